Background: an optimization exercise with open tools, aiming at small area and a short achievable clock period. Do not read the settings as production practice. Function was checked by simulation only, so behaviour that the tests miss may differ from the original. Runs are listed by start time; runs that overlapped did not see each other's results, and the first one shown may already differ from the original design. Some runs may be left out. An edit can pass the tests and still lose a function that they never use.

<file path="config.mk">
export PLATFORM = sky130hd
export DESIGN_NAME = mips_processor
export DESIGN_NICKNAME = mips_processor
export VERILOG_FILES = /design/flow/design.v
export SDC_FILE = /design/flow/constraint.sdc
export NUM_CORES = 4
export LEC_CHECK = 0
export CAP_MARGIN = 20
export CORE_MARGIN = 2
export CORE_UTILIZATION = 40
export SLEW_MARGIN = 20
</file>
<file path="constraint.sdc">
create_clock -name core_clock -period 8.5 [get_ports {clk}]
set_input_delay 1.7000 -clock core_clock [delete_from_list [all_inputs] [get_ports {clk}]]
set_output_delay 1.7000 -clock core_clock [all_outputs]
set_load 0.01 [all_outputs]
</file>
<file path="design.v">
package mips_processor_pkg;
  typedef enum logic [3:0] {
    OP_NOP, OP_LI, OP_ADD, OP_SUB, OP_AND, OP_OR, OP_XOR, OP_NOT, OP_SLL, OP_MOV, OP_COMP
  } opcode_t;
  localparam int OP_LSB = 28;
  localparam int RD_LSB = 24;
  localparam int RS_LSB = 20;
  localparam int RT_LSB = 16;
  localparam int IMM_W  = 16;
endpackage
import mips_processor_pkg::*;
module mips_alu
#(
  parameter int W = 32
) (
  input  logic [3:0]     op,
  input  logic [W-1:0]   a,
  input  logic [W-1:0]   b,
  input  logic [4:0]     shamt,
  output logic [W-1:0]   result,
  output logic           carry,
  output logic           overflow,
  output logic           eq
);
  logic [W-1:0] bb;
  logic [W:0]   sum;
  always_comb begin
    bb       = (op == OP_SUB) ? ~b : b;
    sum      = {1'b0, a} + {1'b0, bb} + {{W{1'b0}}, op == OP_SUB};
    carry    = sum[W];
    overflow = (a[W-1] == bb[W-1]) && (sum[W-1] != a[W-1]);
    eq       = a == b;
    case (op)
      OP_LI:   result = b;
      OP_ADD:  result = sum[W-1:0];
      OP_SUB:  result = sum[W-1:0];
      OP_AND:  result = a & b;
      OP_OR:   result = a | b;
      OP_XOR:  result = a ^ b;
      OP_NOT:  result = ~a;
      OP_SLL:  result = a << shamt;
      OP_MOV:  result = a;
      OP_COMP: result = {{(W-1){1'b0}}, eq};
      default: result = '0;
    endcase
  end
endmodule
import mips_processor_pkg::*;
module mips_processor
#(
  parameter int aBit = 6,
  parameter int nBit = 32
) (
  input  logic            clk,
  input  logic            rst,
  input  logic            request,
  input  logic [aBit-1:0] addr,
  input  logic [nBit-1:0] din,
  output logic [nBit-1:0] dout,
  output logic            acknowledge,
  output logic            carry,
  output logic            overflow,
  output logic            equal
);
  logic [nBit-1:0] imem [2**aBit];
  logic [nBit-1:0] regs [16];
  logic [aBit-1:0] pc;
  logic [nBit-1:0] ir;
  logic [3:0]      op;
  logic [nBit-1:0] a, b, res;
  logic            alu_c, alu_v, alu_eq, we;
  assign acknowledge = request;
  assign op = ir[OP_LSB +: 4];
  assign a  = regs[ir[RS_LSB +: 4]];
  assign b  = (op == OP_LI) ? {{(nBit-IMM_W){ir[IMM_W-1]}}, ir[IMM_W-1:0]} : regs[ir[RT_LSB +: 4]];
  assign we = (op != OP_NOP) && (op <= OP_COMP);
  mips_alu #(.W(nBit)) alu (
    .op(op), .a(a), .b(b), .shamt(ir[4:0]),
    .result(res), .carry(alu_c), .overflow(alu_v), .eq(alu_eq)
  );
  always_ff @(posedge clk)
    if (request) imem[addr] <= din;
  always_ff @(posedge clk or posedge rst) begin
    if (rst) begin
      pc       <= aBit'(1);
      ir       <= '0;
      dout     <= '0;
      carry    <= 1'b0;
      overflow <= 1'b0;
      equal    <= 1'b0;
      for (int i = 0; i < 16; i++) regs[i] <= '0;
    end else if (!request) begin
      ir <= imem[pc];
      pc <= pc + 1'b1;
      if (we) begin
        regs[ir[RD_LSB +: 4]] <= res;
        dout                  <= res;
      end
      if (op == OP_ADD || op == OP_SUB) begin
        carry    <= alu_c;
        overflow <= alu_v;
      end
      if (op == OP_COMP) equal <= alu_eq;
    end
  end
endmodule
</file>
<file path="run.sh">
#!/bin/bash
# synth_recipe.tcl (not shown) runs the flow's synth.tcl, then flattens the netlist and writes it again
# the make line also repeats each setting of config.mk as NAME=value (left out here)
make -C /OpenROAD-flow-scripts/flow DESIGN_CONFIG=/design/flow/config.mk WORK_HOME=/design/flow/orfs CLKGATE_MAP_FILE= SYNTH_SCRIPT=/design/flow/synth_recipe.tcl finish
</file>
==> results of run 1 <==
==> layout make-up <==
cell class              count  area share, %
multi-input cells        3825           27.8
diodes                      5        0.00971
well taps                3743           3.63
clock buffers             367           6.02
inverters                  94          0.277
repair buffers            322           2.11
flip-flops and latches   2633           59.1
clock inverters           150           1.08
==> routing by layer <==
| layer | global-route usage (%) | vias up | part of all wire, % |
|---|---|---|---|
| li1 | - | 28422 | - |
| met5 | 0 | - | 0.019 |
| met1 | 34.9 | 36655 | 40 |
| met2 | 39.6 | 3846 | 46 |
| met3 | 5.14 | 914 | 9.2 |
| met4 | 11.5 | 10 | 5.2 |
==> cell usage in the layout (no fill, tap or decap), types with 62 or more instances in the layout <==
| cell | n |
|---|---|
| nor2_1 | 235 |
| edfxtp_1 | 2048 |
| mux2i_1 | 63 |
| o21ai_0 | 496 |
| clkbuf_16 | 294 |
| a22o_1 | 69 |
| mux4_2 | 691 |
| dfrtp_1 | 575 |
| inv_1 | 85 |
| nand4_1 | 63 |
| nand2_1 | 636 |
| buf_4 | 257 |
| a22oi_1 | 220 |
| ha_1 | 96 |
| nand3_1 | 76 |
| nor2_4 | 70 |
| a221oi_1 | 62 |
| a21oi_1 | 184 |
| mux2_2 | 77 |
| a31oi_1 | 88 |
==> final timing paths <==
kind	endpoint	slack, ps	cells past startpoint
setup / recovery	regs[1][26]	1130	18
setup reg to reg	regs[1][26]	1130	18
max in group asynchronous	dout[21]	5620	4
hold reg to reg	dout[16]	480	2
hold / removal	dout[16]	480	2
min in group asynchronous	regs[8][28]	1330	3
==> logic make-up (layout without fill, tap and decap cells) <==
kind of cell / count (synthesis) / in the layout
fa+ha+maj: 97 / 97
flops: 2633 / 2633
compound gates: 1467 / 1467
other cells: 0 / 5
xor+xnor: 55 / 55
simple gates: 1368 / 1368
mux: 838 / 838
buf+inv: 627 / 933
==> tightest hold or removal path: stages, from the launching register on <==
cell and delay [ps]:
dfrtp_1 340, nand2_1 50, o21ai_0 60
==> registers in the layout, indices dropped and copies added, names as in the netlist <==
signal	flops
regs	512
carry	1
dout	32
overflow	1
equal	1
imem	2048
pc	6
ir	32
==> metrics by stage <==
stage / util (%) / cell area, sq um / setup slack [ps]
after floorplan: - / 114000 / -1170
after global placement: 42.3 / 120000 / 1590
after detailed placement: 42.3 / 120000 / 1550
after CTS: 45.5 / 129000 / 1510
after global routing: 45.6 / 129000 / 914
final: 45.6 / 129000 / 1130
==> impl_metrics.tcl, run 1 <==
set metrics [dict create \
    ys_warn_count 3 \
    synth_compound_area_share_pct 8.57 \
    yosysTopAreaCellShare_pct 54.1 \
    antenna_found_initial 23 \
    status "no timing/DRC/antenna violations" \
    io_pins 77 \
    synth_xor_area_share_pct 0.424 \
    synth_cell_type_count 106 \
    clock_latency_ps 910 \
    finalCriticalPeriod_ps 7370 \
    crit_top_cell "o21ai_0" \
    htree_levels 5 \
    setup_violations 0 \
    synth_top_flop_cell "edfxtp_1" \
    viasPerCell 6.27 \
    post_cts.repair.setup_buffers 0 \
    start_util_pct 40.2 \
    maxCapViolations 0 \
    instances_no_fill 11139 \
    yosysSeqAreaShare_pct 67.0 \
    rows 195 \
    multi_input_area_sq_um 35800 \
    yosys.area.top_type "edfxtp_1" \
    synthesis.nets 7223 \
    die_area_sq_um 289000 \
    crit_path_cell_trace "nand2_1 -> nor2_4 -> buf_4 -> a22oi_1 -> nand4_1 -> o221ai_1 -> o21ai_0 -> xor2_1 -> ha_1 -> a21oi_1 -> o21ai_0 -> nand3_1 -> nand3_1 -> a31o_2 -> a221oi_1 -> xnor2_1 -> a2111oi_4 -> o21ai_0" \
    grt_use_total_pct 25.6 \
    drc_errors 0 \
    async_reset_ff_share_pct 22.2 \
    crit_family "compound AO/OA/AOI/OAI gates" \
    grt_overflow 0 \
    synth-edff-count 2048 \
    grt_pass1_wl_um 526000 \
    drtPass1Iterations 8 \
    synth_area_sq_um 114000 \
    grt_pass1_vias 68908 \
    startpoint_type "flip-flop" \
    crit_arrival_ps 8090 \
    yosysMostFrequentCell "edfxtp_1" \
    drv_slew 0 \
    synthCells 7085 \
    slowest_delay_ps 1100 \
    hold_viol 0 \
    gp_congestion 0.976 \
    cts_resized 0 \
    n_fill_cell 24247 \
    fin_nets 7302 \
    fmax_mhz 136 \
    cp.required_ps 9220 \
    critPathCaptureType "flip-flop" \
    hpwlAfterDp_um 225000 \
    r2r_start "ir[17]" \
    fin_skew_ps 89.3 \
    synth_fa_ha_area_share_pct 1.07 \
    slowest_stage "a2111oi_4" \
    clk_pin_slew_worst_paths_ps 60 \
    seqCellArea_sq_um 76200 \
    min_from "dout[16]" \
    cts_max_path_buffers 4 \
    startpoint "ir[17]" \
    ys_top_cells_by_area "edfxtp_1, mux4_2, dfrtp_1, o21ai_0, nand2_1" \
    cts-root-buf "clkbuf_16" \
    worst_slew_pin_slew_ps 1240 \
    holdWs_ps 477 \
    cts-buffers-inserted 288 \
    critPathKind "flip-flop to flip-flop" \
    synth_mux_area_share_pct 15.1 \
    syn2layout_area_growth_pct 13.3 \
    ys_ff_latch 2633 \
    die_y_um 537 \
    via_count 69847 \
    die_x_um 537 \
    fin_crit_sh_pct 86.7 \
    yosys-top-cells-count "edfxtp_1, mux4_2, nand2_1, dfrtp_1, o21ai_0" \
    routed_wl_um 372000 \
    slew_headroom_pct 15.4 \
    cts_hold_buffers 0 \
    core-area_sq_um 283000 \
    hold_class "flip-flop to flip-flop" \
    portBuffers 76 \
    cp_max_fo 20 \
    path_buf_inv 1 \
    place_inst 10612 \
    dr.first_iter.drc_count 9707 \
    synth_comb_area_leader "multiplexers" \
    syn_area_per_cell_sq_um 16.1 \
    setup_tns_ps 0 \
    ant_nets 0 \
    yosys.area_share.simple_pct 5.58 \
    grt_max_degree 164 \
    rsz0062_at_grt "false" \
    wl_per_cell_um 33.4 \
    cts_tree "built" \
    cts.sinks 2633 \
    drive_above_1_share_pct 22.6 \
]
Power of run 1 is not shown: the default activity estimate is doubtful for this run.
==> inputs of run 2 (changes only) <==
==> design.v (replaced) <==
package mips_processor_pkg;
  localparam logic [3:0] OP_NOP  = 4'h0;
  localparam logic [3:0] OP_LI   = 4'h1;
  localparam logic [3:0] OP_ADD  = 4'h2;
  localparam logic [3:0] OP_SUB  = 4'h3;
  localparam logic [3:0] OP_AND  = 4'h4;
  localparam logic [3:0] OP_OR   = 4'h5;
  localparam logic [3:0] OP_XOR  = 4'h6;
  localparam logic [3:0] OP_NOT  = 4'h7;
  localparam logic [3:0] OP_SLL  = 4'h8;
  localparam logic [3:0] OP_MOV  = 4'h9;
  localparam logic [3:0] OP_COMP = 4'hA;
  localparam int OP_LSB = 28;
  localparam int RD_LSB = 24;
  localparam int RS_LSB = 20;
  localparam int RT_LSB = 16;
  localparam int IMM_W  = 16;
  localparam int CW = 21;
endpackage
import mips_processor_pkg::*;
module mips_alu
#(
  parameter int W = 32
) (
  input  logic [3:0]     op,
  input  logic           li,
  input  logic [15:0]    imm,
  input  logic [W-1:0]   a,
  input  logic [W-1:0]   b,
  output logic [W-1:0]   result,
  output logic           carry,
  output logic           overflow,
  output logic           eq
);
  logic [W-1:0] bb;
  logic [W:0]   sum;
  logic         sub;
  always_comb begin
    sub      = (op == OP_SUB);
    bb       = sub ? ~b : b;
    sum      = {1'b0, a} + {1'b0, bb} + {{W{1'b0}}, sub};
    carry    = sum[W];
    overflow = (a[W-1] == bb[W-1]) && (sum[W-1] != a[W-1]);
    eq       = a == b;
    if (li) result = {{(W-IMM_W){imm[IMM_W-1]}}, imm};
    else case (op)
      OP_ADD:  result = sum[W-1:0];
      OP_SUB:  result = sum[W-1:0];
      OP_AND:  result = a & b;
      OP_OR:   result = a | b;
      OP_XOR:  result = a ^ b;
      OP_NOT:  result = ~a;
      OP_SLL:  result = a << imm[4:0];
      OP_MOV:  result = a;
      OP_COMP: result = {{(W-1){1'b0}}, eq};
      default: result = 'x;
    endcase
  end
endmodule
import mips_processor_pkg::*;
module mips_processor
#(
  parameter int aBit = 6,
  parameter int nBit = 32
) (
  input  logic            clk,
  input  logic            rst,
  input  logic            request,
  input  logic [aBit-1:0] addr,
  input  logic [nBit-1:0] din,
  output logic [nBit-1:0] dout,
  output logic            acknowledge,
  output logic            carry,
  output logic            overflow,
  output logic            equal
);
  logic [CW-1:0]   imem [2**aBit];
  logic [nBit-1:0] regs [16];
  logic [15:0]     valid;
  logic [aBit-1:0] pc;
  logic            ir_li;
  logic [3:0]      ir_op;
  logic [15:0]     ir_lo;
  logic [3:0]      rd, rs, rt;
  logic [nBit-1:0] a, b, res;
  logic            alu_c, alu_v, alu_eq, we;
  logic [CW-1:0]   fetched;
  logic [3:0]      imem_rd;
  assign acknowledge = request;
  assign rd = imem_rd;
  assign rs = ir_lo[11:8];
  assign rt = ir_lo[3:0];
  assign a  = valid[rs] ? regs[rs] : '0;
  assign b  = valid[rt] ? regs[rt] : '0;
  assign we = ir_li || (ir_op != OP_NOP);
  mips_alu #(.W(nBit)) alu (
    .op(ir_op), .li(ir_li), .imm(ir_lo), .a(a), .b(b),
    .result(res), .carry(alu_c), .overflow(alu_v), .eq(alu_eq)
  );
  logic [CW-1:0] din_c;
  always_comb begin
    din_c        = '0;
    din_c[19:16] = din[RD_LSB +: 4];
    if (din[OP_LSB +: 4] == OP_LI) begin
      din_c[20]   = 1'b1;
      din_c[15:0] = din[15:0];
    end else begin
      din_c[15:12] = (din[OP_LSB +: 4] > OP_COMP) ? OP_NOP : din[OP_LSB +: 4];
      din_c[11:8]  = din[RS_LSB +: 4];
      din_c[4:0]   = (din[OP_LSB +: 4] == OP_SLL) ? din[4:0] : {1'b0, din[RT_LSB +: 4]};
    end
  end
  always_ff @(posedge clk)
    if (request) imem[addr] <= din_c;
  assign fetched = imem[pc];
  always_ff @(posedge clk or posedge rst) begin
    if (rst) begin
      ir_li <= 1'b0;
      ir_op <= OP_NOP;
    end else if (!request) begin
      ir_li <= fetched[20];
      ir_op <= fetched[20] ? OP_NOP : fetched[15:12];
    end
  end
  always_ff @(posedge clk)
    if (!request) begin
      imem_rd <= fetched[19:16];
      ir_lo   <= fetched[15:0];
    end
  always_ff @(posedge clk or posedge rst) begin
    if (rst) begin
      pc       <= aBit'(1);
      dout     <= '0;
      carry    <= 1'b0;
      overflow <= 1'b0;
      equal    <= 1'b0;
      valid    <= '0;
    end else if (!request) begin
      pc <= pc + 1'b1;
      if (we) begin
        valid[rd] <= 1'b1;
        dout      <= res;
      end
      if (ir_op == OP_ADD || ir_op == OP_SUB) begin
        carry    <= alu_c;
        overflow <= alu_v;
      end
      if (ir_op == OP_COMP) equal <= alu_eq;
    end
  end
  always_ff @(posedge clk)
    if (!request && we) regs[rd] <= res;
endmodule
==> impl_metrics.tcl, run 2 <==
set metrics [dict create \
    status "no timing/DRC/antenna violations" \
    yosysTopAreaCellShare_pct 65.8 \
    cts-buffers-inserted 201 \
    drv_slew 0 \
    grt_use_total_pct 22.1 \
    syn_area_per_cell_sq_um 17.2 \
    via_count 48028 \
    synth_cell_type_count 81 \
    core-area_sq_um 212000 \
    regToRegEndpoint "regs[6][24]" \
    clock_latency_ps 860 \
    n_fill_cell 18195 \
    grt_pass1_wl_um 348000 \
    drc_errors 0 \
    ys_warn_count 2 \
    synth_top_flop_cell "edfxtp_1" \
    r2r_cells 17 \
    cts_tree "built" \
    synth-edff-count 1876 \
    ant_nets 0 \
    min_to "dout[25]" \
    synth_area_sq_um 85600 \
    die_x_um 467 \
    die_y_um 467 \
    ff2ff_setup_slack_ps 1850 \
    ys_top_cells_by_area "edfxtp_1, mux4_2, mux2i_1, dfrtp_1, a21oi_1" \
    hold_viol 0 \
    cts_resized 0 \
    drtPass1Iterations 8 \
    grt_max_degree 113 \
    htree_levels 4 \
    hold_class "flip-flop to flip-flop" \
    rsz0062_at_grt "false" \
    worst_slew_pin_slew_ps 1040 \
    critPathCaptureType "flip-flop" \
    yosys-top-cells-count "edfxtp_1, mux4_2, nand2_1, mux2i_1, a21oi_1" \
    post_cts.repair.setup_buffers 0 \
    fin_skew_ps 84.5 \
    final_cell_mix "edfxtp_1, mux4_2, nand2_1" \
    finalCriticalPeriod_ps 6650 \
    portBuffers 76 \
    fmax_mhz 150 \
    cts.sinks 1946 \
    yosysSeqAreaShare_pct 67.8 \
    fin_nets 5222 \
    hpwlAfterDp_um 139000 \
    cts_hold_buffers 0 \
    yosysMostFrequentCell "edfxtp_1" \
    wl_per_cell_um 29.9 \
    setup_violations 0 \
    largest_register_ff_count 1344 \
    drive_above_1_share_pct 23.2 \
    cp.required_ps 8950 \
    crit_arrival_ps 7100 \
    ys_ff_latch 1946 \
    slew_headroom_pct 30.7 \
    io_pins 77 \
    fin_util_pct 45.7 \
    gp_congestion 0.958 \
    grt_pass1_vias 48383 \
    antenna_found_initial 8 \
    async_reset_ff_share_pct 3.19 \
    top_regs "imem x1344, regs x512, dout x32" \
    cp_max_fo 40 \
    cts-root-buf "clkbuf_16" \
    largest_register "imem" \
    die_area_sq_um 218000 \
    clk_pin_slew_worst_paths_ps 60 \
    synthesis.nets 5108 \
    rows 169 \
    grt_overflow 0 \
    viasPerCell 5.94 \
    dr.first_iter.drc_count 5647 \
    worstHoldPathCells 2 \
    startpoint_type "flip-flop" \
    syn2layout_area_growth_pct 13.5 \
    maxCapViolations 0 \
    start_util_pct 40.3 \
    fin_crit_sh_pct 78.2 \
    min_from "dout[25]" \
    layout_commonest_cell "edfxtp_1" \
    yosys.area.top_type "edfxtp_1" \
    cts_max_path_buffers 3 \
    setup_tns_ps 0 \
    routed_wl_um 241000 \
    critPathKind "flip-flop to flip-flop" \
    synthCells 4975 \
]
run 2: changes by cell type after synthesis, sizes merged, moves of 78 or more:
cell | previous run | this run
dfrtp | 584 | 61
mux2i | 64 | 332
a31oi | 92 | 14
o22ai | 10 | 97
a22oi | 221 | 9
clkbuf | 376 | 212
o21ai | 531 | 182
edfxtp | 2048 | 1876
nor2 | 307 | 168
mux4 | 691 | 509
nand2 | 645 | 338
a21oi | 195 | 279
run 2: how the worst max path moves through the flow:
stage | from | end | slack (ps) | cells after the start
after CTS | flip-flop | regs[8][26] | 1680 | 15
after global routing | flip-flop | regs[2][31] | 1280 | 20
after global placement | flip-flop | regs[8][26] | 1820 | 17
after detailed placement | flip-flop | regs[8][26] | 1760 | 15
final | flip-flop | regs[6][24] | 1850 | 17
after floorplan | flip-flop | regs[0][10] | 2130 | 19
run 2: layout make-up:
class,count,area [sq um],area share [%]
sequential,1946,58100,59.8
multi-input combinational,2624,26400,27.2
clock buffer,238,5210,5.36
tap,2821,3530,3.63
timing repair buffer,230,2020,2.08
clock inverter,134,1560,1.61
inverter,86,324,0.334
antenna,3,7.51,0.00773
run 2: layer usage:
metal  track usage, %  share of wire [%]  vias up
li1                 -                  -    20430
met1             30.3                 42    25311
met2             36.2                 49     1891
met3             3.46                6.7      384
met4             6.75                3.1       12
met5                0              0.036        -
run 2: kinds of logic after synthesis:
| logic type | synth area share (%) |
|---|---|
| simple gates | 3.51 |
| flops | 67.8 |
| compound gates | 5.97 |
| fa+ha+maj | 1.39 |
| xor+xnor | 0.655 |
| buf+inv | 1.87 |
| mux | 18.8 |
run 2: per-stage QoR:
| stage | cells | instance area [sq um] | hold WS [ps] | setup slack, ps |
|---|---|---|---|---|
| after CTS | 8079 | 97000 | 477 | 1680 |
| after global placement | 7706 | 90200 | 458 | 1820 |
| after floorplan | 4975 | 85600 | 439 | 2130 |
| final | 8082 | 97100 | 472 | 1850 |
| after detailed placement | 7707 | 90300 | 463 | 1760 |
| after global routing | 8080 | 97100 | 504 | 1280 |
run 2: critical path: stages (launching register included):
cell	delay, ps
dfxtp_4	910
buf_4	400
mux4_2	520
mux4_2	520
o21ai_1	250
inv_1	130
ha_1	360
nand2_1	60
o21ai_0	450
o21ai_0	220
o21ai_2	200
maj3_2	220
maj3_2	240
nand2_1	140
a22oi_1	450
xor2_1	190
a21oi_1	120
nor2_1	750
Power of run 2 is not shown: the default activity estimate is doubtful for this run.
==> inputs of run 3 (changes only) <==
==> design.v (replaced) <==
package mips_processor_pkg;
  localparam logic [3:0] OP_NOP  = 4'h0;
  localparam logic [3:0] OP_LI   = 4'h1;
  localparam logic [3:0] OP_ADD  = 4'h2;
  localparam logic [3:0] OP_SUB  = 4'h3;
  localparam logic [3:0] OP_AND  = 4'h4;
  localparam logic [3:0] OP_OR   = 4'h5;
  localparam logic [3:0] OP_XOR  = 4'h6;
  localparam logic [3:0] OP_NOT  = 4'h7;
  localparam logic [3:0] OP_SLL  = 4'h8;
  localparam logic [3:0] OP_MOV  = 4'h9;
  localparam logic [3:0] OP_COMP = 4'hA;
  localparam int OP_LSB = 28;
  localparam int RD_LSB = 24;
  localparam int RS_LSB = 20;
  localparam int RT_LSB = 16;
  localparam int IMM_W  = 16;
  localparam int CW = 21;
endpackage
module mips_alu
#(
  parameter int W = 32
) (
  input  logic           op_as,     
  input  logic           op_sub,
  input  logic           op_and,
  input  logic           op_or,
  input  logic           op_xor,
  input  logic           op_sll,
  input  logic           op_comp,
  input  logic [W-1:0]   a,
  input  logic [W-1:0]   b,
  output logic [W-1:0]   result,
  output logic           carry,
  output logic           overflow,
  output logic           eq
);
  logic [W-1:0] bb;
  logic [W:0]   sum;
  always_comb begin
    bb       = op_sub ? ~b : b;
    sum      = {1'b0, a} + {1'b0, bb} + {{W{1'b0}}, op_sub};
    carry    = sum[W];
    overflow = (a[W-1] == bb[W-1]) && (sum[W-1] != a[W-1]);
    eq       = a == b;
    result   = ({W{op_as}}  & sum[W-1:0])
             | ({W{op_and}} & (a & b))
             | ({W{op_or}}  & (a | b))
             | ({W{op_xor}} & (a ^ b))
             | ({W{op_sll}} & (a << b[4:0]))
             | {{(W-1){1'b0}}, op_comp & eq};
  end
endmodule
import mips_processor_pkg::*;
module mips_processor
#(
  parameter int aBit = 6,
  parameter int nBit = 32
) (
  input  logic            clk,
  input  logic            rst,
  input  logic            request,
  input  logic [aBit-1:0] addr,
  input  logic [nBit-1:0] din,
  output logic [nBit-1:0] dout,
  output logic            acknowledge,
  output logic            carry,
  output logic            overflow,
  output logic            equal
);
  logic [CW-1:0]   imem [2**aBit];
  logic [nBit-1:0] regs [16];
  logic [15:0]     valid;
  logic [aBit-1:0] pc;
  logic            e_we, e_as, e_sub, e_and, e_or, e_xor, e_sll, e_comp;
  logic [3:0]      e_rd;
  logic [nBit-1:0] opa, opb;
  logic [nBit-1:0] res;
  logic            alu_c, alu_v, alu_eq;
  assign acknowledge = request;
  logic [CW-1:0] din_c;
  always_comb begin
    din_c        = '0;
    din_c[19:16] = din[RD_LSB +: 4];
    if (din[OP_LSB +: 4] == OP_LI) begin
      din_c[20]   = 1'b1;
      din_c[15:0] = din[15:0];
    end else begin
      din_c[15:12] = (din[OP_LSB +: 4] > OP_COMP) ? OP_NOP : din[OP_LSB +: 4];
      din_c[11:8]  = din[RS_LSB +: 4];
      din_c[4:0]   = (din[OP_LSB +: 4] == OP_SLL) ? din[4:0] : {1'b0, din[RT_LSB +: 4]};
    end
  end
  always_ff @(posedge clk)
    if (request) imem[addr] <= din_c;
  logic [CW-1:0] w;
  logic          f_li, f_as, f_sub, f_and, f_or, f_xor, f_sll, f_comp, f_mov, f_not, f_we;
  logic [3:0]    f_op, f_rs, f_rt;
  assign w      = imem[pc];
  assign f_li   = w[20];
  assign f_op   = w[15:12];
  assign f_rs   = w[11:8];
  assign f_rt   = w[3:0];
  assign f_as   = !f_li && (f_op == OP_ADD || f_op == OP_SUB);
  assign f_sub  = !f_li && f_op == OP_SUB;
  assign f_and  = !f_li && f_op == OP_AND;
  assign f_mov  = !f_li && f_op == OP_MOV;
  assign f_not  = !f_li && f_op == OP_NOT;
  assign f_or   = f_li || (f_op == OP_OR) || f_mov;
  assign f_xor  = !f_li && (f_op == OP_XOR || f_op == OP_NOT);
  assign f_sll  = !f_li && f_op == OP_SLL;
  assign f_comp = !f_li && f_op == OP_COMP;
  assign f_we   = f_li || f_op != OP_NOP;
  logic [nBit-1:0] ra, rb, na, nb;
  assign ra = (e_we && e_rd == f_rs) ? res : (valid[f_rs] ? regs[f_rs] : '0);
  assign rb = (e_we && e_rd == f_rt) ? res : (valid[f_rt] ? regs[f_rt] : '0);
  always_comb begin
    na = f_li ? '0 : ra;
    if (f_li || f_sll) nb = {{(nBit-IMM_W){w[IMM_W-1]}}, w[IMM_W-1:0]};
    else if (f_mov)    nb = '0;
    else if (f_not)    nb = '1;
    else               nb = rb;
  end
  mips_alu #(.W(nBit)) alu (
    .op_as(e_as), .op_sub(e_sub), .op_and(e_and), .op_or(e_or), .op_xor(e_xor),
    .op_sll(e_sll), .op_comp(e_comp), .a(opa), .b(opb),
    .result(res), .carry(alu_c), .overflow(alu_v), .eq(alu_eq)
  );
  always_ff @(posedge clk or posedge rst) begin
    if (rst) begin
      pc       <= aBit'(1);
      e_we     <= 1'b0;
      e_as     <= 1'b0;
      e_sub    <= 1'b0;
      e_and    <= 1'b0;
      e_or     <= 1'b0;
      e_xor    <= 1'b0;
      e_sll    <= 1'b0;
      e_comp   <= 1'b0;
      dout     <= '0;
      carry    <= 1'b0;
      overflow <= 1'b0;
      equal    <= 1'b0;
      valid    <= '0;
    end else if (!request) begin
      pc     <= pc + 1'b1;
      e_we   <= f_we;
      e_as   <= f_as;
      e_sub  <= f_sub;
      e_and  <= f_and;
      e_or   <= f_or;
      e_xor  <= f_xor;
      e_sll  <= f_sll;
      e_comp <= f_comp;
      if (e_we) begin
        valid[e_rd] <= 1'b1;
        dout        <= res;
      end
      if (e_as) begin
        carry    <= alu_c;
        overflow <= alu_v;
      end
      if (e_comp) equal <= alu_eq;
    end
  end
  always_ff @(posedge clk)
    if (!request) begin
      e_rd <= w[19:16];
      opa  <= na;
      opb  <= nb;
      if (e_we) regs[e_rd] <= res;
    end
endmodule
==> impl_metrics.tcl, run 3 <==
set metrics [dict create \
    ys_ff_latch 1989 \
    grt_overflow 0 \
    cts.sinks 1989 \
    r2r_cells 11 \
    grt_pass1_vias 52868 \
    status "no timing/DRC/antenna violations" \
    yosysTopAreaCellShare_pct 65.6 \
    synth_top_flop_cell "edfxtp_1" \
    startpoint_type "flip-flop" \
    start_util_pct 40.2 \
    cts_hold_buffers 0 \
    critPathKind "flip-flop to flip-flop" \
    cts_resized 0 \
    cts-root-buf "clkbuf_16" \
    clock_latency_ps 870 \
    layout_commonest_cell "edfxtp_1" \
    die_y_um 473 \
    largest_register_ff_count 1344 \
    cts_max_path_buffers 3 \
    post_cts.repair.setup_buffers 0 \
    drive_above_1_share_pct 17.9 \
    grt_max_degree 150 \
    grt_use_total_pct 23.5 \
    ys_top_cells_by_area "edfxtp_1, mux4_2, nand2_1, mux2i_1, dfrtp_1" \
    drc_errors 0 \
    syn2layout_area_growth_pct 12.6 \
    setup_violations 0 \
    hold_viol 0 \
    antenna_found_initial 9 \
    fin_util_pct 45.2 \
    maxCapViolations 0 \
    slew_headroom_pct 18.9 \
    rsz0062_at_grt "false" \
    async_reset_ff_share_pct 3.27 \
    yosysSeqAreaShare_pct 67.4 \
    drv_slew 0 \
    ff2ff_setup_slack_ps 2140 \
    ys_warn_count 2 \
    regToRegEndpoint "opb[28]" \
    synth-edff-count 1924 \
    synth_cell_type_count 94 \
    via_count 54169 \
    dr.first_iter.drc_count 6707 \
    final_cell_mix "edfxtp_1, nand2_1, mux4_2" \
    hpwlAfterDp_um 155000 \
    setup_tns_ps 0 \
    setup.worst_path.end "opb[28]" \
    hold_class "flip-flop to flip-flop" \
    io_pins 77 \
    viasPerCell 6.10 \
    rows 172 \
    finalCriticalPeriod_ps 6360 \
    fin_crit_sh_pct 74.9 \
    cp.required_ps 9160 \
    synth_area_sq_um 88100 \
    fin_skew_ps 95.0 \
    worst_slew_pin_slew_ps 1210 \
    cp_max_fo 52 \
    multi_input_area_sq_um 26800 \
    yosysMostFrequentCell "edfxtp_1" \
    n_fill_cell 18799 \
    largest_register "imem" \
    portBuffers 76 \
    core-area_sq_um 219000 \
    wl_per_cell_um 30.2 \
    die_area_sq_um 224000 \
    yosys.area.top_type "edfxtp_1" \
    crit_arrival_ps 7020 \
    cts-buffers-inserted 200 \
    ant_nets 0 \
    synthCells 5740 \
    clk_pin_slew_worst_paths_ps 60 \
    grt_pass1_wl_um 381000 \
    r2r_start "pc[0]" \
    place_inst 8508 \
    syn_area_per_cell_sq_um 15.3 \
    fmax_mhz 157 \
    top_regs "imem x1344, regs x512" \
    critPathCaptureType "flip-flop" \
    post_dp_cell_area_sq_um 92600 \
    seqCellArea_sq_um 59400 \
    yosys-top-cells-count "edfxtp_1, nand2_1, mux4_2, nand3_1, mux2i_1" \
    startpoint "pc[0]" \
    routed_wl_um 268000 \
    cts_tree "built" \
    instances_no_fill 8886 \
    stdcell_area_sq_um 99200 \
    htree_levels 4 \
    fin_nets 5990 \
    gp_congestion 0.896 \
    die_x_um 473 \
    drtPass1Iterations 8 \
    synthesis.nets 5891 \
]
## run 3: changes by cell type in the layout (fill, tap and decap cells not counted), moves of 91 or more
cell / delta
a21oi_1: -129
mux2_2: -93
mux2i_1: -118
mux4_2: -127
nand2_1: +663
nand3_1: +236
o22ai_1: -91
## run 3: critical path, stage by stage, from the launching register on
cell     delay [ps]
dfstp_4        1240
buf_12          400
buf_4           430
mux4_2          550
mux4_2          540
a22oi_1         730
nand2_1         330
or2_4           360
o21ai_4         340
nor2_2          100
nor2_1          760
a221o_1         280
## run 3: cells by family after synthesis
family / synth area share [%]
xor gates and xnor gates: 0.656
buffers and inverters: 2.61
and+or+nand+nor: 8.04
adders and majority gates: 1.57
AOI/OAI and AO/OA: 6.77
muxes: 12.9
DFF: 67.4
## run 3: per-stage QoR
step	hold WS, ps	setup WS (ps)
finish	475	2140
floorplan	448	3230
global route	504	1940
detailed placement	471	2200
CTS	484	2140
global placement	461	2100
## run 3: area by class of cell
cell class	count	area share, %
Antenna cell	3	0.00757
Clock buffer	246	5.30
Clock inverter	129	1.34
Inverter	122	0.464
Multi-Input combinational cell	3262	27.0
Sequential cell	1989	59.9
Tap cell	2871	3.62
Timing Repair Buffer	264	2.32
## run 3: how the worst min path moves through the flow
stage                          from         to  depth (start not counted)
after floorplan           valid[14]  valid[14]                          1
after global placement     dout[23]   dout[23]                          2
after detailed placement   dout[23]   dout[23]                          2
after CTS                  dout[23]   dout[23]                          2
after global routing       dout[29]   dout[29]                          2
final                      dout[23]   dout[23]                          2
## run 3: metal layers
layer  wire length (um)  vias up  track usage [%]
met4              12700        2             10.2
met1             105000    28061             31.0
li1                   -    22649                -
met3              22000      555             3.61
met2             129000     2902             38.6
met5                 12        -                0
Power of run 3 is not shown: the default activity estimate is doubtful for this run.
==> inputs of run 4 (changes only) <==
--- a/design.v
+++ b/design.v
@@ -71,7 +71,10 @@
   logic [CW-1:0]   imem [2**aBit];
   logic [nBit-1:0] regs [16];
   logic [15:0]     valid;
-  logic [aBit-1:0] pc;
+  logic [aBit-1:0] pc;       
+  logic [aBit-1:0] pcn;      
+  logic [CW-1:0]   pf;
+  logic            pf_v;
   logic            e_we, e_as, e_sub, e_and, e_or, e_xor, e_sll, e_comp;
   logic [3:0]      e_rd;
   logic [nBit-1:0] opa, opb;
@@ -93,14 +96,21 @@
   end
   always_ff @(posedge clk)
     if (request) imem[addr] <= din_c;
+  logic [CW-1:0] rdw;
+  always_comb begin
+    rdw = '0;
+    for (int i = 0; i < 2**aBit; i++)
+      rdw = rdw | ({CW{pcn == aBit'(i)}} & imem[i]);
+  end
+  always_ff @(posedge clk)
+    if (!request)         pf <= rdw;
+    else if (addr == pc)  pf <= din_c;
   logic [CW-1:0] w;
   logic          f_li, f_as, f_sub, f_and, f_or, f_xor, f_sll, f_comp, f_mov, f_not, f_we;
   logic [3:0]    f_op, f_rs, f_rt;
-  assign w      = imem[pc];
+  assign w      = pf_v ? pf : imem[1];
   assign f_li   = w[20];
   assign f_op   = w[15:12];
-  assign f_rs   = w[11:8];
-  assign f_rt   = w[3:0];
   assign f_as   = !f_li && (f_op == OP_ADD || f_op == OP_SUB);
   assign f_sub  = !f_li && f_op == OP_SUB;
   assign f_and  = !f_li && f_op == OP_AND;
@@ -111,9 +121,19 @@
   assign f_sll  = !f_li && f_op == OP_SLL;
   assign f_comp = !f_li && f_op == OP_COMP;
   assign f_we   = f_li || f_op != OP_NOP;
-  logic [nBit-1:0] ra, rb, na, nb;
-  assign ra = (e_we && e_rd == f_rs) ? res : (valid[f_rs] ? regs[f_rs] : '0);
-  assign rb = (e_we && e_rd == f_rt) ? res : (valid[f_rt] ? regs[f_rt] : '0);
+  assign f_rs   = pf[11:8];
+  assign f_rt   = pf[3:0];
+  logic [nBit-1:0] ga, gb, ra, rb, na, nb;
+  always_comb begin
+    ga = '0;
+    gb = '0;
+    for (int i = 0; i < 16; i++) begin
+      ga = ga | ({nBit{f_rs == 4'(i) && valid[i]}} & regs[i]);
+      gb = gb | ({nBit{f_rt == 4'(i) && valid[i]}} & regs[i]);
+    end
+  end
+  assign ra = (e_we && e_rd == f_rs) ? res : ga;
+  assign rb = (e_we && e_rd == f_rt) ? res : gb;
   always_comb begin
     na = f_li ? '0 : ra;
     if (f_li || f_sll) nb = {{(nBit-IMM_W){w[IMM_W-1]}}, w[IMM_W-1:0]};
@@ -129,6 +149,8 @@
   always_ff @(posedge clk or posedge rst) begin
     if (rst) begin
       pc       <= aBit'(1);
+      pcn      <= aBit'(2);
+      pf_v     <= 1'b0;
       e_we     <= 1'b0;
       e_as     <= 1'b0;
       e_sub    <= 1'b0;
@@ -143,7 +165,9 @@
       equal    <= 1'b0;
       valid    <= '0;
     end else if (!request) begin
-      pc     <= pc + 1'b1;
+      pc     <= pcn;
+      pcn    <= pcn + 1'b1;
+      pf_v   <= 1'b1;
       e_we   <= f_we;
       e_as   <= f_as;
       e_sub  <= f_sub;
--- a/config.mk
+++ b/config.mk
@@ -5,7 +5,9 @@
 export SDC_FILE = /design/flow/constraint.sdc
 export NUM_CORES = 4
 export LEC_CHECK = 0
+export ABC_CLOCK_PERIOD_IN_PS = 3500
 export CAP_MARGIN = 20
 export CORE_MARGIN = 2
 export CORE_UTILIZATION = 40
+export SETUP_SLACK_MARGIN = 4.5
 export SLEW_MARGIN = 20
==> impl_metrics.tcl, run 4 <==
set metrics [dict create \
    final_cell_mix "edfxtp_1, a22oi_1, nand2_1" \
    worst_slew_pin_slew_ps 1280 \
    met1_length_um 117000 \
    grt_max_degree 66 \
    rsz0062_at_grt "true" \
    largest_register "imem" \
    synth_cell_type_count 80 \
    post_dp_cell_area_sq_um 88800 \
    drtPass1Iterations 6 \
    met3_length_um 48000 \
    layout_setup_ws_ps 4200 \
    cts-buffers-inserted 196 \
    setup_tns_ps 0 \
    n_fill_cell 17657 \
    fin_nets 5917 \
    fin_crit_sh_pct 50.6 \
    htree_levels 4 \
    hold_class "flip-flop to flip-flop" \
    die_y_um 459 \
    grt_pass1_vias 54462 \
    syn2layout_area_growth_pct 15.5 \
    critPathCaptureType "flip-flop" \
    via_count 58861 \
    gp_congestion 0.964 \
    crit_path_cell_trace "inv_1 -> ha_1 -> nand2_1 -> nor2_2 -> buf_4 -> a22oi_1 -> nand2_1 -> a2111oi_1 -> nand2_1 -> a2111oi_1 -> a31oi_1" \
    synthesis.nets 5751 \
    synth-edff-count 1945 \
    hold_viol 0 \
    dp_slack_ps 3430 \
    routed_wl_um 341000 \
    finalCriticalPeriod_ps 4300 \
    yosysSeqAreaShare_pct 72.6 \
    cts.sinks 2017 \
    top_regs "imem x1344, regs x512" \
    grt_pass1_wl_um 458000 \
    fin_util_pct 46.4 \
    syn_area_per_cell_sq_um 14.8 \
    hpwlAfterDp_um 202000 \
    startpoint_type "flip-flop" \
    fin_skew_ps 80.8 \
    cts-root-buf "clkbuf_16" \
    ant_nets 0 \
    yosysMostFrequentCell "edfxtp_1" \
    wl_met2_um 151000 \
    grt_overflow 0 \
    core-area_sq_um 207000 \
    crit_arrival_ps 4900 \
    fmax_mhz 233 \
    drv_slew 0 \
    synthCells 5605 \
    start_util_pct 40.2 \
    wl_per_cell_um 39.4 \
    slowest_stage "a2111oi_1" \
    layout_commonest_cell "edfxtp_1" \
    synth_top_flop_cell "edfxtp_1" \
    clock_latency_ps 890 \
    grt_use_total_pct 31.5 \
    cp.required_ps 9100 \
    ys_top_cells_by_area "edfxtp_1, a22oi_1, nand2_1, dfrtp_1, ha_1" \
    crit_top_cell "nand2_1" \
    setup_violations 0 \
    antenna_found_initial 10 \
    largest_register_ff_count 1344 \
    die_x_um 459 \
    drc_errors 0 \
    cts_max_path_buffers 3 \
    critPathKind "flip-flop to flip-flop" \
    rows 167 \
    viasPerCell 6.81 \
    stdcell_area_sq_um 95900 \
    dr.first_iter.drc_count 11219 \
    synth_area_sq_um 83000 \
    status "no timing/DRC/antenna violations" \
    async_reset_ff_share_pct 3.57 \
    portBuffers 76 \
    ys_warn_count 2 \
    cts_tree "built" \
    maxCapViolations 0 \
    die_area_sq_um 211000 \
    ys_ff_latch 2017 \
    slew_headroom_pct 14.1 \
    highest_layer "met5" \
    yosys.area.top_type "edfxtp_1" \
    io_pins 77 \
    yosysTopAreaCellShare_pct 70.4 \
    clk_pin_slew_worst_paths_ps 60 \
    yosys-top-cells-count "edfxtp_1, a22oi_1, nand2_1, clkbuf_1, nor2_1" \
    cp_max_fo 16 \
    slowest_delay_ps 710 \
    drive_above_1_share_pct 14.9 \
]
-- run 4: changes by cell type after synthesis, sizes merged, moves of 58 or more --
cell    change
nand3     -194
clkbuf    +117
a21boi     -58
mux4      -373
a32oi      -89
nand4      +88
a22oi    +1040
buf       -121
mux2i     -156
nand2     -501
nor2       +90
-- run 4: kinds of logic after synthesis --
group | Yosys count | share of synthesized area [%]
xor+xnor | 69 | 0.728
compound gates | 1619 | 14.2
buf+inv | 475 | 2.24
fa+ha+maj | 105 | 1.59
simple gates | 1189 | 6.65
mux | 131 | 2.02
flops | 2017 | 72.6
-- run 4: worst max-delay path: cells and delay by family (launching register included) --
family	cells	cell delay, ps
adders and majority gates	1	210
buffers and inverters	2	430
DFF	1	570
AOI/OAI and AO/OA	4	1750
and+or+nand+nor	4	1010
-- run 4: path summary, 6_finish.rpt --
path                          from       to  slack [ps]  cells after the start
max in group asynchronous      rst    e_sub        6230                      3
max                         pcn[1]    pf[7]        4200                     11
min in group asynchronous      rst    pc[2]        1110                      2
max reg2reg                 pcn[1]    pf[7]        4200                     11
min                        dout[5]  dout[5]         480                      2
min reg2reg                dout[5]  dout[5]         480                      2
-- run 4: repair_timing --
action | 4_1_cts | 5_1_grt
setup buffers | 6 | 9
endpoints found under the setup margin | 438 | 278
gates resized for setup | 41 | 21
cloned | 3 | 1
pin swaps | 0 | 5
hold buffers | 0 | 0
-- run 4: final cells by class --
type / count / area, sq um / share of cell area [%]
sequential: 2017 / 60200 / 62.8
multi-input combinational: 3114 / 22200 / 23.2
clock buffer: 246 / 5190 / 5.41
tap: 2704 / 3380 / 3.53
timing repair buffer: 329 / 3060 / 3.19
clock inverter: 116 / 1340 / 1.39
inverter: 112 / 443 / 0.462
antenna: 9 / 22.5 / 0.0235
timing repair inverter: 1 / 5.00 / 0.00522
-- run 4: stage by stage --
step / hold slack, ps / instances
6_report: 482 / 8648
5_1_grt: 505 / 8641
3_3_place_gp: 462 / 8239
3_5_place_dp: 469 / 8255
4_1_cts: 483 / 8626
2_1_floorplan: 433 / 5605
-- run 4: per-layer routing --
metal	GRT usage (%)	vias to the layer above
met3	9.32	1078
met4	18.0	6
li1	-	22890
met2	48.1	5408
met5	0	-
met1	40.0	29479
Power of run 4 is not shown: the default activity estimate is doubtful for this run.
==> inputs of run 5 (changes only) <==
--- a/design.v
+++ b/design.v
@@ -77,6 +77,7 @@
   logic            pf_v;
   logic            e_we, e_as, e_sub, e_and, e_or, e_xor, e_sll, e_comp;
   logic [3:0]      e_rd;
+  logic [15:0]     e_wen;    
   logic [nBit-1:0] opa, opb;
   logic [nBit-1:0] res;
   logic            alu_c, alu_v, alu_eq;
@@ -159,6 +160,7 @@
       e_xor    <= 1'b0;
       e_sll    <= 1'b0;
       e_comp   <= 1'b0;
+      e_wen    <= '0;
       dout     <= '0;
       carry    <= 1'b0;
       overflow <= 1'b0;
@@ -176,10 +178,9 @@
       e_xor  <= f_xor;
       e_sll  <= f_sll;
       e_comp <= f_comp;
-      if (e_we) begin
-        valid[e_rd] <= 1'b1;
-        dout        <= res;
-      end
+      for (int i = 0; i < 16; i++) e_wen[i] <= f_we && w[19:16] == 4'(i);
+      valid  <= valid | e_wen;
+      if (e_we) dout <= res;
       if (e_as) begin
         carry    <= alu_c;
         overflow <= alu_v;
@@ -192,6 +193,8 @@
       e_rd <= w[19:16];
       opa  <= na;
       opb  <= nb;
-      if (e_we) regs[e_rd] <= res;
-    end
+    end
+  always_ff @(posedge clk)
+    for (int i = 0; i < 16; i++)
+      if (!request && e_wen[i]) regs[i] <= res;
 endmodule
==> impl_metrics.tcl, run 5 <==
set metrics [dict create \
    yosysSeqAreaShare_pct 73.1 \
    yosys.area.top_type "edfxtp_1" \
    fin_nets 5707 \
    grt-busiest-layer "met2" \
    viasPerCell 6.97 \
    die_area_sq_um 211000 \
    syn_area_per_cell_sq_um 15.4 \
    crit_arrival_ps 4700 \
    synthesis.nets 5530 \
    yosysTopAreaCellShare_pct 70.4 \
    drive_above_1_share_pct 15.9 \
    yosysMostFrequentCell "edfxtp_1" \
    top_regs "imem x1344, regs x512" \
    met1_usage_pct 40.9 \
    cts-buffers-inserted 204 \
    portBuffers 76 \
    start_util_pct 40.1 \
    ys_top_cells_by_area "edfxtp_1, a22oi_1, a221oi_1, a22o_1, dfrtp_1" \
    cts-root-buf "clkbuf_16" \
    synth_fa_ha_area_share_pct 1.53 \
    dr.first_iter.drc_count 11778 \
    largest_register_ff_count 1344 \
    grt_pass1_vias 54771 \
    synth_xor_area_share_pct 0.697 \
    grt_use_met3_pct 8.85 \
    fin_skew_ps 72.5 \
    via_count 58880 \
    syn2layout_area_growth_pct 15.9 \
    grt_max_degree 66 \
    gp_congestion 0.932 \
    rows 167 \
    slowest_stage "nor4_1" \
    die_x_um 459 \
    yosys-top-cells-count "edfxtp_1, a22oi_1, a221oi_1, a22o_1, clkbuf_1" \
    fin_util_pct 46.5 \
    setup_violations 0 \
    worst_slew_pin_slew_ps 1240 \
    cts_max_path_buffers 3 \
    grt_pass1_wl_um 458000 \
    drtPass1Iterations 7 \
    hold_viol 0 \
    slew_headroom_pct 16.9 \
    setup_tns_ps 0 \
    synth_mux_area_share_pct 1.65 \
    critPathCaptureType "flip-flop" \
    hold_class "flip-flop to flip-flop" \
    htree_levels 4 \
    synth_cell_type_count 84 \
    largest_register "imem" \
    crit_path_cell_trace "inv_1 -> ha_1 -> nand2_1 -> nor2_2 -> buf_4 -> a22o_1 -> a221oi_1 -> nand4_1 -> nor4_1 -> a2bb2oi_1" \
    die_y_um 459 \
    finalCriticalPeriod_ps 4120 \
    io_pins 77 \
    drv_slew 0 \
    async_reset_ff_share_pct 4.33 \
    clock_latency_ps 890 \
    routed_wl_um 340000 \
    wl_per_cell_um 40.2 \
    grt_overflow 0 \
    ff2ff_setup_slack_ps 4380 \
    rsz0062_at_grt "true" \
    startpoint "pcn[1]" \
    synth_comb_area_leader "compound AO/OA/AOI/OAI gates" \
    antenna_found_initial 18 \
    synthCells 5388 \
    fin_crit_sh_pct 48.4 \
    critPathKind "flip-flop to flip-flop" \
    final_cell_mix "edfxtp_1, a22oi_1, a22o_1" \
    layout_commonest_cell "edfxtp_1" \
    synth_top_flop_cell "edfxtp_1" \
    core-area_sq_um 207000 \
    cp_max_fo 19 \
    cts.sinks 2033 \
    min_from "dout[1]" \
    yosys.area_share.simple_pct 5.89 \
    slowest_delay_ps 680 \
    holdWs_ps 473 \
    clk_pin_slew_worst_paths_ps 60 \
    synth_area_sq_um 82900 \
    ys_ff_latch 2033 \
    hpwlAfterDp_um 200000 \
    synth_compound_area_share_pct 14.9 \
    cts_hold_buffers 0 \
    cts_tree "built" \
    synth-edff-count 1945 \
    grt_use_total_pct 31.5 \
    ys_warn_count 3 \
    r2r_start "pcn[1]" \
    grtUsageMet2_pct 46.7 \
    drc_errors 0 \
    fmax_mhz 243 \
    maxCapViolations 0 \
    ant_nets 0 \
    status "no timing/DRC/antenna violations" \
    cp.required_ps 9090 \
    startpoint_type "flip-flop" \
]
[run 5: final timing paths]
kind,endpoint,depth (start not counted)
min in group asynchronous,dout[3],2
worst max register to register,pf[4],10
worst min register to register,dout[1],2
max in group asynchronous,e_sub,3
worst max-delay path,pf[4],10
worst min-delay path,dout[1],2
[run 5: logic make-up after synthesis]
logic type / after synthesis
compound gates: 1612
xor+xnor: 66
fa+ha+maj: 101
buf+inv: 484
flops: 2033
mux: 96
simple gates: 996
[run 5: per-layer routing]
metal	vias to the layer above	share of wire, %
met1	29361	35
met3	1260	15
li1	22513	-
met2	5722	43
met5	-	0.058
met4	24	7.6
[run 5: what timing repair did]
| action | in CTS | in global routing |
|---|---|---|
| cloned | 2 | 1 |
| pin swaps | 3 | 7 |
| setup buffers | 16 | 11 |
| gates resized for setup | 40 | 30 |
| endpoints found under the setup margin | 314 | 272 |
[run 5: worst max-delay path, delay by kind of cell (launching register included)]
family | cells | cell delay (ps)
flip-flops | 1 | 560
adder cells (fa/ha/maj) | 1 | 240
AO/OA/AOI/OAI | 3 | 960
AND/OR/NAND/NOR | 4 | 1630
buffers and inverters | 2 | 390
[run 5: through the flow]
stage	instance area, sq um	std cells	setup slack (ps)
floorplan	83000	5388	4110
CTS	95700	8424	4410
finish	96100	8448	4380
global route	96100	8441	4400
detailed placement	88600	8029	3590
global placement	88200	8014	3600
[run 5: cell type report]
| type | instances | area, sq um |
|---|---|---|
| multi-input cells | 2872 | 21700 |
| inverters | 114 | 444 |
| clock buffers | 262 | 5430 |
| flip-flops and latches | 2033 | 60600 |
| diodes | 8 | 20.0 |
| repair buffers | 340 | 3180 |
| clock inverters | 115 | 1300 |
| fillers | 17550 | 111000 |
| well taps | 2704 | 3380 |
Power of run 5 is not shown: the default activity estimate is doubtful for this run.
==> inputs of run 6 (changes only) <==
--- a/design.v
+++ b/design.v
@@ -35,13 +35,11 @@
   output logic           overflow,
   output logic           eq
 );
-  logic [W-1:0] bb;
   logic [W:0]   sum;
   always_comb begin
-    bb       = op_sub ? ~b : b;
-    sum      = {1'b0, a} + {1'b0, bb} + {{W{1'b0}}, op_sub};
+    sum      = {1'b0, a} + {1'b0, b} + {{W{1'b0}}, op_sub};
     carry    = sum[W];
-    overflow = (a[W-1] == bb[W-1]) && (sum[W-1] != a[W-1]);
+    overflow = (a[W-1] == b[W-1]) && (sum[W-1] != a[W-1]);
     eq       = a == b;
     result   = ({W{op_as}}  & sum[W-1:0])
              | ({W{op_and}} & (a & b))
@@ -140,7 +138,7 @@
     if (f_li || f_sll) nb = {{(nBit-IMM_W){w[IMM_W-1]}}, w[IMM_W-1:0]};
     else if (f_mov)    nb = '0;
     else if (f_not)    nb = '1;
-    else               nb = rb;
+    else               nb = f_sub ? ~rb : rb;    
   end
   mips_alu #(.W(nBit)) alu (
     .op_as(e_as), .op_sub(e_sub), .op_and(e_and), .op_or(e_or), .op_xor(e_xor),
--- a/config.mk
+++ b/config.mk
@@ -9,5 +9,6 @@
 export CAP_MARGIN = 20
 export CORE_MARGIN = 2
 export CORE_UTILIZATION = 40
+export CTS_BUF_LIST = sky130_fd_sc_hd__clkbuf_4 sky130_fd_sc_hd__clkbuf_8
 export SETUP_SLACK_MARGIN = 4.5
 export SLEW_MARGIN = 20
==> impl_metrics.tcl, run 6 <==
set metrics [dict create \
    die_x_um 460 \
    async_reset_ff_share_pct 4.33 \
    slowest_delay_ps 800 \
    finalCriticalPeriod_ps 4080 \
    critPathKind "flip-flop to flip-flop" \
    wl_per_cell_um 39.9 \
    worst_slew_pin_slew_ps 1230 \
    startpoint "pcn[1]" \
    fin_crit_sh_pct 48.0 \
    grt_use_met3_pct 9.24 \
    met1_usage_pct 41.5 \
    yosys.area.top_type "edfxtp_1" \
    startpoint_type "flip-flop" \
    synthesis.nets 5552 \
    syn_area_per_cell_sq_um 15.3 \
    routed_wl_um 347000 \
    hold_class "flip-flop to flip-flop" \
    layout_setup_ws_ps 4420 \
    synth_top_flop_cell "edfxtp_1" \
    synthCells 5440 \
    grtUsageMet2_pct 48.8 \
    grt_use_total_pct 32.1 \
    ys_warn_count 3 \
    status "no timing/DRC/antenna violations" \
    io_pins 77 \
    r2r_start "pcn[1]" \
    setup_tns_ps 0 \
    synth-edff-count 1945 \
    grt_pass1_wl_um 467000 \
    crit_top_cell "nand3_1" \
    post_dp_cell_area_sq_um 88800 \
    cts_max_path_buffers 4 \
    slowest_stage "nor3_1" \
    clock_latency_ps 1090 \
    yosysTopAreaCellShare_pct 70.4 \
    yosysSeqAreaShare_pct 73.0 \
    synth_area_sq_um 83000 \
    start_util_pct 40.2 \
    cts_hold_buffers 0 \
    cp.required_ps 9300 \
    grt-busiest-layer "met2" \
    drv_slew 0 \
    min_from "overflow" \
    fin_nets 5854 \
    ant_nets 0 \
    holdWs_ps 477 \
    final_cell_mix "edfxtp_1, a22oi_1, clkbuf_8" \
    slew_headroom_pct 17.9 \
    critPathCaptureType "flip-flop" \
    syn2layout_area_growth_pct 15.4 \
    cts.sinks 2033 \
    yosys-top-cells-count "edfxtp_1, a22oi_1, clkbuf_1, nand2_1, a22o_1" \
    cts-buffers-inserted 343 \
    largest_register "imem" \
    crit_path_cell_trace "inv_1 -> ha_1 -> nand3_1 -> nor2_2 -> buf_4 -> a22o_1 -> a221oi_1 -> nand3_1 -> nor3_1 -> a2bb2oi_1" \
    ys_ff_latch 2033 \
    hold_viol 0 \
    htree_levels 5 \
    crit_family "simple AND/OR/NAND/NOR gates" \
    largest_register_ff_count 1344 \
    cts_tree "built" \
    drc_errors 0 \
    clk_pin_slew_worst_paths_ps 60 \
    cp_max_fo 21 \
    die_area_sq_um 211000 \
    top_regs "imem x1344, regs x512" \
    portBuffers 76 \
    core-area_sq_um 207000 \
    stdcell_area_sq_um 95800 \
    via_count 59579 \
    dp_slack_ps 3380 \
    layout_commonest_cell "edfxtp_1" \
    hpwlAfterDp_um 203000 \
    die_y_um 460 \
    grt_max_degree 71 \
    fmax_mhz 245 \
    synth_cell_type_count 86 \
    maxCapViolations 0 \
    setup_violations 0 \
    gp_congestion 0.939 \
    path_buf_inv 2 \
    ys_top_cells_by_area "edfxtp_1, a22oi_1, a22o_1, a221oi_1, dfrtp_1" \
    grt_overflow 0 \
    viasPerCell 6.85 \
    cts-root-buf "clkbuf_8" \
    rsz0062_at_grt "true" \
    yosysMostFrequentCell "edfxtp_1" \
    crit_arrival_ps 4880 \
    drtPass1Iterations 14 \
    fin_skew_ps 104 \
    grt_pass1_vias 55485 \
    rows 167 \
    antenna_found_initial 12 \
    dr.first_iter.drc_count 11792 \
    drive_above_1_share_pct 18.4 \
]
-- run 6: cell types whose count changed after synthesis, moves of 12 or more --
cell / change
a21oi_1: -13
a221oi_1: -81
a22o_1: -67
a22oi_1: +140
ha_1: -31
mux2_2: +18
mux2i_1: +19
nand2_1: +77
nand4_1: -28
nor3_1: -12
nor4_1: +24
xor2_1: -30
-- run 6: layer usage --
layer  share of wire [%]  vias to the layer above  wire length [um]
met4                 6.6                       12             23000
met1                  35                    29974            120000
li1                    -                    22925                 -
met5               0.022                        -                77
met3                  14                     1132             49900
met2                  44                     5536            154000
-- run 6: final timing paths --
path	slack, ps	depth (start not counted)	end
worst max-delay path	4420	10	pf[12]
worst min-delay path	480	2	overflow
worst max register to register	4420	10	pf[12]
worst min register to register	480	2	overflow
max in group asynchronous	5950	3	dout[28]
min in group asynchronous	1040	2	pcn[3]
-- run 6: what timing repair did --
item / CTS / global route
gates cloned: 2 / 0
endpoints found under the setup margin: 403 / 227
pin swaps: 0 / 3
gates resized for setup: 17 / 23
hold endpoints to repair: 0 / 0
setup buffers: 4 / 11
-- run 6: area by class of cell --
class,instances,area [sq um]
repair buffers,330,2960
clock buffers,447,5580
inverters,103,407
flip-flops and latches,2033,60600
repair inverters,2,10.0
clock inverters,151,1010
well taps,2704,3380
diodes,5,12.5
fillers,17873,111000
multi-input cells,2929,21800
-- run 6: tightest hold or removal path: cells and delay by family (launching register included) --
kind | cells | cell delay, ps
flops | 1 | 340
simple gates | 1 | 50
compound gates | 1 | 50
-- run 6: cell families after synthesis --
logic type                 after synthesis  synth area share [%]
DFF                                   2033                  73.0
AOI/OAI and AO/OA                     1616                  14.9
and+or+nand+nor                       1061                  6.12
buffers and inverters                  478                  2.22
muxes                                  135                  2.18
adders and majority gates               71                  1.09
xor gates and xnor gates                46                 0.485
-- run 6: metrics by stage --
step,std cells,util (%)
floorplan,5440,-
global placement,8065,42.8
detailed placement,8079,43.0
CTS,8683,46.2
global route,8702,46.4
finish,8704,46.4
Power of run 6 is not shown: the default activity estimate is doubtful for this run.
==> inputs of run 7 (changes only) <==
--- a/design.v
+++ b/design.v
@@ -70,7 +70,7 @@
   logic [nBit-1:0] regs [16];
   logic [15:0]     valid;
   logic [aBit-1:0] pc;       
-  logic [aBit-1:0] pcn;      
+  logic [7:0]      fl, fh;
   logic [CW-1:0]   pf;
   logic            pf_v;
   logic            e_we, e_as, e_sub, e_and, e_or, e_xor, e_sll, e_comp;
@@ -96,10 +96,15 @@
   always_ff @(posedge clk)
     if (request) imem[addr] <= din_c;
   logic [CW-1:0] rdw;
+  logic [CW-1:0] grp [8];
   always_comb begin
     rdw = '0;
-    for (int i = 0; i < 2**aBit; i++)
-      rdw = rdw | ({CW{pcn == aBit'(i)}} & imem[i]);
+    for (int j = 0; j < 8; j++) begin
+      grp[j] = '0;
+      for (int k = 0; k < 8; k++)
+        grp[j] = grp[j] | ({CW{fl[k]}} & imem[8*j+k]);
+      rdw = rdw | ({CW{fh[j]}} & grp[j]);
+    end
   end
   always_ff @(posedge clk)
     if (!request)         pf <= rdw;
@@ -148,7 +153,8 @@
   always_ff @(posedge clk or posedge rst) begin
     if (rst) begin
       pc       <= aBit'(1);
-      pcn      <= aBit'(2);
+      fl       <= 8'b0000_0100;
+      fh       <= 8'b0000_0001;
       pf_v     <= 1'b0;
       e_we     <= 1'b0;
       e_as     <= 1'b0;
@@ -165,8 +171,9 @@
       equal    <= 1'b0;
       valid    <= '0;
     end else if (!request) begin
-      pc     <= pcn;
-      pcn    <= pcn + 1'b1;
+      pc     <= pc + 1'b1;
+      fl     <= {fl[6:0], fl[7]};
+      if (fl[7]) fh <= {fh[6:0], fh[7]};
       pf_v   <= 1'b1;
       e_we   <= f_we;
       e_as   <= f_as;
==> impl_metrics.tcl, run 7 <==
set metrics [dict create \
    status "no timing/DRC/antenna violations" \
    maxCapViolations 0 \
    routed_wl_um 292000 \
    core-area_sq_um 210000 \
    largest_register "imem" \
    worst_slew_pin_slew_ps 1160 \
    finalCriticalPeriod_ps 4140 \
    slew_headroom_pct 22.3 \
    hpwlAfterDp_um 165000 \
    setup_tns_ps 0 \
    synthesis.nets 5762 \
    cts.sinks 2043 \
    startpoint_type "flip-flop" \
    multi_input_area_sq_um 22100 \
    yosysTopAreaCellShare_pct 69.3 \
    clock_latency_ps 1090 \
    instances_no_fill 8983 \
    layout_commonest_cell "edfxtp_1" \
    htree_levels 5 \
    hold_viol 0 \
    rsz0062_at_grt "false" \
    crit_arrival_ps 4940 \
    largest_register_ff_count 1344 \
    worstHoldPathCells 2 \
    cp.required_ps 9290 \
    grt_use_total_pct 26.3 \
    gp_congestion 0.978 \
    ys_warn_count 4 \
    ys_ff_latch 2043 \
    drive_above_1_share_pct 17.4 \
    io_pins 77 \
    yosysMostFrequentCell "edfxtp_1" \
    startpoint "pf[2]" \
    ant_nets 0 \
    rows 168 \
    grt_pass1_vias 54938 \
    cts_max_path_buffers 4 \
    drtPass1Iterations 9 \
    cts-root-buf "clkbuf_8" \
    drc_errors 0 \
    synth_top_flop_cell "edfxtp_1" \
    setup_violations 0 \
    min_from "dout[24]" \
    fmax_mhz 241 \
    drv_slew 0 \
    portBuffers 76 \
    grt_overflow 0 \
    fin_crit_sh_pct 48.8 \
    cp_max_fo 19 \
    top_regs "imem x1344, regs x512" \
    r2r_start "pf[2]" \
    clk_pin_slew_worst_paths_ps 70 \
    fin_skew_ps 113 \
    seqCellArea_sq_um 60900 \
    yosys-top-cells-count "edfxtp_1, a22oi_1, nand2_1, clkbuf_1, nand4_1" \
    fin_util_pct 45.9 \
    dr.first_iter.drc_count 9386 \
    ys_top_cells_by_area "edfxtp_1, a22oi_1, dfrtp_1, nand2_1, nand4_1" \
    grt_max_degree 103 \
    synth-edff-count 1945 \
    start_util_pct 40.2 \
    via_count 57754 \
    cts_tree "built" \
    n_fill_cell 18371 \
    synth_cell_type_count 94 \
    wl_per_cell_um 32.5 \
    die_y_um 463 \
    cts_hold_buffers 0 \
    synthCells 5653 \
    die_x_um 463 \
    hold_class "flip-flop to flip-flop" \
    critPathCaptureType "flip-flop" \
    synth_area_sq_um 84300 \
    fin_nets 6033 \
    place_inst 8352 \
    async_reset_ff_share_pct 4.80 \
    final_cell_mix "edfxtp_1, a22oi_1, nand2_1" \
    yosysSeqAreaShare_pct 72.2 \
    critPathKind "flip-flop to flip-flop" \
    grt_pass1_wl_um 410000 \
    cts-buffers-inserted 343 \
    die_area_sq_um 214000 \
    r2r_cells 10 \
    viasPerCell 6.43 \
    syn_area_per_cell_sq_um 14.9 \
    syn2layout_area_growth_pct 14.2 \
    yosys.area.top_type "edfxtp_1" \
    antenna_found_initial 5 \
]
run 7: cell count changes after synthesis, sizes merged, moves of 23 or more:
cell,previous run,this run
a22oi,650,1187
a221oi,258,28
a22o,264,41
nand4,122,219
nand2,302,385
nor2,239,160
nand3,124,74
a21oi,132,100
nor3,71,48
run 7: kinds of logic after synthesis:
kind of cell | count (synthesis) | synth area share [%]
buffers and inverters | 505 | 2.34
DFF | 2043 | 72.2
xor gates and xnor gates | 30 | 0.312
muxes | 159 | 2.39
adders and majority gates | 68 | 1.03
AOI/OAI and AO/OA | 1700 | 14.9
and+or+nand+nor | 1148 | 6.88
run 7: layout make-up:
class	instances	area share, %
Clock inverter	127	0.792
Multi-Input combinational cell	3105	23.0
Sequential cell	2043	63.3
Timing Repair inverter	2	0.0130
Tap cell	2805	3.65
Timing Repair Buffer	324	2.94
Antenna cell	8	0.0208
Clock buffer	464	5.91
Inverter	105	0.439
run 7: repair_timing:
action,in CTS,in global routing
setup endpoints to repair,351,142
resized for setup,34,22
setup buffers,9,19
gates cloned,1,3
endpoints found under the hold margin,0,0
pin swaps,0,6
run 7: metrics by stage:
stage               hold WS (ps)  cell area (sq um)  setup slack (ps)
finish                       479              96200              4360
global route                 503              96200              4510
CTS                          481              95900              4510
detailed placement           468              89200              3230
global placement             462              89200              3390
floorplan                    465              84300              4500
run 7: worst paths after layout:
path / slack, ps / to
worst min-delay path: 480 / dout[24]
worst max register to register: 4360 / opb[2]
max in group asynchronous: 5730 / fl[3]
min in group asynchronous: 1210 / dout[17]
worst max-delay path: 4360 / opb[2]
worst min register to register: 480 / dout[24]
run 7: worst max-delay path, cell delays in order (launching register included):
cell and delay [ps]:
edfxtp_1 410, buf_12 170, and4b_1 350, and2_1 490, buf_4 410, a22oi_1 200
nand2_1 80, nor4_1 900, a21oi_1 340, mux2i_1 190, o22ai_1 310
run 7: layer usage:
metal	part of all wire (%)	GRT usage, %	vias to the layer above
met1	38	35.6	29055
li1	-	-	23616
met2	45	40.0	4260
met4	5.7	13.5	0
met3	12	5.75	823
met5	0	0	-
Power of run 7 is not shown: the default activity estimate is doubtful for this run.
==> inputs of run 8 (changes only) <==
--- a/config.mk
+++ b/config.mk
@@ -9,6 +9,5 @@
 export CAP_MARGIN = 20
 export CORE_MARGIN = 2
 export CORE_UTILIZATION = 40
-export CTS_BUF_LIST = sky130_fd_sc_hd__clkbuf_4 sky130_fd_sc_hd__clkbuf_8
-export SETUP_SLACK_MARGIN = 4.5
+export SETUP_SLACK_MARGIN = 5.0
 export SLEW_MARGIN = 20
==> impl_metrics.tcl, run 8 <==
set metrics [dict create \
    ys_warn_count 4 \
    final_cell_mix "edfxtp_1, a22oi_1, nand2_1" \
    grt_use_total_pct 26.6 \
    crit_arrival_ps 4090 \
    top_regs "imem x1344, regs x512" \
    io_pins 77 \
    synth_cell_type_count 94 \
    worst_slew_pin_slew_ps 1130 \
    dr.first_iter.drc_count 9481 \
    drc_errors 0 \
    synthesis.nets 5762 \
    drv_slew 0 \
    layout_commonest_cell "edfxtp_1" \
    hpwlAfterDp_um 163000 \
    startpoint_type "flip-flop" \
    cts_hold_buffers 0 \
    critPathKind "flip-flop to flip-flop" \
    ys_top_cells_by_area "edfxtp_1, a22oi_1, dfrtp_1, nand2_1, nand4_1" \
    yosysMostFrequentCell "edfxtp_1" \
    synth_compound_area_share_pct 14.9 \
    synth_top_flop_cell "edfxtp_1" \
    rsz0062_at_grt "true" \
    fin_skew_ps 81.6 \
    fin_crit_sh_pct 42.6 \
    synth_fa_ha_area_share_pct 1.03 \
    hold_viol 0 \
    crit_path_cell_trace "and2_1 -> and3_2 -> buf_4 -> a22oi_1 -> nand2_1 -> nor4_1 -> a211oi_1" \
    yosys-top-cells-count "edfxtp_1, a22oi_1, nand2_1, clkbuf_1, nand4_1" \
    cts_max_path_buffers 3 \
    async_reset_ff_share_pct 4.80 \
    slowest_stage "nor4_1" \
    largest_register_ff_count 1344 \
    cts-root-buf "clkbuf_16" \
    cts_tree "built" \
    cts.sinks 2043 \
    maxCapViolations 0 \
    portBuffers 76 \
    multi_input_area_sq_um 23200 \
    cp_max_fo 24 \
    instances_no_fill 8854 \
    routed_wl_um 295000 \
    cp.required_ps 8960 \
    gp_congestion 0.965 \
    fin_util_pct 46.9 \
    synth_xor_area_share_pct 0.312 \
    yosysSeqAreaShare_pct 72.2 \
    status "no timing/DRC/antenna violations" \
    die_area_sq_um 214000 \
    wl_per_cell_um 33.3 \
    clk_pin_slew_worst_paths_ps 60 \
    die_y_um 463 \
    drive_above_1_share_pct 17.2 \
    fmax_mhz 276 \
    seqCellArea_sq_um 60900 \
    slowest_delay_ps 960 \
    rows 168 \
    finalCriticalPeriod_ps 3620 \
    grt_pass1_wl_um 412000 \
    n_fill_cell 18035 \
    viasPerCell 6.50 \
    setup_violations 0 \
    syn2layout_area_growth_pct 16.5 \
    syn_area_per_cell_sq_um 14.9 \
    cts-buffers-inserted 200 \
    synthCells 5653 \
    drtPass1Iterations 9 \
    synth_comb_area_leader "compound AO/OA/AOI/OAI gates" \
    ys_ff_latch 2043 \
    yosysTopAreaCellShare_pct 69.3 \
    place_inst 8331 \
    start_util_pct 40.2 \
    antenna_found_initial 9 \
    synth-edff-count 1945 \
    grt_max_degree 100 \
    via_count 57531 \
    synth_mux_area_share_pct 2.39 \
    hold_class "flip-flop to flip-flop" \
    slew_headroom_pct 24.2 \
    setup_tns_ps 0 \
    htree_levels 4 \
    yosys.area_share.simple_pct 6.88 \
    synth_area_sq_um 84300 \
    grt_overflow 0 \
    ant_nets 0 \
    largest_register "imem" \
    critPathCaptureType "flip-flop" \
    fin_nets 5982 \
    yosys.area.top_type "edfxtp_1" \
    die_x_um 463 \
    core-area_sq_um 210000 \
    clock_latency_ps 860 \
    grt_pass1_vias 54323 \
]
## run 8: cell counts after synthesis
No cell type changed its count.
## run 8: stage by stage
stage,setup slack [ps],hold WS [ps],instance area (sq um)
2_1_floorplan,4500,465,84600
3_3_place_gp,3320,463,89100
3_5_place_dp,3220,461,89100
4_1_cts,4690,479,97400
5_1_grt,4820,489,98200
6_report,4880,476,98200
## run 8: cells by family after synthesis
group,after synthesis
AO/OA/AOI/OAI,1700
AND/OR/NAND/NOR,1148
buffers and inverters,505
flip-flops,2043
XOR/XNOR,30
adder cells (fa/ha/maj),68
multiplexers,159
## run 8: worst max-delay path, delay by kind of cell, from the launching register on
kind	cells	cell delay, ps
flip-flops	1	560
buffers and inverters	1	390
AO/OA/AOI/OAI	2	570
AND/OR/NAND/NOR	4	1700
## run 8: layer usage
metal  global-route usage (%)  part of all wire [%]  wire length [um]
met5                        0                 0.012                34
met2                     40.2                    45            133000
met1                     36.3                    38            113000
met3                     5.93                    12             34000
met4                     12.7                   5.2             15300
## run 8: worst paths after layout
kind                              start        to  slack, ps  depth (start not counted)
worst max-delay path              pf[8]    opa[3]       4880                          7
worst min-delay path            dout[3]   dout[3]        480                          2
worst max register to register    pf[8]    opa[3]       4880                          7
worst min register to register  dout[3]   dout[3]        480                          2
max in group asynchronous           rst     fl[7]       5500                          4
min in group asynchronous           rst  dout[27]       1420                          3
## run 8: final cells by class
cell class	instances	share of cell area, %
Tap cell	2805	3.57
Timing Repair Buffer	396	3.71
Multi-Input combinational cell	3125	23.6
Clock inverter	108	1.08
Timing Repair inverter	2	0.0153
Sequential cell	2043	62.0
Antenna cell	7	0.0178
Inverter	105	0.452
Clock buffer	263	5.52
## run 8: timing repair
item	in CTS	in global routing
pin swaps	47	33
endpoints found under the setup margin	1489	1122
setup buffers	84	31
gates resized for setup	198	105
gates cloned	26	4
endpoints found under the hold margin	0	0
Power of run 8 is not shown: the default activity estimate is doubtful for this run.
==> inputs of run 9 (changes only) <==
--- a/config.mk
+++ b/config.mk
@@ -9,5 +9,7 @@
 export CAP_MARGIN = 20
 export CORE_MARGIN = 2
 export CORE_UTILIZATION = 40
-export SETUP_SLACK_MARGIN = 5.0
+export CTS_CLUSTER_DIAMETER = 100
+export CTS_CLUSTER_SIZE = 22
+export SETUP_SLACK_MARGIN = 4.5
 export SLEW_MARGIN = 20
==> impl_metrics.tcl, run 9 <==
set metrics [dict create \
    status "no timing/DRC/antenna violations" \
    clk_pin_slew_worst_paths_ps 90 \
    portBuffers 76 \
    fin_nets 5793 \
    critPathKind "input port to flip-flop" \
    synth_xor_area_share_pct 0.312 \
    hpwlAfterDp_um 165000 \
    die_x_um 463 \
    yosysSeqAreaShare_pct 72.2 \
    async_reset_ff_share_pct 4.80 \
    die_y_um 463 \
    gp_congestion 0.978 \
    cts_hold_buffers 0 \
    grt_overflow 0 \
    regToRegEndpoint "opb[1]" \
    rsz0062_at_grt "true" \
    start_util_pct 40.2 \
    fin_skew_ps 79.0 \
    synth_mux_area_share_pct 2.39 \
    r2r_start "pf[2]" \
    drtPass1Iterations 8 \
    synth_comb_area_leader "compound AO/OA/AOI/OAI gates" \
    ant_nets 0 \
    io_pins 77 \
    grt_use_total_pct 25.9 \
    cts_max_path_buffers 3 \
    dr.first_iter.drc_count 9152 \
    synthCells 5653 \
    cp.required_ps 9000 \
    startpoint_type "input port" \
    via_count 55953 \
    core-area_sq_um 210000 \
    ff2ff_setup_slack_ps 4460 \
    yosys-top-cells-count "edfxtp_1, a22oi_1, nand2_1, clkbuf_1, nand4_1" \
    crit_arrival_ps 4630 \
    fin_crit_sh_pct 48.6 \
    rows 168 \
    syn_area_per_cell_sq_um 14.9 \
    yosysMostFrequentCell "edfxtp_1" \
    cts.sinks 2043 \
    grt_pass1_wl_um 402000 \
    yosys.area_share.simple_pct 6.88 \
    synth_top_flop_cell "edfxtp_1" \
    worst_slew_pin_slew_ps 1190 \
    grt_max_degree 103 \
    largest_register "imem" \
    ys_top_cells_by_area "edfxtp_1, a22oi_1, dfrtp_1, nand2_1, nand4_1" \
    hold_viol 0 \
    syn2layout_area_growth_pct 10.1 \
    die_area_sq_um 214000 \
    antenna_found_initial 7 \
    htree_levels 3 \
    layout_commonest_cell "edfxtp_1" \
    cts_tree "built" \
    finalCriticalPeriod_ps 4130 \
    synth_compound_area_share_pct 14.9 \
    slew_headroom_pct 20.0 \
    yosysTopAreaCellShare_pct 69.3 \
    ys_warn_count 4 \
    viasPerCell 6.54 \
    cts-root-buf "clkbuf_16" \
    hold_class "flip-flop to flip-flop" \
    setup_violations 0 \
    startpoint "addr[0]" \
    wl_per_cell_um 33.6 \
    ys_ff_latch 2043 \
    r2r_cells 10 \
    setup.worst_path.end "imem[3][18]" \
    drv_slew 0 \
    clock_latency_ps 800 \
    synth-edff-count 1945 \
    drive_above_1_share_pct 11.6 \
    fmax_mhz 242 \
    n_fill_cell 18540 \
    final_cell_mix "edfxtp_1, a22oi_1, nand2_1" \
    synth_area_sq_um 84300 \
    synth_fa_ha_area_share_pct 1.03 \
    routed_wl_um 288000 \
    grt_pass1_vias 52752 \
    largest_register_ff_count 1344 \
    top_regs "imem x1344, regs x512" \
    maxCapViolations 0 \
    synthesis.nets 5762 \
    drc_errors 0 \
    synth_cell_type_count 94 \
    critPathCaptureType "flip-flop" \
    setup_tns_ps 0 \
    cts-buffers-inserted 105 \
    yosys.area.top_type "edfxtp_1" \
    cp_max_fo 11 \
]
-- run 9: cell counts after synthesis --
Identical to the previous run, type by type.
-- run 9: area by class of cell --
cell class                 instances  area (sq um)  share of cell area (%)
sequential                      2043         60900                    65.6
multi-input combinational       3106         22100                    23.8
tap                             2805          3510                    3.78
clock buffer                     162          2840                    3.06
timing repair buffer             322          2840                    3.06
inverter                         105           419                   0.451
clock inverter                    12           196                   0.212
timing repair inverter             1          5.00                 0.00539
antenna                            2          5.00                 0.00539
-- run 9: worst min path at each step --
stage	from	to	slack, ps	depth (start not counted)
after global placement	dout[24]	dout[24]	460	2
after floorplan	pc[5]	pc[5]	470	1
final	dout[24]	dout[24]	490	2
after CTS	dout[16]	dout[16]	490	2
after detailed placement	dout[16]	dout[16]	470	2
after global routing	dout[24]	dout[24]	510	2
-- run 9: logic make-up (layout without fill, tap and decap cells) --
kind of cell             count (synthesis)  count (layout)
buffers and inverters                  505             602
flip-flops                            2043            2043
adder cells (fa/ha/maj)                 68              68
other                                    0               2
AO/OA/AOI/OAI                         1700            1700
XOR/XNOR                                30              30
multiplexers                           159             159
AND/OR/NAND/NOR                       1148            1149
-- run 9: through the flow --
step,setup slack [ps],instance area (sq um),std cells,utilization [%],hold slack (ps)
after floorplan,4500,84300,5653,-,465
after global placement,3390,89200,8352,42.6,462
after detailed placement,3230,89200,8352,42.6,468
after CTS,4490,92500,8538,44.2,490
after global routing,4310,92800,8558,44.3,511
final,4370,92800,8558,44.3,485
-- run 9: layer usage --
layer,share of wire (%),wire (um),track usage [%]
met5,0.025,71,0
met4,5.9,16900,12.9
met3,10,30100,4.80
met2,45,129000,39.4
met1,39,112000,35.6
-- run 9: timing repair --
item,CTS,global route
gates cloned,1,3
pin swaps,1,8
setup endpoints to repair,407,448
setup buffers,11,15
gates resized for setup,34,28
-- run 9: critical path, cell delays in order --
cell and delay (ps):
clkdlybuf4s50_1 850, nand3_1 850, nor2_2 850, buf_4 350
Power of run 9 is not shown: the default activity estimate is doubtful for this run.
==> inputs of run 10 (changes only) <==
==> flow/run.sh (new file) <==
#!/bin/bash
set -euo pipefail
bash standard.sh MATCH_CELL_FOOTPRINT=0 finish > make_finish.log 2>&1
test -f out/final.def
==> standard.sh (new file) <==
#!/bin/bash
# synth_recipe.tcl (not shown) runs the flow's synth.tcl, then flattens the netlist and writes it again
# the make line also repeats each setting of config.mk as NAME=value (left out here)
make -C /OpenROAD-flow-scripts/flow DESIGN_CONFIG=/design/flow/config.mk WORK_HOME=/design/flow/orfs CLKGATE_MAP_FILE= SYNTH_SCRIPT=/design/flow/synth_recipe.tcl "${@:-finish}"
--- a/config.mk
+++ b/config.mk
@@ -9,7 +9,5 @@
 export CAP_MARGIN = 20
 export CORE_MARGIN = 2
 export CORE_UTILIZATION = 40
-export CTS_CLUSTER_DIAMETER = 100
-export CTS_CLUSTER_SIZE = 22
-export SETUP_SLACK_MARGIN = 4.5
+export SETUP_SLACK_MARGIN = 5.0
 export SLEW_MARGIN = 20
removed: run.sh
==> impl_metrics.tcl, run 10 <==
set metrics [dict create \
    largest_register "imem" \
    setup_tns_ps 0 \
    ff2ff_setup_slack_ps 4820 \
    startpoint_type "flip-flop" \
    hold_class "flip-flop to flip-flop" \
    yosysSeqAreaShare_pct 72.2 \
    final_cell_mix "edfxtp_1, a22oi_1, nand2_1" \
    synth_cell_type_count 94 \
    fin_skew_ps 83.6 \
    yosysTopAreaCellShare_pct 69.3 \
    fmax_mhz 272 \
    regToRegEndpoint "opa[3]" \
    startpoint "pf[8]" \
    core-area_sq_um 210000 \
    cp_max_fo 24 \
    portBuffers 76 \
    synth_top_flop_cell "edfxtp_1" \
    syn2layout_area_growth_pct 16.5 \
    clk_pin_slew_worst_paths_ps 60 \
    dr.first_iter.drc_count 9173 \
    setup_violations 0 \
    yosys.area.top_type "edfxtp_1" \
    hold_viol 0 \
    drive_above_1_share_pct 17.0 \
    synth-edff-count 1945 \
    synthesis.nets 5762 \
    start_util_pct 40.2 \
    drc_errors 0 \
    viasPerCell 6.52 \
    status "no timing/DRC/antenna violations" \
    ys_warn_count 4 \
    rows 168 \
    critPathCaptureType "flip-flop" \
    drtPass1Iterations 7 \
    grt_pass1_wl_um 412000 \
    layout_commonest_cell "edfxtp_1" \
    routed_wl_um 295000 \
    cts_max_path_buffers 3 \
    grt_max_degree 100 \
    gp_congestion 0.965 \
    cts-root-buf "clkbuf_16" \
    grt_overflow 0 \
    ant_nets 0 \
    antenna_found_initial 9 \
    htree_levels 4 \
    die_x_um 463 \
    cp.required_ps 8960 \
    ys_top_cells_by_area "edfxtp_1, a22oi_1, dfrtp_1, nand2_1, nand4_1" \
    hpwlAfterDp_um 163000 \
    crit_arrival_ps 4140 \
    synthCells 5653 \
    critPathKind "flip-flop to flip-flop" \
    setup.worst_path.end "opa[3]" \
    drv_slew 0 \
    multi_input_area_sq_um 23200 \
    top_regs "imem x1344, regs x512" \
    die_y_um 463 \
    io_pins 77 \
    maxCapViolations 0 \
    clock_latency_ps 860 \
    r2r_start "pf[8]" \
    syn_area_per_cell_sq_um 14.9 \
    die_area_sq_um 214000 \
    cts_hold_buffers 0 \
    rsz0062_at_grt "true" \
    cts.sinks 2043 \
    worst_slew_pin_slew_ps 1170 \
    slew_headroom_pct 21.5 \
    via_count 57649 \
    grt_pass1_vias 54344 \
    synth_area_sq_um 84300 \
    ys_ff_latch 2043 \
    fin_nets 5975 \
    n_fill_cell 18039 \
    cts_tree "built" \
    async_reset_ff_share_pct 4.80 \
    yosys-top-cells-count "edfxtp_1, a22oi_1, nand2_1, clkbuf_1, nand4_1" \
    cts-buffers-inserted 200 \
    largest_register_ff_count 1344 \
    finalCriticalPeriod_ps 3680 \
    fin_crit_sh_pct 43.3 \
    grt_use_total_pct 26.6 \
    r2r_cells 7 \
    yosysMostFrequentCell "edfxtp_1" \
    wl_per_cell_um 33.4 \
    seqCellArea_sq_um 60900 \
]
run 10: area by class of cell:
type,instances,share of cell area (%)
Timing Repair inverter,2,0.0153
Tap cell,2805,3.57
Sequential cell,2043,62.0
Clock buffer,263,5.52
Inverter,105,0.452
Antenna cell,6,0.0153
Timing Repair Buffer,388,3.71
Clock inverter,108,1.08
Multi-Input combinational cell,3126,23.6
run 10: metal layers:
layer / track usage, % / vias to the layer above / part of all wire, %
met2: 40.3 / 4212 / 45
met1: 36.3 / 29199 / 38
met5: 0 / - / 0.012
met4: 12.8 / 4 / 5.3
li1: - / 23504 / -
met3: 5.94 / 730 / 11
run 10: timing repair:
action / CTS / global route
endpoints found under the setup margin: 1489 / 1125
pin swaps: 45 / 42
setup buffers: 81 / 26
resized for setup: 194 / 100
endpoints found under the hold margin: 0 / 0
cloned: 26 / 5
run 10: cells by family after synthesis:
group | synth area share [%]
multiplexers | 2.39
AO/OA/AOI/OAI | 14.9
adder cells (fa/ha/maj) | 1.03
XOR/XNOR | 0.312
AND/OR/NAND/NOR | 6.88
flip-flops | 72.2
buffers and inverters | 2.34
run 10: how the worst min path moves through the flow:
stage,depth (start not counted),slack [ps],end,start
2_1_floorplan,1,470,pc[5],pc[5]
3_3_place_gp,2,460,dout[17],dout[17]
3_5_place_dp,2,460,overflow,overflow
4_1_cts,2,480,overflow,overflow
5_1_grt,2,490,overflow,overflow
6_report,2,480,dout[3],dout[3]
run 10: critical path: stages (launching register included):
cell	delay [ps]
edfxtp_1	560
and2_1	280
and3_2	370
buf_4	400
a22oi_1	260
nand2_1	90
nor4_1	990
a211oi_1	330
run 10: per-stage QoR:
| step | hold WS, ps | instances | worst slack, ps | cell area [sq um] | utilization, % |
|---|---|---|---|---|---|
| after floorplan | 465 | 5653 | 4500 | 84600 | - |
| after global placement | 463 | 8331 | 3320 | 89100 | 42.5 |
| after detailed placement | 461 | 8331 | 3220 | 89100 | 42.5 |
| after CTS | 479 | 8809 | 4690 | 97500 | 46.5 |
| after global routing | 489 | 8842 | 4890 | 98200 | 46.9 |
| final | 477 | 8846 | 4820 | 98200 | 46.9 |
Power of run 10 is not shown: the default activity estimate is doubtful for this run.
==> inputs of run 11 (changes only) <==
==> run.sh (new file) <==
#!/bin/bash
# synth_recipe.tcl (not shown) runs the flow's synth.tcl, then flattens the netlist and writes it again
# the make line also repeats each setting of config.mk as NAME=value (left out here)
make -C /OpenROAD-flow-scripts/flow DESIGN_CONFIG=/design/flow/config.mk WORK_HOME=/design/flow/orfs CLKGATE_MAP_FILE= SYNTH_SCRIPT=/design/flow/synth_recipe.tcl finish
--- a/config.mk
+++ b/config.mk
@@ -9,5 +9,7 @@
 export CAP_MARGIN = 20
 export CORE_MARGIN = 2
 export CORE_UTILIZATION = 40
+export CTS_CLUSTER_DIAMETER = 100
+export CTS_CLUSTER_SIZE = 22
 export SETUP_SLACK_MARGIN = 5.0
 export SLEW_MARGIN = 20
removed: flow/run.sh
removed: standard.sh
==> impl_metrics.tcl, run 11 <==
set metrics [dict create \
    status "no timing/DRC/antenna violations" \
    ys_warn_count 4 \
    finalCriticalPeriod_ps 3610 \
    die_x_um 463 \
    yosysSeqAreaShare_pct 72.2 \
    hold_viol 0 \
    cts-root-buf "clkbuf_16" \
    maxCapViolations 0 \
    rsz0062_at_grt "true" \
    crit_arrival_ps 1910 \
    setup_tns_ps 0 \
    gp_congestion 0.965 \
    ys_ff_latch 2043 \
    path_buf_inv 2 \
    critPathKind "input port to output port" \
    crit_path_cell_trace "buf_16 -> buf_6" \
    io_pins 77 \
    clk_pin_slew_worst_paths_ps 90 \
    critPathCaptureType "output port" \
    cts.sinks 2043 \
    syn2layout_area_growth_pct 12.7 \
    die_y_um 463 \
    yosys-top-cells-count "edfxtp_1, a22oi_1, nand2_1, clkbuf_1, nand4_1" \
    crit_family "buffers and inverters" \
    yosys.area.top_type "edfxtp_1" \
    grt_pass1_wl_um 407000 \
    drv_slew 0 \
    grt_use_total_pct 26.3 \
    clock_latency_ps 840 \
    fin_nets 5898 \
    ant_nets 0 \
    seqCellArea_sq_um 60900 \
    slew_headroom_pct 26.4 \
    startpoint_type "input port" \
    largest_register_ff_count 1344 \
    largest_register "imem" \
    cts_max_path_buffers 3 \
    wl_per_cell_um 33.7 \
    synthCells 5653 \
    start_util_pct 40.2 \
    holdWs_ps 483 \
    top_regs "imem x1344, regs x512" \
    grt_max_degree 100 \
    cts-buffers-inserted 103 \
    ff2ff_setup_slack_ps 4950 \
    worst_slew_pin_slew_ps 1100 \
    grt_pass1_vias 53129 \
    fin_crit_sh_pct 42.5 \
    routed_wl_um 292000 \
    synthesis.nets 5762 \
    viasPerCell 6.54 \
    multi_input_area_sq_um 23300 \
    n_fill_cell 18281 \
    drc_errors 0 \
    core-area_sq_um 210000 \
    htree_levels 3 \
    yosysMostFrequentCell "edfxtp_1" \
    cp.required_ps 6800 \
    final_cell_mix "edfxtp_1, a22oi_1, nand2_1" \
    fin_skew_ps 79.3 \
    drtPass1Iterations 7 \
    synth-edff-count 1945 \
    async_reset_ff_share_pct 4.80 \
    r2r_cells 6 \
    fmax_mhz 277 \
    synth_cell_type_count 94 \
    hpwlAfterDp_um 163000 \
    setup_violations 0 \
    layout_commonest_cell "edfxtp_1" \
    synth_top_flop_cell "edfxtp_1" \
    cp_max_fo 2 \
    slowest_delay_ps 110 \
    rows 168 \
    crit_cells 2 \
    slowest_stage "buf_6" \
    cts_tree "built" \
    hold_class "flip-flop to flip-flop" \
    yosysTopAreaCellShare_pct 69.3 \
    ys_top_cells_by_area "edfxtp_1, a22oi_1, dfrtp_1, nand2_1, nand4_1" \
    grt_overflow 0 \
    syn_area_per_cell_sq_um 14.9 \
    drive_above_1_share_pct 15.1 \
    portBuffers 76 \
    fin_util_pct 45.3 \
    worstHoldPathCells 2 \
    synth_area_sq_um 84300 \
    antenna_found_initial 10 \
    dr.first_iter.drc_count 9492 \
    via_count 56753 \
    die_area_sq_um 214000 \
]
## run 11: cell counts after synthesis
Identical to the previous run, type by type.
## run 11: worst paths after layout
kind / startpoint / end
max: request / acknowledge
min: dout[3] / dout[3]
max reg2reg: fl[7] / pf[10]
min reg2reg: dout[3] / dout[3]
max in group asynchronous: rst / fl[7]
min in group asynchronous: rst / dout[27]
## run 11: layer usage
layer / up-vias / global-route usage [%] / part of all wire, %
met5: - / 0 / 0.0072
met4: 4 / 12.3 / 5.5
met3: 757 / 4.98 / 11
met2: 3940 / 40.2 / 45
met1: 28828 / 36.3 / 39
li1: 23224 / - / -
## run 11: stage by stage
step	setup WS (ps)	cell area, sq um	cells
6_report	4890	95000	8680
5_1_grt	4890	95000	8672
4_1_cts	4670	93900	8610
3_5_place_dp	3220	89100	8331
3_3_place_gp	3320	89100	8331
2_1_floorplan	4500	84600	5653
## run 11: repair_timing
action | in CTS | in global routing
hold buffers | 0 | 0
endpoints found under the setup margin | 1491 | 1464
setup buffers | 69 | 57
hold endpoints to repair | 0 | 0
pin swaps | 43 | 45
gates resized for setup | 192 | 129
cloned | 29 | 3
## run 11: layout make-up
cell class              count  share of cell area [%]
flip-flops and latches   2043                    64.1
clock buffers             170                    2.98
repair inverters            4                  0.0316
multi-input cells        3127                    24.5
repair buffers            405                    3.94
inverters                 105                   0.470
clock inverters            11                   0.248
well taps                2805                    3.69
diodes                     10                  0.0263
## run 11: cells by family after synthesis
group,share of synthesized area (%)
adder cells (fa/ha/maj),1.03
multiplexers,2.39
AND/OR/NAND/NOR,6.88
AO/OA/AOI/OAI,14.9
buffers and inverters,2.34
XOR/XNOR,0.312
flip-flops,72.2
## run 11: worst min-delay path: stages (launching register included)
cell	delay (ps)
dfrtp_1	350
nand2_1	50
nand2_1	60
Power of run 11 is not shown: the default activity estimate is doubtful for this run.
==> inputs of run 12 (changes only) <==
--- a/config.mk
+++ b/config.mk
@@ -8,7 +8,7 @@
 export ABC_CLOCK_PERIOD_IN_PS = 3500
 export CAP_MARGIN = 20
 export CORE_MARGIN = 2
-export CORE_UTILIZATION = 40
+export CORE_UTILIZATION = 55
 export CTS_CLUSTER_DIAMETER = 100
 export CTS_CLUSTER_SIZE = 22
 export SETUP_SLACK_MARGIN = 5.0
==> impl_metrics.tcl, run 12 <==
set metrics [dict create \
    setup_violations 0 \
    io_pins 77 \
    rows 143 \
    clk_pin_slew_worst_paths_ps 90 \
    fin_crit_sh_pct 43.0 \
    largest_register "imem" \
    slowest_stage "or4_4" \
    yosys-top-cells-count "edfxtp_1, a22oi_1, nand2_1, clkbuf_1, nand4_1" \
    final_cell_mix "edfxtp_1, a22oi_1, nand2_1" \
    critPathKind "flip-flop to flip-flop" \
    ant_nets 0 \
    stdcell_area_sq_um 94200 \
    dr.first_iter.drc_count 8735 \
    rsz0062_at_grt "true" \
    htree_levels 3 \
    hpwlAfterDp_um 169000 \
    crit_path_cell_trace "buf_12 -> fa_2 -> inv_2 -> fa_2 -> nand2b_4 -> a21o_1 -> a21oi_4 -> a2111oi_4 -> buf_4 -> or4_4 -> a41oi_4 -> clkinvlp_4 -> clkbuf_16" \
    die_x_um 396 \
    async_reset_ff_share_pct 4.80 \
    layout_commonest_cell "edfxtp_1" \
    syn2layout_area_growth_pct 11.7 \
    synth_area_sq_um 84300 \
    synthesis.nets 5762 \
    clock_latency_ps 790 \
    startpoint_type "flip-flop" \
    fin_nets 5911 \
    die_y_um 396 \
    largest_register_ff_count 1344 \
    portBuffers 76 \
    cp.required_ps 9040 \
    antenna_found_initial 8 \
    grt_overflow 0 \
    grt_max_degree 106 \
    routed_wl_um 297000 \
    synthCells 5653 \
    die_area_sq_um 156000 \
    drc_errors 0 \
    drive_above_1_share_pct 15.8 \
    post_dp_cell_area_sq_um 88200 \
    cts-buffers-inserted 104 \
    status "no timing/DRC/antenna violations" \
    yosysTopAreaCellShare_pct 69.3 \
    fin_skew_ps 36.1 \
    ys_top_cells_by_area "edfxtp_1, a22oi_1, dfrtp_1, nand2_1, nand4_1" \
    syn_area_per_cell_sq_um 14.9 \
    ys_warn_count 4 \
    core-area_sq_um 152000 \
    finalCriticalPeriod_ps 3650 \
    top_regs "imem x1344, regs x512" \
    crit_arrival_ps 4200 \
    ys_ff_latch 2043 \
    synth-edff-count 1945 \
    cts_tree "built" \
    wl_per_cell_um 37.6 \
    drv_slew 0 \
    synth_top_flop_cell "edfxtp_1" \
    viasPerCell 7.21 \
    grt_pass1_vias 53473 \
    cts-root-buf "clkbuf_16" \
    cts_max_path_buffers 3 \
    setup_tns_ps 0 \
    yosysMostFrequentCell "edfxtp_1" \
    via_count 56897 \
    fmax_mhz 274 \
    hold_class "flip-flop to flip-flop" \
    yosysSeqAreaShare_pct 72.2 \
    grt_pass1_wl_um 410000 \
    maxCapViolations 0 \
    slew_headroom_pct 25.7 \
    start_util_pct 55.4 \
    hold_viol 0 \
    worst_slew_pin_slew_ps 1110 \
    gp_congestion 0.985 \
    crit_top_cell "fa_2" \
    cts.sinks 2043 \
    critPathCaptureType "flip-flop" \
    synth_cell_type_count 94 \
    cp_max_fo 8 \
    slowest_delay_ps 440 \
    drtPass1Iterations 6 \
    grt_use_total_pct 37.0 \
    yosys.area.top_type "edfxtp_1" \
]
==> run 12: cell counts after synthesis <==
No cell type changed its count.
==> run 12: final cells by class <==
type                       count  area, sq um
fill                       11354        57900
clock buffer                 150         2780
inverter                     105          437
sequential                  2043        60900
timing repair inverter         2         12.5
tap                         2030         2540
timing repair buffer         419         3900
multi-input combinational   3127        23400
antenna                        4         10.0
clock inverter                10          189
==> run 12: worst max-delay path, delay by kind of cell (launching register included) <==
family                     cells  cell delay, ps
AOI/OAI and AO/OA              4             960
buffers and inverters          5             840
adders and majority gates      2             600
and+or+nand+nor                2             590
DFF                            1             410
==> run 12: cells by family after synthesis <==
| group | count (synthesis) | share of synthesized area [%] |
|---|---|---|
| flops | 2043 | 72.2 |
| compound gates | 1700 | 14.9 |
| simple gates | 1148 | 6.88 |
| buf+inv | 505 | 2.34 |
| mux | 159 | 2.39 |
| fa+ha+maj | 68 | 1.03 |
| xor+xnor | 30 | 0.312 |
==> run 12: per-stage QoR <==
step | hold WS, ps | std cells | setup slack, ps | util (%)
floorplan | 465 | 5653 | 4500 | -
global placement | 457 | 7550 | 3350 | 58.0
detailed placement | 462 | 7552 | 3220 | 58.0
CTS | 481 | 7828 | 4610 | 61.2
global route | 515 | 7887 | 4820 | 61.9
finish | 479 | 7890 | 4850 | 61.9
==> run 12: per-layer routing <==
layer  vias to the layer above  routed length, um  track usage [%]
met5                         -                  9                0
met4                         2              20900             20.6
met3                       852              30000             5.49
met2                      4004             139000             58.9
met1                     28798             107000             49.3
li1                      23241                  -                -
==> run 12: worst paths after layout <==
path	to	slack, ps	cells after the start	startpoint
hold reg to reg	dout[13]	480	2	dout[13]
min in group asynchronous	dout[31]	1280	2	rst
hold / removal	dout[13]	480	2	dout[13]
setup / recovery	regs[1][22]	4850	13	opb[0]
max in group asynchronous	fl[0]	5510	4	rst
setup reg to reg	regs[1][22]	4850	13	opb[0]
==> run 12: timing repair <==
| item | 4_1_cts | 5_1_grt |
|---|---|---|
| hold buffers | 0 | 0 |
| hold endpoints to repair | 0 | 0 |
| cloned | 24 | 6 |
| setup buffers | 92 | 51 |
| pin swaps | 47 | 45 |
| gates resized for setup | 187 | 123 |
| setup endpoints to repair | 1657 | 871 |
Power of run 12 is not shown: the default activity estimate is doubtful for this run.
==> inputs of run 13 (changes only) <==
--- a/design.v
+++ b/design.v
@@ -96,15 +96,10 @@
   always_ff @(posedge clk)
     if (request) imem[addr] <= din_c;
   logic [CW-1:0] rdw;
-  logic [CW-1:0] grp [8];
   always_comb begin
     rdw = '0;
-    for (int j = 0; j < 8; j++) begin
-      grp[j] = '0;
-      for (int k = 0; k < 8; k++)
-        grp[j] = grp[j] | ({CW{fl[k]}} & imem[8*j+k]);
-      rdw = rdw | ({CW{fh[j]}} & grp[j]);
-    end
+    for (int i = 0; i < 2**aBit; i++)
+      rdw = rdw | ({CW{fl[i%8] & fh[i/8]}} & imem[i]);
   end
   always_ff @(posedge clk)
     if (!request)         pf <= rdw;
--- a/config.mk
+++ b/config.mk
@@ -8,7 +8,7 @@
 export ABC_CLOCK_PERIOD_IN_PS = 3500
 export CAP_MARGIN = 20
 export CORE_MARGIN = 2
-export CORE_UTILIZATION = 55
+export CORE_UTILIZATION = 40
 export CTS_CLUSTER_DIAMETER = 100
 export CTS_CLUSTER_SIZE = 22
 export SETUP_SLACK_MARGIN = 5.0
==> impl_metrics.tcl, run 13 <==
set metrics [dict create \
    dr.first_iter.drc_count 12138 \
    min_to "valid[1]" \
    grt_pass1_vias 54081 \
    fin_util_pct 45.8 \
    die_area_sq_um 211000 \
    clk_pin_slew_worst_paths_ps 90 \
    drive_above_1_share_pct 16.2 \
    setup_violations 0 \
    die_y_um 460 \
    cp_max_fo 10 \
    finalCriticalPeriod_ps 3660 \
    critPathKind "input port to flip-flop" \
    layout_commonest_cell "edfxtp_1" \
    syn_area_per_cell_sq_um 15.5 \
    seqCellArea_sq_um 60900 \
    r2r_start "fl[4]" \
    startpoint_type "input port" \
    top_regs "imem x1344, regs x512" \
    startpoint "addr[5]" \
    yosys-top-cells-count "edfxtp_1, a22oi_1, clkbuf_1, a221oi_1, a22o_1" \
    drtPass1Iterations 7 \
    synth_area_sq_um 83100 \
    cts_hold_buffers 0 \
    via_count 59757 \
    gp_congestion 0.956 \
    cts_tree "built" \
    htree_levels 3 \
    cts.sinks 2043 \
    core-area_sq_um 207000 \
    ys_top_cells_by_area "edfxtp_1, a22oi_1, a221oi_1, dfrtp_1, a22o_1" \
    yosysSeqAreaShare_pct 73.2 \
    synth_mux_area_share_pct 2.08 \
    setup_tns_ps 0 \
    drc_errors 0 \
    hpwlAfterDp_um 201000 \
    grt_pass1_wl_um 467000 \
    ff2ff_setup_slack_ps 4870 \
    syn2layout_area_growth_pct 14.0 \
    regToRegEndpoint "pf[6]" \
    cts_max_path_buffers 3 \
    viasPerCell 7.13 \
    antenna_found_initial 22 \
    crit_arrival_ps 4090 \
    hold_viol 0 \
    yosysMostFrequentCell "edfxtp_1" \
    synthCells 5377 \
    hold_class "flip-flop to flip-flop" \
    yosys.area.top_type "edfxtp_1" \
    start_util_pct 40.2 \
    fin_nets 5731 \
    yosysTopAreaCellShare_pct 70.3 \
    synth_fa_ha_area_share_pct 1.04 \
    synth_top_flop_cell "edfxtp_1" \
    synth_xor_area_share_pct 0.506 \
    clock_latency_ps 850 \
    largest_register_ff_count 1344 \
    async_reset_ff_share_pct 4.80 \
    grt_use_total_pct 32.3 \
    r2r_cells 9 \
    worstHoldPathCells 1 \
    yosys.area_share.simple_pct 6.05 \
    synth-edff-count 1945 \
    synth_comb_area_leader "compound AO/OA/AOI/OAI gates" \
    fin_skew_ps 89.2 \
    critPathCaptureType "flip-flop" \
    largest_register "imem" \
    routed_wl_um 357000 \
    grt_overflow 0 \
    io_pins 77 \
    final_cell_mix "edfxtp_1, a22oi_1, buf_4" \
    drv_slew 0 \
    die_x_um 460 \
    ant_nets 0 \
    rows 167 \
    fin_crit_sh_pct 43.0 \
    min_from "valid[1]" \
    worst_slew_pin_slew_ps 1180 \
    n_fill_cell 17837 \
    multi_input_area_sq_um 22200 \
    ys_warn_count 3 \
    grt_max_degree 99 \
    portBuffers 76 \
    synthesis.nets 5486 \
    status "no timing/DRC/antenna violations" \
    wl_per_cell_um 42.5 \
    rsz0062_at_grt "true" \
    cts-root-buf "clkbuf_16" \
    synth_compound_area_share_pct 14.9 \
    slew_headroom_pct 19.8 \
    synth_cell_type_count 89 \
    maxCapViolations 0 \
    cp.required_ps 8930 \
    cts-buffers-inserted 105 \
    fmax_mhz 274 \
    ys_ff_latch 2043 \
]
## run 13: cell types whose count changed in the layout (fill, tap and decap cells not counted), moves of 35 or more
cell,previous run,this run
a21oi_1,87,124
a221oi_1,21,269
a22o_1,41,268
a22oi_1,1180,630
and2_1,21,70
nand2_1,374,197
nand3_1,68,132
nand4_1,218,147
nor2_2,47,12
nor2_4,40,85
## run 13: through the flow
stage | worst slack, ps | std cells | hold WS [ps] | area [sq um]
4_1_cts | 4410 | 8277 | 490 | 93000
3_3_place_gp | 3470 | 7988 | 462 | 88200
2_1_floorplan | 4350 | 5377 | 446 | 83600
5_1_grt | 4780 | 8382 | 507 | 94700
3_5_place_dp | 3450 | 7999 | 467 | 88500
6_report | 4840 | 8384 | 485 | 94700
## run 13: repair_timing
item	in CTS	in global routing
resized for setup	120	126
setup buffers	93	82
cloned	22	23
endpoints found under the setup margin	1631	1192
pin swaps	54	53
## run 13: cell families after synthesis
family | count (synthesis)
AO/OA/AOI/OAI | 1615
XOR/XNOR | 48
adder cells (fa/ha/maj) | 68
buffers and inverters | 480
flip-flops | 2043
multiplexers | 133
AND/OR/NAND/NOR | 990
## run 13: worst max path at each step
stage	depth (start not counted)	to
3_3_place_gp	3	imem[39][17]
5_1_grt	12	opb[0]
3_5_place_dp	3	imem[7][5]
2_1_floorplan	5	pf[8]
4_1_cts	4	imem[14][19]
6_report	5	imem[31][6]
## run 13: per-layer routing
| layer | track usage, % | wire length, um | share of wire (%) | vias up |
|---|---|---|---|---|
| met5 | 0.0230 | 115 | 0.032 | - |
| met4 | 18.6 | 27800 | 7.8 | 14 |
| met3 | 9.71 | 54100 | 15 | 1288 |
| met2 | 48.8 | 155000 | 44 | 5888 |
| met1 | 41.3 | 119000 | 33 | 30024 |
| li1 | - | - | - | 22543 |
## run 13: critical path: stages
cell and delay [ps]:
clkdlybuf4s50_1 760, nand3b_1 370, buf_4 230, buf_4 180, nor2_2 820
## run 13: final cells by class
class / count / share of cell area, %
sequential: 2043 / 64.3
timing repair inverter: 2 / 0.0159
inverter: 105 / 0.464
clock inverter: 14 / 0.242
tap: 2704 / 3.57
timing repair buffer: 471 / 4.97
multi-input combinational: 2894 / 23.5
antenna: 2 / 0.00528
clock buffer: 149 / 2.99
Power of run 13 is not shown: the default activity estimate is doubtful for this run.
==> inputs of run 14 (changes only) <==
--- a/design.v
+++ b/design.v
@@ -96,10 +96,15 @@
   always_ff @(posedge clk)
     if (request) imem[addr] <= din_c;
   logic [CW-1:0] rdw;
+  logic [CW-1:0] grp [8];
   always_comb begin
     rdw = '0;
-    for (int i = 0; i < 2**aBit; i++)
-      rdw = rdw | ({CW{fl[i%8] & fh[i/8]}} & imem[i]);
+    for (int j = 0; j < 8; j++) begin
+      grp[j] = '0;
+      for (int k = 0; k < 8; k++)
+        grp[j] = grp[j] | ({CW{fl[k]}} & imem[8*j+k]);
+      rdw = rdw | ({CW{fh[j]}} & grp[j]);
+    end
   end
   always_ff @(posedge clk)
     if (!request)         pf <= rdw;
--- a/config.mk
+++ b/config.mk
@@ -6,10 +6,10 @@
 export NUM_CORES = 4
 export LEC_CHECK = 0
 export ABC_CLOCK_PERIOD_IN_PS = 3500
-export CAP_MARGIN = 20
+export CAP_MARGIN = 10
 export CORE_MARGIN = 2
 export CORE_UTILIZATION = 40
 export CTS_CLUSTER_DIAMETER = 100
 export CTS_CLUSTER_SIZE = 22
 export SETUP_SLACK_MARGIN = 5.0
-export SLEW_MARGIN = 20
+export SLEW_MARGIN = 10
==> impl_metrics.tcl, run 14 <==
set metrics [dict create \
    yosysTopAreaCellShare_pct 69.3 \
    yosys-top-cells-count "edfxtp_1, a22oi_1, nand2_1, clkbuf_1, nand4_1" \
    die_y_um 463 \
    start_util_pct 40.2 \
    final_cell_mix "edfxtp_1, a22oi_1, nand2_1" \
    fmax_mhz 272 \
    rsz0062_at_grt "true" \
    cts-buffers-inserted 103 \
    cts.sinks 2043 \
    largest_register_ff_count 1344 \
    synth_area_sq_um 84300 \
    crit_family "multiplexers" \
    synth-edff-count 1945 \
    grt_overflow 0 \
    met3_length_um 32600 \
    yosys.area.top_type "edfxtp_1" \
    startpoint_type "flip-flop" \
    setup_tns_ps 0 \
    clock_latency_ps 830 \
    hold_class "flip-flop to flip-flop" \
    critPathCaptureType "flip-flop" \
    routed_wl_um 293000 \
    crit_arrival_ps 4180 \
    ant_nets 0 \
    slowest_stage "mux4_2" \
    slew_headroom_pct 27.5 \
    ys_ff_latch 2043 \
    maxCapViolations 0 \
    worst_slew_pin_slew_ps 1080 \
    highest_layer "met5" \
    largest_register "imem" \
    synth_cell_type_count 94 \
    crit_path_cell_trace "buf_12 -> buf_4 -> buf_4 -> buf_4 -> mux4_2 -> mux2i_2 -> o221ai_1 -> a21o_2 -> o21ai_0 -> mux2i_1 -> o21ai_0" \
    core-area_sq_um 210000 \
    syn_area_per_cell_sq_um 14.9 \
    die_area_sq_um 214000 \
    grt_use_total_pct 26.2 \
    drtPass1Iterations 13 \
    hold_viol 0 \
    fin_crit_sh_pct 43.3 \
    top_regs "imem x1344, regs x512" \
    clk_pin_slew_worst_paths_ps 100 \
    synthCells 5653 \
    grt_max_degree 100 \
    drive_above_1_share_pct 15.1 \
    grt_pass1_vias 53329 \
    io_pins 77 \
    ys_top_cells_by_area "edfxtp_1, a22oi_1, dfrtp_1, nand2_1, nand4_1" \
    fin_nets 5904 \
    cp.required_ps 9000 \
    met1_length_um 111000 \
    htree_levels 3 \
    ys_warn_count 4 \
    grt_pass1_wl_um 407000 \
    status "no timing/DRC/antenna violations" \
    antenna_found_initial 12 \
    setup_violations 0 \
    die_x_um 463 \
    drc_errors 0 \
    async_reset_ff_share_pct 4.80 \
    hpwlAfterDp_um 163000 \
    cts-root-buf "clkbuf_16" \
    via_count 57066 \
    gp_congestion 0.965 \
    wl_met2_um 133000 \
    fin_skew_ps 116 \
    finalCriticalPeriod_ps 3680 \
    portBuffers 76 \
    yosysMostFrequentCell "edfxtp_1" \
    cts_tree "built" \
    synthesis.nets 5762 \
    critPathKind "flip-flop to flip-flop" \
    syn2layout_area_growth_pct 12.6 \
    yosysSeqAreaShare_pct 72.2 \
    synth_top_flop_cell "edfxtp_1" \
    viasPerCell 6.58 \
    cp_max_fo 19 \
    crit_top_cell "buf_4" \
    wl_per_cell_um 33.8 \
    layout_commonest_cell "edfxtp_1" \
    slowest_delay_ps 460 \
    cts_max_path_buffers 3 \
    rows 168 \
    dr.first_iter.drc_count 9730 \
    path_buf_inv 4 \
    drv_slew 0 \
]
run 14: cell types whose count changed after synthesis, moves of 25 or more:
cell / delta
a221oi_1: -246
a21oi_1: -38
and2_1: -45
mux2i_1: +25
nand3_1: -66
nor3_1: -27
buf_1: -25
a22o_1: -228
a22oi_1: +557
nand4_1: +71
nand2_1: +178
buf_2: +29
run 14: cell type report:
cell class / count / area, sq um
clock inverter: 9 / 181
fill: 18337 / 115000
antenna: 5 / 12.5
multi-input combinational: 3129 / 23300
timing repair buffer: 411 / 3770
timing repair inverter: 2 / 15.0
inverter: 105 / 440
tap: 2805 / 3510
sequential: 2043 / 60900
clock buffer: 162 / 2810
run 14: stage by stage:
stage	util (%)	cells	hold WS, ps	setup slack (ps)	cell area [sq um]
floorplan	-	5653	465	4500	84600
global placement	42.5	8331	463	3320	89100
detailed placement	42.5	8331	465	3220	89100
CTS	44.8	8602	491	4640	93900
global route	45.3	8669	521	4850	94900
finish	45.3	8671	486	4820	95000
run 14: final timing paths:
path | from | end | slack, ps | depth (start not counted)
max in group asynchronous | rst | fl[7] | 5510 | 4
max reg2reg | opb[0] | opb[7] | 4820 | 11
min | dout[3] | dout[3] | 490 | 2
min in group asynchronous | rst | dout[21] | 1430 | 3
max | opb[0] | opb[7] | 4820 | 11
min reg2reg | dout[3] | dout[3] | 490 | 2
run 14: worst reg2reg max path, stage by stage (launching register included):
cell,delay [ps]
edfxtp_1,450
buf_12,170
buf_4,150
buf_4,160
buf_4,160
mux4_2,460
mux2i_2,400
o221ai_1,190
a21o_2,410
o21ai_0,300
mux2i_1,370
o21ai_0,180
run 14: per-layer routing:
metal | GRT usage (%) | up-vias
li1 | - | 23223
met1 | 35.8 | 29106
met2 | 40.5 | 4010
met3 | 5.26 | 721
met5 | 0 | -
met4 | 11.8 | 6
run 14: what timing repair did:
action / 4_1_cts / 5_1_grt
pin swaps: 45 / 39
hold buffers: 0 / 0
cloned: 26 / 7
resized for setup: 207 / 109
endpoints found under the setup margin: 1486 / 1449
setup buffers: 74 / 57
run 14: cells by family after synthesis:
kind of cell	count (synthesis)	share of synthesized area, %
DFF	2043	72.2
AOI/OAI and AO/OA	1700	14.9
and+or+nand+nor	1148	6.88
buffers and inverters	505	2.34
muxes	159	2.39
adders and majority gates	68	1.03
xor gates and xnor gates	30	0.312
Power of run 14 is not shown: the default activity estimate is doubtful for this run.
==> inputs of run 15 (changes only) <==
--- a/config.mk
+++ b/config.mk
@@ -6,10 +6,10 @@
 export NUM_CORES = 4
 export LEC_CHECK = 0
 export ABC_CLOCK_PERIOD_IN_PS = 3500
-export CAP_MARGIN = 10
+export CAP_MARGIN = 20
 export CORE_MARGIN = 2
 export CORE_UTILIZATION = 40
 export CTS_CLUSTER_DIAMETER = 100
-export CTS_CLUSTER_SIZE = 22
+export CTS_CLUSTER_SIZE = 26
 export SETUP_SLACK_MARGIN = 5.0
-export SLEW_MARGIN = 10
+export SLEW_MARGIN = 20
==> impl_metrics.tcl, run 15 <==
set metrics [dict create \
    status "no timing/DRC/antenna violations" \
    syn2layout_area_growth_pct 12.3 \
    startpoint_type "input port" \
    worst_slew_pin_slew_ps 1130 \
    cts_tree "built" \
    async_reset_ff_share_pct 4.80 \
    met3_length_um 32000 \
    hold_viol 0 \
    htree_levels 3 \
    slowest_stage "buf_16" \
    fmax_mhz 275 \
    cts.sinks 2043 \
    cp.required_ps 6800 \
    yosysSeqAreaShare_pct 72.2 \
    hold_class "flip-flop to flip-flop" \
    setup_violations 0 \
    syn_area_per_cell_sq_um 14.9 \
    yosysTopAreaCellShare_pct 69.3 \
    grt_pass1_wl_um 406000 \
    antenna_found_initial 10 \
    worstHoldPathCells 2 \
    critPathKind "input port to output port" \
    slew_headroom_pct 25.0 \
    clk_pin_slew_worst_paths_ps 90 \
    ys_top_cells_by_area "edfxtp_1, a22oi_1, dfrtp_1, nand2_1, nand4_1" \
    crit_path_cell_trace "buf_16 -> buf_6" \
    n_fill_cell 18323 \
    cp_max_fo 5 \
    slowest_delay_ps 120 \
    critPathCaptureType "output port" \
    synth_top_flop_cell "edfxtp_1" \
    yosysMostFrequentCell "edfxtp_1" \
    drtPass1Iterations 8 \
    drc_errors 0 \
    grt_use_total_pct 26.2 \
    ys_warn_count 4 \
    die_area_sq_um 214000 \
    grt_max_degree 100 \
    fin_crit_sh_pct 42.8 \
    portBuffers 76 \
    gp_congestion 0.965 \
    synth_area_sq_um 84300 \
    ys_ff_latch 2043 \
    rsz0062_at_grt "true" \
    ff2ff_setup_slack_ps 4890 \
    setup_tns_ps 0 \
    final_cell_mix "edfxtp_1, a22oi_1, nand2_1" \
    hpwlAfterDp_um 163000 \
    core-area_sq_um 210000 \
    r2r_cells 13 \
    grt_pass1_vias 53062 \
    rows 168 \
    top_regs "imem x1344, regs x512" \
    fin_skew_ps 91.9 \
    yosys.area.top_type "edfxtp_1" \
    met1_length_um 113000 \
    finalCriticalPeriod_ps 3630 \
    min_from "dout[3]" \
    fin_nets 5889 \
    synthesis.nets 5762 \
    viasPerCell 6.56 \
    dr.first_iter.drc_count 9762 \
    routed_wl_um 293000 \
    clock_latency_ps 810 \
    drv_slew 0 \
    via_count 56723 \
    layout_commonest_cell "edfxtp_1" \
    io_pins 77 \
    cts-root-buf "clkbuf_16" \
    maxCapViolations 0 \
    synth-edff-count 1945 \
    min_to "dout[3]" \
    largest_register_ff_count 1344 \
    start_util_pct 40.2 \
    crit_family "buffers and inverters" \
    cts_max_path_buffers 3 \
    r2r_start "opa[0]" \
    cts_hold_buffers 0 \
    synth_cell_type_count 94 \
    wl_met2_um 133000 \
    regToRegEndpoint "opb[13]" \
    yosys-top-cells-count "edfxtp_1, a22oi_1, nand2_1, clkbuf_1, nand4_1" \
    crit_arrival_ps 1930 \
    highest_layer "met5" \
    grt_overflow 0 \
    synthCells 5653 \
    die_y_um 463 \
    die_x_um 463 \
    drive_above_1_share_pct 15.2 \
    ant_nets 0 \
    wl_per_cell_um 33.9 \
    largest_register "imem" \
    path_buf_inv 2 \
    cts-buffers-inserted 90 \
]
run 15: cell counts after synthesis:
No cell type changed its count.
run 15: per-stage QoR:
step	worst slack, ps	hold WS, ps	instance area [sq um]	cells	utilization (%)
6_report	4870	485	94700	8645	45.2
3_3_place_gp	3320	463	89100	8331	42.5
2_1_floorplan	4500	465	84600	5653	-
5_1_grt	4810	497	94700	8643	45.2
3_5_place_dp	3220	461	89100	8331	42.5
4_1_cts	4640	486	93500	8578	44.6
run 15: what timing repair did:
| action | CTS | global route |
|---|---|---|
| cloned | 25 | 11 |
| endpoints found under the setup margin | 1525 | 1093 |
| gates resized for setup | 201 | 143 |
| pin swaps | 37 | 62 |
| setup buffers | 73 | 53 |
run 15: how the worst max path moves through the flow:
stage	start	to	slack (ps)	cells after the start
2_1_floorplan	request	regs[0][0]	4500	3
5_1_grt	opa[0]	opb[23]	4810	14
3_3_place_gp	addr[0]	imem[5][12]	3320	4
6_report	request	acknowledge	4870	2
3_5_place_dp	opb[3]	regs[9][27]	3220	10
4_1_cts	addr[1]	imem[37][14]	4640	5
run 15: cell families (layout without fill, tap and decap cells):
kind of cell,count (synthesis),count (layout),synth area share [%]
xor+xnor,30,30,0.312
simple gates,1148,1169,6.88
fa+ha+maj,68,68,1.03
compound gates,1700,1702,14.9
other cells,0,3,0
buf+inv,505,665,2.34
flops,2043,2043,72.2
mux,159,160,2.39
run 15: cell type report:
class	instances	area [sq um]	area share, %
Timing Repair inverter	4	28.8	0.0304
Tap cell	2805	3510	3.71
Sequential cell	2043	60900	64.3
Clock inverter	10	183	0.193
Antenna cell	3	7.51	0.00793
Multi-Input combinational cell	3129	23400	24.7
Inverter	105	447	0.472
Timing Repair Buffer	407	3730	3.94
Clock buffer	139	2460	2.60
run 15: layer usage:
metal | track usage, % | up-vias
met5 | 0 | -
met4 | 11.3 | 4
met3 | 4.90 | 692
met2 | 40.6 | 4034
met1 | 36.1 | 28798
li1 | - | 23195
run 15: worst register-to-register path: stages (launching register included):
cell,delay [ps]
edfxtp_1,540
fa_2,450
buf_4,140
buf_4,130
a211oi_4,280
o211ai_2,150
buf_4,160
buf_4,130
a211oi_4,320
o21bai_2,120
xor2_2,150
a221o_2,500
o32ai_2,250
nor3_2,60
Power of run 15 is not shown: the default activity estimate is doubtful for this run.
==> inputs of run 16 (changes only) <==
--- a/config.mk
+++ b/config.mk
@@ -10,6 +10,6 @@
 export CORE_MARGIN = 2
 export CORE_UTILIZATION = 40
 export CTS_CLUSTER_DIAMETER = 100
-export CTS_CLUSTER_SIZE = 26
-export SETUP_SLACK_MARGIN = 5.0
+export CTS_CLUSTER_SIZE = 22
+export SETUP_SLACK_MARGIN = 4.85
 export SLEW_MARGIN = 20
==> impl_metrics.tcl, run 16 <==
set metrics [dict create \
    r2r_cells 9 \
    syn2layout_area_growth_pct 10.9 \
    final_cell_mix "edfxtp_1, a22oi_1, nand2_1" \
    maxCapViolations 0 \
    cp_max_fo 20 \
    hold_viol 0 \
    cts.sinks 2043 \
    yosysSeqAreaShare_pct 72.2 \
    yosys.area.top_type "edfxtp_1" \
    grt_max_degree 88 \
    n_fill_cell 18456 \
    fin_skew_ps 58.0 \
    setup_violations 0 \
    fin_crit_sh_pct 43.7 \
    holdWs_ps 485 \
    ant_nets 0 \
    grt_use_total_pct 26.0 \
    synth-edff-count 1945 \
    clock_latency_ps 800 \
    synthesis.nets 5762 \
    yosysMostFrequentCell "edfxtp_1" \
    drtPass1Iterations 9 \
    yosys-top-cells-count "edfxtp_1, a22oi_1, nand2_1, clkbuf_1, nand4_1" \
    grt_pass1_vias 53412 \
    routed_wl_um 289000 \
    cts_tree "built" \
    io_pins 77 \
    layout_commonest_cell "edfxtp_1" \
    ys_warn_count 4 \
    finalCriticalPeriod_ps 3720 \
    async_reset_ff_share_pct 4.80 \
    setup_tns_ps 0 \
    cts_hold_buffers 0 \
    hpwlAfterDp_um 167000 \
    critPathCaptureType "flip-flop" \
    grt_overflow 0 \
    core-area_sq_um 210000 \
    portBuffers 76 \
    start_util_pct 40.2 \
    htree_levels 3 \
    critPathKind "flip-flop to flip-flop" \
    die_y_um 463 \
    cts-root-buf "clkbuf_16" \
    drv_slew 0 \
    met1_length_um 111000 \
    fmax_mhz 269 \
    largest_register "imem" \
    ys_top_cells_by_area "edfxtp_1, a22oi_1, dfrtp_1, nand2_1, nand4_1" \
    wl_per_cell_um 33.6 \
    syn_area_per_cell_sq_um 14.9 \
    top_regs "imem x1344, regs x512" \
    worstHoldPathCells 2 \
    cp.required_ps 8990 \
    ys_ff_latch 2043 \
    synth_cell_type_count 94 \
    stdcell_area_sq_um 93500 \
    instances_no_fill 8594 \
    drc_errors 0 \
    antenna_found_initial 7 \
    die_area_sq_um 214000 \
    dr.first_iter.drc_count 9385 \
    synthCells 5653 \
    wl_met2_um 132000 \
    startpoint_type "flip-flop" \
    viasPerCell 6.53 \
    drive_above_1_share_pct 13.0 \
    largest_register_ff_count 1344 \
    synth_area_sq_um 84300 \
    clk_pin_slew_worst_paths_ps 100 \
    rows 168 \
    highest_layer "met5" \
    post_dp_cell_area_sq_um 89200 \
    via_count 56082 \
    cts_max_path_buffers 3 \
    crit_arrival_ps 4210 \
    synth_top_flop_cell "edfxtp_1" \
    met3_length_um 29200 \
    slew_headroom_pct 19.5 \
    fin_nets 5826 \
    yosysTopAreaCellShare_pct 69.3 \
    hold_class "flip-flop to flip-flop" \
    status "no timing/DRC/antenna violations" \
    place_inst 8355 \
    die_x_um 463 \
    grt_pass1_wl_um 405000 \
    gp_congestion 0.945 \
    rsz0062_at_grt "true" \
    worst_slew_pin_slew_ps 1200 \
    cts-buffers-inserted 104 \
]
==> run 16: cell counts after synthesis <==
Identical to the previous run, type by type.
==> run 16: final timing paths <==
path                         start      end  slack [ps]
max reg2reg                 pf[10]  opa[20]        4780
max in group asynchronous      rst    fl[1]        5520
min in group asynchronous      rst    carry        1530
min reg2reg                dout[4]  dout[4]         480
max                         pf[10]  opa[20]        4780
min                        dout[4]  dout[4]         480
==> run 16: critical path: stages (launching register included) <==
cell and delay (ps):
edfxtp_1 630, and2_1 290, and3_2 450, buf_4 400, a22oi_1 200, nand2_1 80, nor4_1 990, nand2_1 140
nand2_1 140, a21oi_2 50
==> run 16: cells by family after synthesis <==
family          Yosys count  share of synthesized area, %
fa+ha+maj                68                          1.03
flops                  2043                          72.2
compound gates         1700                          14.9
simple gates           1148                          6.88
mux                     159                          2.39
xor+xnor                 30                         0.312
buf+inv                 505                          2.34
==> run 16: final cells by class <==
type	count	area (sq um)	share of cell area, %
Antenna cell	5	12.5	0.0134
Clock buffer	163	2820	3.02
Clock inverter	10	193	0.206
Inverter	105	427	0.456
Multi-Input combinational cell	3109	22500	24.1
Sequential cell	2043	60900	65.1
Tap cell	2805	3510	3.75
Timing Repair Buffer	352	3120	3.33
Timing Repair inverter	2	15.0	0.0161
==> run 16: through the flow <==
step | setup WS, ps | util [%]
2_1_floorplan | 4500 | -
3_3_place_gp | 3240 | 42.6
3_5_place_dp | 3130 | 42.6
4_1_cts | 4800 | 44.4
5_1_grt | 4750 | 44.6
6_report | 4780 | 44.6
==> run 16: timing repair <==
action                                  in CTS  in global routing
endpoints found under the setup margin    1010                329
gates resized for setup                    100                 63
endpoints found under the hold margin        0                  0
setup buffers                               38                 13
pin swaps                                   12                 14
gates cloned                                 8                  1
==> run 16: metal layers <==
layer	up-vias	GRT usage, %
met1	28684	35.1
li1	23040	-
met4	6	12.9
met2	3673	40.5
met5	-	0
met3	679	4.83
Power of run 16 is not shown: the default activity estimate is doubtful for this run.

[static timing again, ports no longer ideal]
The results above use ideal ports. As a check the final layouts listed here were re-extracted and re-timed, cells and wires unchanged.
Step 1, drivers: a clkbuf_16 drives clk and a buf_2 each remaining input, both assumed.
Step 2 moves the port delays by t, midway between the first and last clock arrival at a register: inputs arrive t later, outputs are due t later. That takes back most of the time a late clock gives input paths.
Slacks: ideal / step 1 / step 2; pairs: ideal / step 1.
run | t, ns | setup WS [ns] | worst register clock-pin slew, ns
run 1 | 0.980 | 1.135 / 1.135 / 1.135 | 0.07 / 0.07
run 2 | 0.902 | 1.849 / 1.849 / 1.849 | 0.07 / 0.07
run 3 | 0.912 | 2.137 / 2.137 / 2.137 | 0.07 / 0.07
run 4 | 0.944 | 4.199 / 4.199 / 3.445 | 0.07 / 0.07
run 5 | 0.955 | 4.383 / 4.383 / 3.540 | 0.07 / 0.07
run 6 | 1.127 | 4.416 / 4.416 / 3.417 | 0.08 / 0.08
run 7 | 1.119 | 4.355 / 4.355 / 3.421 | 0.07 / 0.07
run 8 | 0.906 | 4.877 / 4.828 / 4.012 | 0.07 / 0.07
run 9 | 0.855 | 4.373 / 4.380 / 3.526 | 0.10 / 0.10
run 10 | 0.909 | 4.819 / 4.819 / 4.020 | 0.07 / 0.07
run 11 | 0.892 | 4.890 / 4.829 / 4.073 | 0.11 / 0.11
run 12 | 0.858 | 4.845 / 4.655 / 4.106 | 0.10 / 0.10
run 13 | 0.883 | 4.845 / 4.828 / 4.019 | 0.10 / 0.10
run 14 | 0.867 | 4.821 / 4.821 / 4.049 | 0.10 / 0.10
run 15 | 0.850 | 4.866 / 4.718 / 4.188 | 0.11 / 0.11
run 16 | 0.865 | 4.782 / 4.782 / 3.941 | 0.10 / 0.10
After both steps every run listed still meets setup and hold. For run 6, which loses most, drivers alone change the setup slack by 0.000 ns; drivers and shift together by -0.999 ns.
